This design comes from an exercise in tuning for small area, a short achievable clock period and few clock cycles per item on the open sky130 flow, not from production work. In this exercise RTL edits were held to simulation tests only and were not proved equivalent to the original. Runs are listed by start time; runs that overlapped did not see each other's results, and the first one shown may already differ from the original design. Not every run is shown, and edits may drop behaviour that the tests do not exercise. Power figures rest on the tool's default switching activity, not on a simulated workload.

[design/flow/design.v]
module bpf_alu_seq #(
    parameter int WIDTH = 32
) (
    input  logic             clk,
    input  logic             rst,
    input  logic             in_valid,
    output logic             in_ready,
    input  logic [WIDTH-1:0] i1,
    input  logic [WIDTH-1:0] i2,
    input  logic [3:0]       op,
    output logic             out_valid,
    input  logic             out_ready,
    output logic [WIDTH-1:0] o,
    output logic             dz
);
    localparam int SHW = $clog2(WIDTH);
    localparam logic [3:0] OP_MOV = 4'd0;
    localparam logic [3:0] OP_ADD = 4'd1;
    localparam logic [3:0] OP_SUB = 4'd2;
    localparam logic [3:0] OP_MUL = 4'd3;
    localparam logic [3:0] OP_DIV = 4'd4;
    localparam logic [3:0] OP_AND = 4'd5;
    localparam logic [3:0] OP_OR  = 4'd6;
    localparam logic [3:0] OP_NOT = 4'd7;
    localparam logic [3:0] OP_XOR = 4'd8;
    localparam logic [3:0] OP_LSH = 4'd9;
    localparam logic [3:0] OP_RSH = 4'd10;
    localparam logic [3:0] OP_MOD = 4'd11;
    localparam logic [3:0] OP_NEG = 4'd12;
    typedef enum logic [1:0] {
        IDLE = 2'd0,
        BUSY = 2'd1,
        HOLD = 2'd2
    } state_t;
    state_t state, state_d;
    logic [WIDTH-1:0] dvd;
    logic [WIDTH-1:0] dvs;
    logic [WIDTH-1:0] rem;
    logic             is_mod;
    logic [SHW-1:0]   cnt;
    logic             accept;
    logic             div_start;
    logic             last_step;
    logic [SHW-1:0]   sh_amt;
    logic [WIDTH-1:0] alu_o;
    logic             alu_dz;
    logic [WIDTH:0]   rem_sh;
    logic             rem_ge;
    logic [WIDTH-1:0] rem_nx;
    logic [WIDTH-1:0] quo_nx;
    assign in_ready  = (state == IDLE) || (state == HOLD && out_ready);
    assign out_valid = (state == HOLD);
    assign accept    = in_valid && in_ready;
    assign div_start = ((op == OP_DIV) || (op == OP_MOD)) && (i2 != '0);
    assign last_step = (cnt == SHW'(WIDTH - 1));
    assign sh_amt    = i2[SHW-1:0];
    assign rem_sh = {rem, dvd[WIDTH-1]};
    assign rem_ge = (rem_sh >= {1'b0, dvs});
    assign rem_nx = rem_ge ? (rem_sh[WIDTH-1:0] - dvs) : rem_sh[WIDTH-1:0];
    assign quo_nx = {dvd[WIDTH-2:0], rem_ge};
    always_comb begin
        alu_o  = '0;
        alu_dz = 1'b0;
        case (op)
            OP_MOV: alu_o = i2;
            OP_ADD: alu_o = i1 + i2;
            OP_SUB: alu_o = i1 - i2;
            OP_MUL: alu_o = i1 * i2;
            OP_AND: alu_o = i1 & i2;
            OP_OR:  alu_o = i1 | i2;
            OP_NOT: alu_o = ~i1;
            OP_XOR: alu_o = i1 ^ i2;
            OP_LSH: alu_o = i1 << sh_amt;
            OP_RSH: alu_o = i1 >> sh_amt;
            OP_NEG: alu_o = '0 - i1;
            OP_DIV: begin
                alu_o  = '0;
                alu_dz = 1'b1;
            end
            OP_MOD: begin
                alu_o  = i1;
                alu_dz = 1'b1;
            end
            default: begin
                alu_o  = '0;
                alu_dz = 1'b0;
            end
        endcase
    end
    always_comb begin
        state_d = state;
        case (state)
            IDLE: begin
                if (accept) state_d = div_start ? BUSY : HOLD;
            end
            BUSY: begin
                if (last_step) state_d = HOLD;
            end
            HOLD: begin
                if (accept)         state_d = div_start ? BUSY : HOLD;
                else if (out_ready) state_d = IDLE;
            end
            default: state_d = IDLE;
        endcase
    end
    always_ff @(posedge clk or posedge rst) begin
        if (rst) state <= IDLE;
        else     state <= state_d;
    end
    always_ff @(posedge clk or posedge rst) begin
        if (rst) begin
            o      <= '0;
            dz     <= 1'b0;
            dvd    <= '0;
            dvs    <= '0;
            rem    <= '0;
            is_mod <= 1'b0;
            cnt    <= '0;
        end else if (accept) begin
            if (div_start) begin
                dvd    <= i1;
                dvs    <= i2;
                rem    <= '0;
                is_mod <= (op == OP_MOD);
                cnt    <= '0;
            end else begin
                o  <= alu_o;
                dz <= alu_dz;
            end
        end else if (state == BUSY) begin
            dvd <= quo_nx;
            rem <= rem_nx;
            cnt <= cnt + SHW'(1);
            if (last_step) begin
                o  <= is_mod ? rem_nx : quo_nx;
                dz <= 1'b0;
            end
        end
    end
endmodule
[design/flow/run.sh]
#!/bin/bash
# synth_recipe.tcl (not shown) runs the flow's synth.tcl, then flattens the netlist and writes it again
# the make line also repeats each setting of config.mk as NAME=value (left out here)
make -C /OpenROAD-flow-scripts/flow DESIGN_CONFIG=/design/flow/config.mk WORK_HOME=/design/flow/orfs CLKGATE_MAP_FILE= SYNTH_SCRIPT=/design/flow/synth_recipe.tcl finish
[design/flow/config.mk]
export PLATFORM = sky130hd
export DESIGN_NAME = bpf_alu_seq
export DESIGN_NICKNAME = bpf_alu_seq
export VERILOG_FILES = /design/flow/design.v
export SDC_FILE = /design/flow/constraint.sdc
export NUM_CORES = 4
export LEC_CHECK = 0
export CAP_MARGIN = 20
export CORE_MARGIN = 2
export CORE_UTILIZATION = 40
export SETUP_SLACK_MARGIN = 0.5
export SLEW_MARGIN = 20
[design/flow/constraint.sdc]
create_clock -name core_clock -period 10.0 [get_ports {clk}]
set_input_delay 2.0000 -clock core_clock [delete_from_list [all_inputs] [get_ports {clk}]]
set_output_delay 2.0000 -clock core_clock [all_outputs]
set_load 0.01 [all_outputs]
==> results of run 1 <==
-- cell usage after synthesis (21+ instances only) --
library cell / count / area share [%]
a211oi_1: 43 / 1.0
a21o_1: 38 / 0.91
a21oi_1: 129 / 2.0
a221oi_1: 35 / 0.97
a22oi_1: 49 / 1.2
a31oi_1: 28 / 0.56
buf_1: 42 / 0.50
clkbuf_1: 207 / 2.5
dfrtp_1: 137 / 11
fa_1: 410 / 26
ha_1: 255 / 10
inv_1: 469 / 5.6
mux2i_1: 58 / 1.8
mux4_2: 56 / 4.0
nand2_1: 479 / 5.7
nand3_1: 50 / 0.79
nor2_1: 535 / 6.4
nor2b_1: 21 / 0.42
nor3_1: 50 / 0.79
o211ai_1: 24 / 0.57
o21ai_0: 164 / 2.6
o22ai_1: 36 / 0.71
xnor2_1: 140 / 3.9
xor2_1: 41 / 1.1
-- area by class of cell --
| class | instances | share of cell area, % |
|---|---|---|
| repair buffers | 308 | 7.40 |
| multi-input cells | 2960 | 72.1 |
| flip-flops and latches | 137 | 9.77 |
| diodes | 1 | 0.00713 |
| inverters | 494 | 5.32 |
| clock buffers | 17 | 1.21 |
| clock inverters | 15 | 0.535 |
| well taps | 1040 | 3.71 |
-- state kept, by name, indices dropped and copies added, names as in the netlist --
name    flops
dvd        32
cnt         5
dvs        32
rem        32
is_mod      1
dz          1
o          32
state       2
-- layer usage --
metal / up-vias / part of all wire [%] / GRT usage (%)
met2: 1894 / 43 / 53.1
met3: 412 / 11 / 8.76
met1: 14945 / 39 / 46.4
met4: 12 / 6.6 / 19.0
met5: - / 0.047 / 0
li1: 12956 / - / -
-- cells by family (layout without fill, tap and decap cells) --
logic type,count (synthesis),in the layout,synth area share [%]
and+or+nand+nor,1261,1261,16.9
buffers and inverters,759,834,9.14
AOI/OAI and AO/OA,729,729,15.7
adders and majority gates,665,665,36.2
xor gates and xnor gates,181,181,5.03
DFF,137,137,10.9
muxes,124,124,6.20
other,0,1,0
-- repair_timing --
item / in CTS / in global routing
resized for setup: 2 / 7
hold endpoints to repair: 0 / 0
setup endpoints to repair: 1 / 6
-- through the flow --
stage / setup TNS, ps / area, sq um
2_1_floorplan: 0 / 31500
3_3_place_gp: -182 / 34400
3_5_place_dp: -235 / 34500
4_1_cts: 0 / 35100
5_1_grt: 0 / 35100
6_report: 0 / 35100
-- worst paths after layout --
| check | from | cells past startpoint | endpoint |
|---|---|---|---|
| worst min-delay path | dvd[25] | 2 | dvd[25] |
| worst max-delay path | i1[12] | 22 | o[26] |
| worst max register to register | dvd[31] | 13 | o[26] |
| max in group asynchronous | rst | 3 | is_mod |
| min in group asynchronous | rst | 2 | cnt[2] |
| worst min register to register | dvd[25] | 2 | dvd[25] |
-- worst register-to-register path, delay by kind of cell, from the launching register on --
family                     cells  cell delay, ps
xor gates and xnor gates       1             140
adders and majority gates      2             560
DFF                            1             400
muxes                          1             140
AOI/OAI and AO/OA              7            3220
buffers and inverters          2             140
==> results_dict.tcl, run 1 <==
set metrics [dict create \
    layout_commonest_cell "nor2_1" \
    dpl_worst_slack_ps -235 \
    relSlewSlack_pct 16.7 \
    final_nets 4655 \
    status "no timing/DRC/antenna violations" \
    design.core.area_sq_um 77700 \
    final_core_util_pct 45.2 \
    cts.root.buffer_cell "clkbuf_16" \
    antenna_found_initial 7 \
    cts-buffers-inserted 17 \
    finalHoldViolCount 0 \
    grt_util_all_layers_pct 35.2 \
    insertion_delay_ps 440 \
    route.detailed.drc 0 \
    gr-total-overflow 0 \
    start_util_pct 40.6 \
    grt_first_pass_wirelength_microns 209000 \
    syn_area_sq_um 31500 \
    cts_tree "done" \
    ys_types 84 \
    crit_family "adder cells" \
    drive_gt1_share_pct 9.11 \
    ys_ff_latch 137 \
    max_freq_mhz 106 \
    placedCellCount 4939 \
    synth_cells 3856 \
    io_buffers 106 \
    ys_seq_area_share_pct 10.9 \
    final_cell_mix "nor2_1 (531), nand2_1 (479), inv_1 (468), fa_1 (410), ha_1 (255)" \
    slowest_delay_ps 550 \
    postCtsHoldBufs 0 \
    crit_required_ps 10330 \
    fin_crit_ps 9450 \
    die_w_microns 285 \
    num_rows 102 \
    ant_nets 0 \
    cp.arrival_ps 9780 \
    h-tree-depth 4 \
    viasPerCell 6.08 \
    rsz0062_at_grt "true" \
    final.period_utilization_pct 94.5 \
    ys.flop_type "dfrtp_1" \
    critPathLaunchType "primary input" \
    clk_pin_slew_ps 70 \
    timing.hold.ws_ps 507 \
    dieArea_sq_um 81100 \
    endpoint_kind "flip-flop" \
    grt_pass1_vias 29989 \
    cp_max_fo 21 \
    cts_setup_buffers 0 \
    dp_hpwl_microns 111000 \
    dr.pass1.iters 8 \
    fin_ws_ps 550 \
    finalNonFillerCells 4972 \
    nFillCells 7744 \
    area.growth.synth_to_final_pct 11.4 \
    boundaryPins 107 \
    setup_viol_count_final 0 \
    max_cap_viol_count 0 \
    async_flop_share_pct 100 \
    fin_skew_ps 10.1 \
    gp_congestion 1.00 \
    path_class "primary input to flip-flop" \
    synth.yosys.warnings 1 \
    die_y_microns 285 \
    multiInputGateArea_sq_um 25300 \
    cts.sinks 137 \
    crit_chain "clkdlybuf4s50_1 -> buf_4 -> ha_1 -> inv_1 -> fa_1 -> fa_1 -> fa_1 -> fa_1 -> inv_1 -> fa_1 -> fa_1 -> fa_1 -> fa_1 -> ha_1 -> a21oi_1 -> o21ai_0 -> nand2_1 -> o2111ai_1 -> a2111oi_2 -> o21ai_0 -> a211o_1 -> a221o_1" \
    ff2ff_setup_slack_ps 5360 \
    slew_violations 0 \
    min-delay-path-class "flip-flop to flip-flop" \
    worst_pin_slew_ps 1220 \
    crit_path_frequent_cell "fa_1" \
    synth_edf_count 0 \
    drt_wl_total_microns 143000 \
    syn_nets 4593 \
    cts_max_path_buffers 2 \
    wl_per_cell_microns 28.7 \
    avgSynthCellArea_sq_um 8.17 \
    grt_max_degree 98 \
    vias 30219 \
    crit_slowest_cell "fa_1" \
    drt_iter0_drc 3581 \
    cp.buffers_inverters 4 \
    ff_latch_area_sq_um 3430 \
]
Testbench counts, summed over its fixed seeds: cycles 43,272, items 12,000.
Power of run 1 is not shown: default switching activity piles up to over one toggle a cycle in this logic, so the estimate is an artifact.
==> run 2, diff against run 1 <==
==> design/flow/design.v (replaced) <==
module bpf_alu_seq #(
    parameter int WIDTH = 32
) (
    input  logic             clk,
    input  logic             rst,
    input  logic             in_valid,
    output logic             in_ready,
    input  logic [WIDTH-1:0] i1,
    input  logic [WIDTH-1:0] i2,
    input  logic [3:0]       op,
    output logic             out_valid,
    input  logic             out_ready,
    output logic [WIDTH-1:0] o,
    output logic             dz
);
    function automatic logic [5:0] clz32(input logic [31:0] x);
        logic [5:0] n;
        n = 6'd32;
        for (int k = 0; k < 32; k++)
            if (x[k]) n = 31 - k;
        clz32 = n;
    endfunction
    function automatic logic [31:0] rev32(input logic [31:0] x);
        logic [31:0] r;
        for (int k = 0; k < 32; k++) r[k] = x[31-k];
        rev32 = r;
    endfunction
    logic d_mov, d_add, d_sub, d_mul, d_div, d_and, d_or, d_not, d_xor;
    logic d_lsh, d_rsh, d_mod, d_neg, d_rsv;
    assign d_mov = (op == 4'd0);
    assign d_add = (op == 4'd1);
    assign d_sub = (op == 4'd2);
    assign d_mul = (op == 4'd3);
    assign d_div = (op == 4'd4);
    assign d_and = (op == 4'd5);
    assign d_or  = (op == 4'd6);
    assign d_not = (op == 4'd7);
    assign d_xor = (op == 4'd8);
    assign d_lsh = (op == 4'd9);
    assign d_rsh = (op == 4'd10);
    assign d_mod = (op == 4'd11);
    assign d_neg = (op == 4'd12);
    assign d_rsv = (op[3:2] == 2'b11) && (op[1:0] != 2'b00);
    logic        xv;         
    logic        xd;         
    logic        rdy;        
    logic        f_sum, f_sub, f_and, f_or, f_xor, f_shl, f_shr, f_mul, f_dm, f_mod;
    logic        xinit;      
    logic        dzf;        
    logic [31:0] ra, rb, rq;
    logic [5:0]  lza, lzb;
    logic [4:0]  cnt;
    logic        ov, sv;
    logic [31:0] ro, rs;
    logic        rdz, sdz;
    logic [32:0] add_s;
    assign add_s = {1'b0, ra} + {1'b0, rb ^ {32{f_sub}}} + {32'd0, f_sub};
    logic [5:0]  dshift;
    logic        dtriv;
    logic [4:0]  dsh;
    logic [31:0] sh_in, sh_out;
    assign dshift = lzb - lza;
    assign dtriv  = dshift[5] | dzf;
    assign dsh    = dtriv ? 5'd0 : dshift[4:0];
    assign sh_in  = xinit ? rb : ra;
    assign sh_out = sh_in << (xinit ? dsh : rb[4:0]);
    logic [31:0] mul_s;
    assign mul_s = rq + (rb[0] ? ra : 32'd0) + (rb[1] ? {ra[30:0], 1'b0} : 32'd0)
                      + (rb[2] ? {ra[29:0], 2'b0} : 32'd0) + (rb[3] ? {ra[28:0], 3'b0} : 32'd0);
    logic        ge;
    logic [31:0] rem_nx, quo_nx;
    assign ge     = add_s[32] & ~dzf;
    assign rem_nx = ge ? add_s[31:0] : ra;
    assign quo_nx = {rq[30:0], ge};
    logic [31:0] xres;
    always_comb begin
        xres = 32'd0;
        if (f_sum) xres = xres | add_s[31:0];
        if (f_and) xres = xres | (ra & rb);
        if (f_or)  xres = xres | (ra | rb);
        if (f_xor) xres = xres | (ra ^ rb);
        if (f_shl) xres = xres | sh_out;
        if (f_shr) xres = xres | rev32(sh_out);
        if (f_mul) xres = xres | mul_s;
        if (f_dm)  xres = xres | (f_mod ? rem_nx : quo_nx);
    end
    logic ob_full, x_move, accept, ret;
    assign ob_full   = ov & sv;
    assign accept    = in_valid & rdy;
    assign x_move    = xv & xd & ~ob_full;
    assign ret       = ov & out_ready;
    assign in_ready  = rdy;
    assign out_valid = ov;
    assign o         = ro;
    assign dz        = rdz;
    logic xv_n, xd_n, ov_n, sv_n;
    always_comb begin
        xv_n = accept ? 1'b1 : (x_move ? 1'b0 : xv);
        if (accept)
            xd_n = d_mul ? (i2[31:4] == 28'd0) : !(d_div | d_mod);
        else if (!xv || xd)
            xd_n = xd;
        else if (f_mul)
            xd_n = (rb[31:8] == 24'd0);
        else if (xinit)
            xd_n = dtriv | (dshift[4:0] == 5'd0);
        else
            xd_n = (cnt == 5'd1);
        ov_n = ov ? (~ret | sv | x_move) : x_move;
        sv_n = sv ? ~ret : (x_move & ov & ~ret);
    end
    always_ff @(posedge clk or posedge rst) begin
        if (rst) begin
            xv  <= 1'b0;
            xd  <= 1'b0;
            rdy <= 1'b0;
            ov  <= 1'b0;
            sv  <= 1'b0;
        end else begin
            xv  <= xv_n;
            xd  <= xd_n;
            rdy <= ~xv_n | (xd_n & ~(ov_n & sv_n));
            ov  <= ov_n;
            sv  <= sv_n;
        end
    end
    always_ff @(posedge clk) begin
        if (accept) begin
            f_sum <= d_add | d_sub | d_neg;
            f_sub <= d_sub | d_neg | d_div | d_mod;
            f_and <= d_and;
            f_or  <= d_or | d_mov | d_rsv;
            f_xor <= d_xor | d_not;
            f_shl <= d_lsh;
            f_shr <= d_rsh;
            f_mul <= d_mul;
            f_dm  <= d_div | d_mod;
            f_mod <= d_mod;
            xinit <= d_div | d_mod;
            dzf   <= (i2 == 32'd0);
            ra    <= (d_neg | d_mov | d_rsv) ? 32'd0 : (d_rsh ? rev32(i1) : i1);
            rb    <= d_neg ? i1 : (d_not ? 32'hFFFF_FFFF : (d_rsv ? 32'd0 : i2));
            rq    <= 32'd0;
            lza   <= clz32(i1);
            lzb   <= clz32(i2);
        end else if (xv && !xd) begin
            if (f_mul) begin
                rq <= mul_s;
                ra <= {ra[27:0], 4'd0};
                rb <= {4'd0, rb[31:4]};
            end else if (xinit) begin
                rb    <= sh_out;
                cnt   <= dtriv ? 5'd0 : dshift[4:0];
                xinit <= 1'b0;
            end else begin
                ra  <= rem_nx;
                rq  <= quo_nx;
                rb  <= {1'b0, rb[31:1]};
                cnt <= cnt - 5'd1;
            end
        end
        if (ret && sv) begin
            ro  <= rs;
            rdz <= sdz;
        end else if (x_move && (!ov || ret)) begin
            ro  <= xres;
            rdz <= f_dm & dzf;
        end
        if (x_move && ov && !ret) begin
            rs  <= xres;
            sdz <= f_dm & dzf;
        end
    end
endmodule
--- a/design/flow/config.mk
+++ b/design/flow/config.mk
@@ -7,6 +7,6 @@
 export LEC_CHECK = 0
 export CAP_MARGIN = 20
 export CORE_MARGIN = 2
-export CORE_UTILIZATION = 40
-export SETUP_SLACK_MARGIN = 0.5
+export CORE_UTILIZATION = 30
+export SETUP_SLACK_MARGIN = 5
 export SLEW_MARGIN = 20
==> results_dict.tcl, run 2 <==
set metrics [dict create \
    status "no timing/DRC/antenna violations" \
    cp.arrival_ps 5680 \
    dr.pass1.iters 6 \
    syn_area_sq_um 21800 \
    clk_pin_slew_ps 80 \
    grt_first_pass_wirelength_microns 172000 \
    boundaryPins 107 \
    avgSynthCellArea_sq_um 8.48 \
    finalHoldViolCount 0 \
    io_buffers 106 \
    viasPerCell 6.51 \
    cts_max_path_buffers 2 \
    postCtsHoldBufs 0 \
    synth_top_area_share_pct 21.9 \
    final_cell_mix "nor2_1 (290), nand2_1 (212), a21oi_1 (209), buf_4 (169), edfxtp_1 (159)" \
    grt_util_all_layers_pct 32.6 \
    ant_nets 0 \
    yosys-top-cells-area "edfxtp_1 (22%), fa_1 (8.3%), ha_1 (7.6%)" \
    gr-total-overflow 0 \
    design.core.area_sq_um 71700 \
    synth_common_cells "nor2_1 (314), nand2_1 (221), a21oi_1 (219)" \
    die_y_microns 274 \
    cp_max_fo 5 \
    worstHoldPathCells 2 \
    final.period_utilization_pct 53.3 \
    async_flop_share_pct 2.55 \
    syn_nets 2866 \
    num_rows 98 \
    synth_edf_count 159 \
    cts.root.buffer_cell "clkbuf_16" \
    r2r-end "ro[29]" \
    dp_hpwl_microns 92300 \
    min-delay-path-class "flip-flop to flip-flop" \
    relSlewSlack_pct 11.3 \
    min_to "rq[31]" \
    synth_cells 2571 \
    rsz0062_at_grt "true" \
    synth.yosys.warnings 1 \
    gp_congestion 1.10 \
    dieArea_sq_um 74900 \
    grt_pass1_vias 22214 \
    reg2reg_depth 20 \
    worst_pin_slew_ps 1320 \
    final_core_util_pct 36.7 \
    grt_max_degree 60 \
    insertion_delay_ps 510 \
    crit_required_ps 10340 \
    synth_most_common_cell "nor2_1" \
    wl_per_cell_microns 34.0 \
    min_from "rq[31]" \
    max_cap_viol_count 0 \
    cts_tree "done" \
    ff2ff_setup_slack_ps 4670 \
    critPathLaunchType "flip-flop" \
    antenna_found_initial 1 \
    final_nets 3015 \
    vias 24003 \
    fin_crit_ps 5330 \
    drt_wl_total_microns 125000 \
    timing.hold.ws_ps 512 \
    area.growth.synth_to_final_pct 20.7 \
    ys.flop_type "edfxtp_1" \
    fin_skew_ps 20.4 \
    timing.rr.start "ra[2]" \
    slew_violations 0 \
    cts-buffers-inserted 17 \
    max_freq_mhz 188 \
    drt_iter0_drc 3798 \
    endpoint_kind "flip-flop" \
    fin_setup_tns_ps 0 \
    ys_seq_area_share_pct 25.4 \
    synth_top_area_cell "edfxtp_1" \
    drive_gt1_share_pct 15.8 \
    cts.sinks 196 \
    layout_commonest_cell "nor2_1" \
    ys_types 98 \
    route.detailed.drc 0 \
    start_util_pct 30.4 \
    path_class "flip-flop to flip-flop" \
    h-tree-depth 4 \
    ys_ff_latch 196 \
    die_w_microns 274 \
    setup_viol_count_final 0 \
]
[run 2: worst max-delay path, stage by stage, from the launching register on]
cell	delay, ps
edfxtp_1	580
inv_2	180
nor2_4	40
fa_1	490
fa_1	430
fa_1	540
ha_4	170
inv_2	40
fa_2	360
nor2b_4	160
o2111ai_4	160
a211oi_4	300
nor2_4	100
o311ai_4	400
buf_4	200
a41oi_4	140
buf_6	170
a31oi_4	170
mux2i_2	270
a21oi_2	80
a31oi_1	190
[run 2: metal layers]
metal	share of wire, %	wire length (microns)	track usage, %	vias to the layer above
met5	0.0088	11	0	-
met4	7.6	9550	20.0	2
met3	13	16700	12.2	468
met2	40	50200	45.8	1864
met1	39	48800	41.9	11693
li1	-	-	-	9976
[run 2: worst max path at each step]
stage	end	cells past startpoint	startpoint	slack [ps]
2_1_floorplan	ro[25]	21	rb[0]	4910
3_3_place_gp	ro[25]	18	rb[0]	3720
3_5_place_dp	ro[25]	18	rb[0]	3570
4_1_cts	ro[25]	18	ra[3]	4750
5_1_grt	ro[31]	19	rb[1]	4520
6_report	ro[29]	20	ra[2]	4670
[run 2: layout make-up]
class	count	area, sq um
fillers	7437	45400
repair buffers	286	2480
clock inverters	14	120
multi-input cells	2093	16000
well taps	950	1190
diodes	4	10.0
repair inverters	5	48.8
inverters	121	507
flip-flops and latches	196	5540
clock buffers	17	425
[run 2: cells by family after synthesis]
| logic type | after synthesis | synth area share, % |
|---|---|---|
| buffers and inverters | 282 | 5.05 |
| AO/OA/AOI/OAI | 886 | 28.2 |
| flip-flops | 196 | 25.4 |
| multiplexers | 130 | 6.31 |
| XOR/XNOR | 96 | 3.86 |
| AND/OR/NAND/NOR | 758 | 15.3 |
| adder cells (fa/ha/maj) | 223 | 15.9 |
[run 2: repair_timing]
| item | 4_1_cts | 5_1_grt |
|---|---|---|
| gates cloned | 4 | 1 |
| setup buffers | 68 | 30 |
| resized for setup | 105 | 75 |
| pin swaps | 41 | 50 |
| setup endpoints to repair | 85 | 68 |
[run 2: stage by stage]
stage,instances,setup WS [ps],instance area [sq um]
floorplan,2571,4910,21900
global placement,3548,3720,24200
detailed placement,3548,3570,24200
CTS,3651,4750,25700
global route,3682,4520,26300
finish,3686,4670,26300
Testbench counts for the RTL of run 2, summed over its fixed seeds: cycles 23,277, items 12,000.
Power of run 2 is not shown: the default activity estimate is doubtful for this run.
==> run 3, diff against run 2 <==
==> design/flow/design.v (replaced) <==
module bpf_alu_seq #(
    parameter int WIDTH = 32
) (
    input  logic             clk,
    input  logic             rst,
    input  logic             in_valid,
    output logic             in_ready,
    input  logic [WIDTH-1:0] i1,
    input  logic [WIDTH-1:0] i2,
    input  logic [3:0]       op,
    output logic             out_valid,
    input  logic             out_ready,
    output logic [WIDTH-1:0] o,
    output logic             dz
);
    function automatic logic [5:0] clz32(input logic [31:0] x);
        logic [5:0] n;
        n = 6'd32;
        for (int k = 0; k < 32; k++)
            if (x[k]) n = 31 - k;
        clz32 = n;
    endfunction
    function automatic logic [31:0] rev32(input logic [31:0] x);
        logic [31:0] r;
        for (int k = 0; k < 32; k++) r[k] = x[31-k];
        rev32 = r;
    endfunction
    logic d_mov, d_add, d_sub, d_mul, d_div, d_and, d_or, d_not, d_xor;
    logic d_lsh, d_rsh, d_mod, d_neg, d_rsv;
    assign d_mov = (op == 4'd0);
    assign d_add = (op == 4'd1);
    assign d_sub = (op == 4'd2);
    assign d_mul = (op == 4'd3);
    assign d_div = (op == 4'd4);
    assign d_and = (op == 4'd5);
    assign d_or  = (op == 4'd6);
    assign d_not = (op == 4'd7);
    assign d_xor = (op == 4'd8);
    assign d_lsh = (op == 4'd9);
    assign d_rsh = (op == 4'd10);
    assign d_mod = (op == 4'd11);
    assign d_neg = (op == 4'd12);
    assign d_rsv = (op[3:2] == 2'b11) && (op[1:0] != 2'b00);
    logic swp;
    assign swp = d_mul & (((i2[31:16] != 16'd0) & (i1[31:16] == 16'd0)) |
                          ((i2[31:8] != 24'd0) & (i1[31:8] == 24'd0)));
    logic        xv;         
    logic        xd;         
    logic        f_sum, f_sub, f_and, f_or, f_xor, f_shl, f_shr, f_mul, f_dm, f_mod;
    logic        xinit;      
    logic        dzf;        
    logic [31:0] ra, rq;
    logic [32:0] rb;
    logic [5:0]  lza, lzb;
    logic [3:0]  cnt;
    logic        ov;
    logic [31:0] ro;
    logic        rdz;
    logic [32:0] add_s;
    assign add_s = {1'b0, ra} + {1'b0, rb[31:0] ^ {32{f_sub}}} + {32'd0, f_sub};
    logic [5:0]  dshift;
    logic        dtriv;
    logic [4:0]  dsh;
    logic [32:0] sh_out;
    assign dshift = lzb - lza;
    assign dtriv  = dshift[5] | dzf;
    assign dsh    = dshift[0] ? dshift[4:0] : dshift[4:0] + 5'd1;
    assign sh_out = {1'b0, (xinit ? rb[31:0] : ra)} << (xinit ? dsh : rb[4:0]);
    logic [31:0] mul_s;
    assign mul_s = rq + (rb[0] ? ra : 32'd0) + (rb[1] ? {ra[30:0], 1'b0} : 32'd0)
                      + (rb[2] ? {ra[29:0], 2'b0} : 32'd0) + (rb[3] ? {ra[28:0], 3'b0} : 32'd0);
    logic        ge1, ge2;
    logic [31:0] r1, r2;
    logic [32:0] t2;
    logic [31:0] quo_nx;
    assign ge1    = add_s[32] & ~rb[32];
    assign r1     = ge1 ? add_s[31:0] : ra;
    assign t2     = {1'b0, r1} - {1'b0, rb[32:1]};
    assign ge2    = ~t2[32];
    assign r2     = ge2 ? t2[31:0] : r1;
    assign quo_nx = {rq[29:0], ge1, ge2};
    logic [31:0] xres;
    always_comb begin
        xres = 32'd0;
        if (f_sum) xres = xres | add_s[31:0];
        if (f_and) xres = xres | (ra & rb[31:0]);
        if (f_or)  xres = xres | (ra | rb[31:0]);
        if (f_xor) xres = xres | (ra ^ rb[31:0]);
        if (f_shl) xres = xres | sh_out[31:0];
        if (f_shr) xres = xres | rev32(sh_out[31:0]);
        if (f_mul) xres = xres | mul_s;
        if (f_dm)  xres = xres | (xinit ? (f_mod ? ra : 32'd0) : (f_mod ? r2 : quo_nx));
    end
    logic x_done, x_move, accept, ret, o_free;
    assign x_done    = xd | (xinit & dtriv);
    assign ret       = ov & out_ready;
    assign o_free    = ~ov | out_ready;
    assign in_ready  = ~xv | (x_done & o_free);
    assign accept    = in_valid & in_ready;
    assign x_move    = xv & x_done & o_free;
    assign out_valid = ov;
    assign o         = ro;
    assign dz        = rdz;
    always_ff @(posedge clk or posedge rst) begin
        if (rst) begin
            xv <= 1'b0;
            xd <= 1'b0;
            ov <= 1'b0;
        end else begin
            xv <= accept | (xv & ~x_move);
            if (accept)
                xd <= d_mul ? ((swp ? i1[31:4] : i2[31:4]) == 28'd0) : !(d_div | d_mod);
            else if (xv && !xd) begin
                if (f_mul)      xd <= (rb[31:8] == 24'd0);
                else if (xinit) xd <= (dsh[4:1] == 4'd0);
                else            xd <= (cnt == 4'd1);
            end
            ov <= x_move | (ov & ~out_ready);
        end
    end
    always_ff @(posedge clk) begin
        if (accept) begin
            f_sum <= d_add | d_sub | d_neg;
            f_sub <= d_sub | d_neg | d_div | d_mod;
            f_and <= d_and;
            f_or  <= d_or | d_mov | d_rsv;
            f_xor <= d_xor | d_not;
            f_shl <= d_lsh;
            f_shr <= d_rsh;
            f_mul <= d_mul;
            f_dm  <= d_div | d_mod;
            f_mod <= d_mod;
            xinit <= d_div | d_mod;
            dzf   <= (i2 == 32'd0);
            ra    <= (d_neg | d_mov | d_rsv) ? 32'd0 : (d_rsh ? rev32(i1) : (swp ? i2 : i1));
            rb    <= {1'b0, (d_neg | swp) ? i1 : (d_not ? 32'hFFFF_FFFF : (d_rsv ? 32'd0 : i2))};
            rq    <= 32'd0;
            lza   <= clz32(i1);
            lzb   <= clz32(i2);
        end else if (xv && !x_done) begin
            if (f_mul) begin
                rq <= mul_s;
                ra <= {ra[27:0], 4'd0};
                rb <= {5'd0, rb[31:4]};
            end else if (xinit) begin
                rb    <= sh_out;
                cnt   <= dsh[4:1];
                xinit <= 1'b0;
            end else begin
                ra  <= r2;
                rq  <= quo_nx;
                rb  <= {2'b0, rb[32:2]};
                cnt <= cnt - 4'd1;
            end
        end
        if (x_move) begin
            ro  <= xres;
            rdz <= f_dm & xinit & dzf;
        end
    end
endmodule
--- a/design/flow/config.mk
+++ b/design/flow/config.mk
@@ -8,5 +8,5 @@
 export CAP_MARGIN = 20
 export CORE_MARGIN = 2
 export CORE_UTILIZATION = 30
-export SETUP_SLACK_MARGIN = 5
+export SETUP_SLACK_MARGIN = 4
 export SLEW_MARGIN = 20
==> results_dict.tcl, run 3 <==
set metrics [dict create \
    dp_hpwl_microns 76700 \
    gp_congestion 1.03 \
    dr.pass1.iters 8 \
    h-tree-depth 4 \
    final_cell_mix "nor2_1 (294), a21oi_1 (239), nand2_1 (204), o21ai_0 (148), ha_1 (139)" \
    synth_most_common_cell "nor2_1" \
    async_flop_share_pct 1.86 \
    dieArea_sq_um 75300 \
    worst_pin_slew_ps 1260 \
    max_cap_viol_count 0 \
    grt_pass1_vias 21476 \
    final.period_utilization_pct 65.3 \
    cp.arrival_ps 6810 \
    design.core.area_sq_um 72700 \
    grt_first_pass_wirelength_microns 153000 \
    largest_reg_flops 33 \
    finalNonFillerCells 3795 \
    synth_top_area_cell "edfxtp_1" \
    die_y_microns 274 \
    finalHoldViolCount 0 \
    ant_nets 0 \
    antenna_found_initial 7 \
    min-delay-path-class "flip-flop to flip-flop" \
    synth_top_area_share_pct 17.1 \
    cts.sinks 161 \
    nFillCells 7556 \
    setup_viol_count_final 0 \
    max_freq_mhz 153 \
    postCtsHoldBufs 0 \
    synth_common_cells "nor2_1 (303), a21oi_1 (251), nand2_1 (215)" \
    route.detailed.drc 0 \
    vias 23312 \
    cts-buffers-inserted 17 \
    ys.flop_type "edfxtp_1" \
    slew_violations 0 \
    insertion_delay_ps 530 \
    largest-register "rb" \
    placedCellCount 3656 \
    ys_seq_area_share_pct 20.5 \
    num_rows 99 \
    worstHoldPathCells 2 \
    synth.yosys.warnings 1 \
    clk_pin_slew_ps 80 \
    yosys-top-cells-area "edfxtp_1 (17%), ha_1 (9.5%), fa_1 (8.3%)" \
    ys_ff_latch 161 \
    syn_nets 3039 \
    grt_max_degree 133 \
    drt_iter0_drc 2974 \
    grt_util_all_layers_pct 28.0 \
    syn_area_sq_um 21900 \
    synth_edf_count 125 \
    final_nets 3151 \
    cts_tree "done" \
    boundaryPins 107 \
    drt_wl_total_microns 108000 \
    cts_max_path_buffers 2 \
    start_util_pct 30.2 \
    fin_crit_ps 6530 \
    cts.root.buffer_cell "clkbuf_16" \
    avgSynthCellArea_sq_um 8.10 \
    io_buffers 106 \
    endpoint_kind "flip-flop" \
    area.growth.synth_to_final_pct 21.7 \
    cp_max_fo 7 \
    layout_commonest_cell "nor2_1" \
    fin_skew_ps 17.8 \
    gr-total-overflow 0 \
    relSlewSlack_pct 15.7 \
    ys_types 83 \
    rsz0062_at_grt "true" \
    die_w_microns 274 \
    status "no timing/DRC/antenna violations" \
    critPathLaunchType "flip-flop" \
    crit_required_ps 10270 \
    synth_cells 2710 \
    drive_gt1_share_pct 13.4 \
    viasPerCell 6.14 \
    path_class "flip-flop to flip-flop" \
    reg2reg_depth 26 \
    wl_per_cell_microns 28.5 \
    fin_setup_tns_ps 0 \
]
==> run 3: cell types whose count changed in the layout (fill, tap and decap cells not counted), sizes merged, moves of 20 or more <==
cell,change
a211oi,-20
a21oi,+33
a221oi,-38
and2,+37
buf,-31
edfxtp,-34
ha,+33
mux2i,+25
nand2b,+26
nor2b,+30
o21ai,+31
==> run 3: per-stage QoR <==
| stage | setup WS [ps] | cell area [sq um] | util (%) | hold WS [ps] |
|---|---|---|---|---|
| 5_1_grt | 3380 | 26700 | 36.7 | 558 |
| 6_report | 3470 | 26700 | 36.7 | 499 |
| 3_3_place_gp | 2330 | 24000 | 33.0 | 486 |
| 2_1_floorplan | 3990 | 22000 | - | 460 |
| 4_1_cts | 3730 | 25800 | 35.4 | 507 |
| 3_5_place_dp | 2220 | 24000 | 33.0 | 486 |
==> run 3: kinds of logic after synthesis <==
| family | synth area share, % |
|---|---|
| XOR/XNOR | 4.75 |
| multiplexers | 7.32 |
| AO/OA/AOI/OAI | 27.0 |
| adder cells (fa/ha/maj) | 17.8 |
| AND/OR/NAND/NOR | 17.4 |
| buffers and inverters | 5.28 |
| flip-flops | 20.5 |
==> run 3: layout make-up <==
| cell class | count | area, sq um | area share, % |
|---|---|---|---|
| Tap cell | 959 | 1200 | 4.49 |
| Timing Repair inverter | 1 | 7.51 | 0.0281 |
| Multi-Input combinational cell | 2257 | 17300 | 64.7 |
| Sequential cell | 161 | 4490 | 16.8 |
| Timing Repair Buffer | 259 | 2640 | 9.90 |
| Antenna cell | 1 | 2.50 | 0.00937 |
| Clock buffer | 17 | 425 | 1.59 |
| Clock inverter | 15 | 185 | 0.694 |
| Inverter | 125 | 482 | 1.80 |
==> run 3: per-layer routing <==
layer  GRT usage (%)  part of all wire [%]  vias to the layer above
li1                -                     -                    10199
met1            38.2                    42                    11365
met2            40.1                    41                     1439
met3            8.45                    12                      299
met4            12.9                   5.1                       10
met5               0                 0.053                        -
==> run 3: critical path, stage by stage, from the launching register on <==
cell       delay, ps
edfxtp_1         520
buf_6            180
mux2_4           280
fa_2             370
a211oi_2         220
o21ai_2          130
o211a_1          300
or4_4            580
a31oi_4          230
buf_12           150
buf_12           140
nor2_4            40
xnor2_2          200
ha_2             200
inv_2             40
fa_2             400
a211oi_4         240
o21ai_2          140
nand4_1          160
nand3_2          160
a41oi_4          230
o211ai_1         220
buf_4            210
clkbuf_16        180
buf_6            140
mux2_4           300
a221o_1          300
==> run 3: worst paths after layout <==
| check | slack, ps | start | endpoint |
|---|---|---|---|
| min | 500 | rq[31] | rq[31] |
| max in group asynchronous | 8250 | rst | xd |
| max | 3470 | f_sub | ro[11] |
| max reg2reg | 3470 | f_sub | ro[11] |
| min reg2reg | 500 | rq[31] | rq[31] |
| min in group asynchronous | 1630 | rst | xv |
==> run 3: timing repair <==
action	CTS	global route
endpoints found under the hold margin	0	0
gates resized for setup	138	139
cloned	9	0
setup endpoints to repair	77	67
pin swaps	49	59
setup buffers	50	47
Testbench counts for the RTL of run 3, summed over its fixed seeds: cycles 18,344, items 12,000.
Power of run 3 is left out: the tool's default activity adds up to more than one toggle a clock period on the data nets, which glitch-free logic cannot reach.
==> run 4, diff against run 3 <==
--- a/design/flow/design.v
+++ b/design/flow/design.v
@@ -57,7 +57,7 @@
     logic [31:0] ro;
     logic        rdz;
     logic [32:0] add_s;
-    assign add_s = {1'b0, ra} + {1'b0, rb[31:0] ^ {32{f_sub}}} + {32'd0, f_sub};
+    assign add_s = {1'b0, ra} + {1'b0, rb[31:0]} + {32'd0, f_sub};
     logic [5:0]  dshift;
     logic        dtriv;
     logic [4:0]  dsh;
@@ -73,10 +73,10 @@
     logic [31:0] r1, r2;
     logic [32:0] t2;
     logic [31:0] quo_nx;
-    assign ge1    = add_s[32] & ~rb[32];
+    assign ge1    = add_s[32] & rb[32];
     assign r1     = ge1 ? add_s[31:0] : ra;
-    assign t2     = {1'b0, r1} - {1'b0, rb[32:1]};
-    assign ge2    = ~t2[32];
+    assign t2     = {1'b0, r1} + {1'b0, rb[32:1]} + 33'd1;
+    assign ge2    = t2[32];
     assign r2     = ge2 ? t2[31:0] : r1;
     assign quo_nx = {rq[29:0], ge1, ge2};
     logic [31:0] xres;
@@ -133,7 +133,7 @@
             xinit <= d_div | d_mod;
             dzf   <= (i2 == 32'd0);
             ra    <= (d_neg | d_mov | d_rsv) ? 32'd0 : (d_rsh ? rev32(i1) : (swp ? i2 : i1));
-            rb    <= {1'b0, (d_neg | swp) ? i1 : (d_not ? 32'hFFFF_FFFF : (d_rsv ? 32'd0 : i2))};
+            rb    <= {1'b0, d_neg ? ~i1 : (d_sub ? ~i2 : (swp ? i1 : (d_not ? 32'hFFFF_FFFF : (d_rsv ? 32'd0 : i2))))};
             rq    <= 32'd0;
             lza   <= clz32(i1);
             lzb   <= clz32(i2);
@@ -143,13 +143,13 @@
                 ra <= {ra[27:0], 4'd0};
                 rb <= {5'd0, rb[31:4]};
             end else if (xinit) begin
-                rb    <= sh_out;
+                rb    <= ~sh_out;
                 cnt   <= dsh[4:1];
                 xinit <= 1'b0;
             end else begin
                 ra  <= r2;
                 rq  <= quo_nx;
-                rb  <= {2'b0, rb[32:2]};
+                rb  <= {2'b11, rb[32:2]};
                 cnt <= cnt - 4'd1;
             end
         end
--- a/design/flow/config.mk
+++ b/design/flow/config.mk
@@ -8,5 +8,5 @@
 export CAP_MARGIN = 20
 export CORE_MARGIN = 2
 export CORE_UTILIZATION = 30
-export SETUP_SLACK_MARGIN = 4
+export SETUP_SLACK_MARGIN = 4.5
 export SLEW_MARGIN = 20
==> results_dict.tcl, run 4 <==
set metrics [dict create \
    status "no timing/DRC/antenna violations" \
    synth.yosys.warnings 1 \
    ff_latch_area_sq_um 4490 \
    cp_max_fo 8 \
    placedCellCount 3703 \
    syn_area_sq_um 21600 \
    slowest_delay_ps 500 \
    nFillCells 7387 \
    fin_crit_ps 5690 \
    slew_violations 0 \
    synth_comb_area_leader "compound AO/OA/AOI/OAI gates" \
    largest-register "rb" \
    h-tree-depth 4 \
    critPathLaunchType "flip-flop" \
    min_from "rq[31]" \
    avgSynthCellArea_sq_um 7.78 \
    final_cell_mix "nor2_1 (294), nand2_1 (267), a21oi_1 (246), o21ai_0 (165), buf_4 (148)" \
    cp.arrival_ps 5970 \
    wl_per_cell_microns 28.0 \
    grt_first_pass_wirelength_microns 152000 \
    synth_edf_count 125 \
    cts-buffers-inserted 17 \
    boundaryPins 107 \
    dr.pass1.iters 6 \
    min-delay-path-class "flip-flop to flip-flop" \
    postCtsHoldBufs 0 \
    design.core.area_sq_um 71400 \
    drt_wl_total_microns 108000 \
    gp_congestion 1.05 \
    start_util_pct 30.2 \
    insertion_delay_ps 500 \
    yosys-top-cells-area "edfxtp_1 (17%), fa_1 (8.5%), ha_1 (8.0%)" \
    antenna_found_initial 5 \
    clk_pin_slew_ps 90 \
    drt_iter0_drc 3279 \
    vias 24218 \
    layout_commonest_cell "nor2_1" \
    num_rows 98 \
    multiInputGateArea_sq_um 17200 \
    cts_max_path_buffers 2 \
    cts.root.buffer_cell "clkbuf_16" \
    synth_top_area_share_pct 17.4 \
    timing.rr.start "ra[4]" \
    synth_compound_area_share_pct 30.6 \
    fin_skew_ps 20.0 \
    yosys.area_share.xor_xnor_pct 3.33 \
    ff2ff_setup_slack_ps 4310 \
    ys.flop_type "edfxtp_1" \
    viasPerCell 6.25 \
    ys_ff_latch 161 \
    ys_types 76 \
    relSlewSlack_pct 21.8 \
    die_w_microns 272 \
    largest_reg_flops 33 \
    setup_viol_count_final 0 \
    async_flop_share_pct 1.86 \
    crit_slowest_cell "edfxtp_1" \
    synth_cells 2771 \
    synth_top_area_cell "edfxtp_1" \
    final.period_utilization_pct 56.9 \
    finalNonFillerCells 3872 \
    fin_setup_tns_ps 0 \
    finalHoldViolCount 0 \
    max_freq_mhz 176 \
    gr-total-overflow 0 \
    grt_util_all_layers_pct 27.6 \
    synth_most_common_cell "nor2_1" \
    final_nets 3205 \
    synthAdderAreaFrac_pct 16.5 \
    io_buffers 106 \
    yosys.area_share.simple_pct 18.3 \
    crit_required_ps 10280 \
    path_class "flip-flop to flip-flop" \
    syn_nets 3072 \
    dieArea_sq_um 74000 \
    cts.sinks 161 \
    power.total_mw 7.44 \
    reg2reg_depth 23 \
    worst_pin_slew_ps 1160 \
    min_to "rq[31]" \
    dp_hpwl_microns 77000 \
    endpoint_kind "flip-flop" \
    max_cap_viol_count 0 \
    max-vdd-ir-drop_mv 0.157 \
    die_y_microns 272 \
    p_leak_nw 10.4 \
    r2r-end "ro[23]" \
    synth_mux_area_share_pct 5.03 \
    grt_max_degree 108 \
    worstHoldPathCells 2 \
    grt_pass1_vias 22071 \
    synth_common_cells "nor2_1 (307), nand2_1 (274), a21oi_1 (272)" \
    ys_seq_area_share_pct 20.8 \
    area.growth.synth_to_final_pct 24.7 \
    crit_chain "ha_1 -> a21o_1 -> or3_4 -> o221a_4 -> a211o_4 -> nand4_4 -> a21o_4 -> nand2_8 -> mux2_4 -> inv_4 -> ha_4 -> fa_2 -> nor2b_2 -> o31a_1 -> o21ai_2 -> a21oi_2 -> o211ai_1 -> nand4b_1 -> and2_4 -> buf_12 -> buf_12 -> mux2i_4 -> o211ai_1" \
    cts_tree "done" \
    route.detailed.drc 0 \
    rsz0062_at_grt "true" \
    power_per_cell_area_nw_per_um2 277 \
    drive_gt1_share_pct 16.2 \
    ant_nets 0 \
]
-- run 4: what timing repair did --
action | 4_1_cts | 5_1_grt
setup buffers | 68 | 47
cloned | 7 | 10
endpoints found under the setup margin | 77 | 78
resized for setup | 110 | 211
pin swaps | 27 | 102
hold endpoints to repair | 0 | 0
-- run 4: cell families (layout without fill, tap and decap cells) --
group / after synthesis / after routing
other: 0 / 5
buffers and inverters: 309 / 453
multiplexers: 103 / 103
adder cells (fa/ha/maj): 229 / 229
XOR/XNOR: 82 / 82
AO/OA/AOI/OAI: 1010 / 1010
AND/OR/NAND/NOR: 877 / 879
flip-flops: 161 / 161
-- run 4: worst max path at each step --
stage          startpoint  endpoint  slack, ps  depth (start not counted)
6_report            ra[4]    ro[23]       4310                         23
3_3_place_gp        ra[0]    ro[17]       3090                         24
3_5_place_dp        rb[3]    ro[17]       3040                         23
5_1_grt            ra[23]    ro[17]       4210                         23
4_1_cts             rb[0]    ro[17]       4430                         23
2_1_floorplan       rb[1]     ra[4]       4500                         27
-- run 4: per-layer routing --
| metal | share of wire, % | global-route usage [%] | vias to the layer above | wire length (microns) |
|---|---|---|---|---|
| met4 | 5.7 | 12.1 | 4 | 6140 |
| met5 | 0.021 | 0 | - | 23 |
| met3 | 12 | 6.29 | 283 | 13000 |
| met2 | 42 | 40.6 | 1640 | 45100 |
| met1 | 41 | 38.5 | 11752 | 44200 |
| li1 | - | - | 10539 | - |
-- run 4: critical path: cells and delay by family, from the launching register on --
family,cells,cell delay (ps)
compound gates,9,2300
fa+ha+maj,3,670
buf+inv,3,370
simple gates,6,1060
mux,2,550
flops,1,500
-- run 4: area by class of cell --
cell class	count	share of cell area, %
Inverter	130	1.89
Sequential cell	161	16.7
Tap cell	950	4.42
Multi-Input combinational cell	2303	64.0
Timing Repair Buffer	290	10.7
Clock inverter	15	0.703
Timing Repair inverter	1	0.0140
Antenna cell	5	0.0466
Clock buffer	17	1.58
-- run 4: per-stage QoR --
| step | setup slack (ps) | area, sq um | hold WS [ps] | utilization, % |
|---|---|---|---|---|
| detailed placement | 3040 | 23600 | 485 | 33.1 |
| floorplan | 4500 | 21600 | 458 | - |
| global route | 4210 | 26900 | 537 | 37.6 |
| global placement | 3090 | 23600 | 480 | 33.0 |
| CTS | 4430 | 25400 | 495 | 35.6 |
| finish | 4310 | 26900 | 489 | 37.7 |
-- run 4: report_power, final --
part | internal, mW | switching, mW | leakage (nW) | total, mW
combinational | 2.19 | 3.41 | 8.64 | 5.60
sequential | 0.908 | 0.213 | 1.48 | 1.12
clock | 0.340 | 0.378 | 0.290 | 0.718
total | 3.44 | 4.00 | 10.4 | 7.44
Testbench counts for the RTL of run 4, summed over its fixed seeds: cycles 18,344, items 12,000.
==> run 5, diff against run 4 <==
--- a/design/flow/design.v
+++ b/design/flow/design.v
@@ -49,12 +49,15 @@
     logic        f_sum, f_sub, f_and, f_or, f_xor, f_shl, f_shr, f_mul, f_dm, f_mod;
     logic        xinit;      
     logic        dzf;        
-    logic [31:0] ra, rq;
+    logic [31:0] ra;
+    logic        qz;         
     logic [32:0] rb;
     logic [5:0]  lza, lzb;
     logic [3:0]  cnt;
     logic        ov;
     logic [31:0] ro;
+    logic [31:0] rq;
+    assign rq = qz ? 32'd0 : ro;
     logic        rdz;
     logic [32:0] add_s;
     assign add_s = {1'b0, ra} + {1'b0, rb[31:0]} + {32'd0, f_sub};
@@ -89,7 +92,7 @@
         if (f_shl) xres = xres | sh_out[31:0];
         if (f_shr) xres = xres | rev32(sh_out[31:0]);
         if (f_mul) xres = xres | mul_s;
-        if (f_dm)  xres = xres | (xinit ? (f_mod ? ra : 32'd0) : (f_mod ? r2 : quo_nx));
+        if (f_dm)  xres = xres | (xinit ? (f_mod ? ra : 32'd0) : ((f_mod & xd) ? r2 : quo_nx));
     end
     logic x_done, x_move, accept, ret, o_free;
     assign x_done    = xd | (xinit & dtriv);
@@ -110,7 +113,7 @@
             xv <= accept | (xv & ~x_move);
             if (accept)
                 xd <= d_mul ? ((swp ? i1[31:4] : i2[31:4]) == 28'd0) : !(d_div | d_mod);
-            else if (xv && !xd) begin
+            else if (xv && !xd && o_free) begin
                 if (f_mul)      xd <= (rb[31:8] == 24'd0);
                 else if (xinit) xd <= (dsh[4:1] == 4'd0);
                 else            xd <= (cnt == 4'd1);
@@ -134,12 +137,12 @@
             dzf   <= (i2 == 32'd0);
             ra    <= (d_neg | d_mov | d_rsv) ? 32'd0 : (d_rsh ? rev32(i1) : (swp ? i2 : i1));
             rb    <= {1'b0, d_neg ? ~i1 : (d_sub ? ~i2 : (swp ? i1 : (d_not ? 32'hFFFF_FFFF : (d_rsv ? 32'd0 : i2))))};
-            rq    <= 32'd0;
+            qz    <= 1'b1;
             lza   <= clz32(i1);
             lzb   <= clz32(i2);
-        end else if (xv && !x_done) begin
+        end else if (xv && !x_done && o_free) begin
             if (f_mul) begin
-                rq <= mul_s;
+                qz <= 1'b0;
                 ra <= {ra[27:0], 4'd0};
                 rb <= {5'd0, rb[31:4]};
             end else if (xinit) begin
@@ -148,13 +151,13 @@
                 xinit <= 1'b0;
             end else begin
                 ra  <= r2;
-                rq  <= quo_nx;
+                qz  <= 1'b0;
                 rb  <= {2'b11, rb[32:2]};
                 cnt <= cnt - 4'd1;
             end
         end
+        if (x_move || (xv && !x_done && o_free && !xinit)) ro <= xres;
         if (x_move) begin
-            ro  <= xres;
             rdz <= f_dm & xinit & dzf;
         end
     end
==> results_dict.tcl, run 5 <==
set metrics [dict create \
    synth_most_common_cell "nor2_1" \
    viasPerCell 6.25 \
    gr-total-overflow 0 \
    max_freq_mhz 178 \
    die_w_microns 267 \
    start_util_pct 30.3 \
    fin_setup_tns_ps 0 \
    insertion_delay_ps 450 \
    worstHoldPathCells 2 \
    dieArea_sq_um 71500 \
    cts.sinks 130 \
    boundaryPins 107 \
    async_flop_share_pct 2.31 \
    area.growth.synth_to_final_pct 23.4 \
    final.period_utilization_pct 56.3 \
    path_class "flip-flop to flip-flop" \
    final_cell_mix "nor2_1 (254), a21oi_1 (234), nand2_1 (230), buf_4 (151), o21ai_0 (132)" \
    reg2reg_depth 22 \
    critPathLaunchType "flip-flop" \
    synth_common_cells "nor2_1 (262), a21oi_1 (246), nand2_1 (233)" \
    setup_viol_count_final 0 \
    drive_gt1_share_pct 15.6 \
    io_buffers 106 \
    h-tree-depth 4 \
    grt_max_degree 88 \
    drt_wl_total_microns 105000 \
    fin_crit_ps 5630 \
    layout_commonest_cell "nor2_1" \
    num_rows 96 \
    ant_nets 0 \
    worst_pin_slew_ps 1280 \
    cts_max_path_buffers 2 \
    cts-buffers-inserted 17 \
    gp_congestion 1.04 \
    fin_ws_ps 4370 \
    fin_skew_ps 13.5 \
    drt_iter0_drc 3653 \
    design.core.area_sq_um 68600 \
    biggestRegsByFlops "rb (33), ra (32), ro (32)" \
    timing.rr.start "rb[8]" \
    slew_violations 0 \
    endpoint_kind "flip-flop" \
    grt_first_pass_wirelength_microns 150000 \
    vias 23225 \
    worstSetupEndpoint "ro[23]" \
    rsz0062_at_grt "true" \
    grt_pass1_vias 21831 \
    finalHoldViolCount 0 \
    max_cap_viol_count 0 \
    die_y_microns 267 \
    dr.pass1.iters 8 \
    largest_reg_flops 33 \
    dpl_worst_slack_ps 2660 \
    final_nets 3074 \
    cts.root.buffer_cell "clkbuf_16" \
    wl_per_cell_microns 28.2 \
    antenna_found_initial 6 \
    ys_seq_area_share_pct 18.6 \
    synth_edf_count 125 \
    synth_top_area_cell "edfxtp_1" \
    postCtsHoldBufs 0 \
    status "no timing/DRC/antenna violations" \
    worstSetupStartpoint "rb[8]" \
    synth.yosys.warnings 1 \
    ys_types 78 \
    syn_area_sq_um 20800 \
    cp.arrival_ps 5780 \
    synth_cells 2633 \
    ff2ff_setup_slack_ps 4370 \
    cts_tree "done" \
    clk_pin_slew_ps 60 \
    largest-register "rb" \
    synth_top_area_share_pct 18.0 \
    route.detailed.drc 0 \
    min_from "xv" \
    ys.flop_type "edfxtp_1" \
    ys_ff_latch 130 \
    cp_max_fo 8 \
    dp_hpwl_microns 76200 \
    min-delay-path-class "flip-flop to flip-flop" \
    yosys-top-cells-area "edfxtp_1 (18%), fa_1 (8.8%), ha_1 (8.2%)" \
    syn_nets 2934 \
    grt_util_all_layers_pct 28.5 \
    r2r-end "ro[23]" \
    avgSynthCellArea_sq_um 7.91 \
    relSlewSlack_pct 14.0 \
    crit_required_ps 10150 \
]
## run 5: cell count changes after synthesis, moves of 19 or more
cell / change
nor2_1: -45
nor2b_1: +45
o21ai_0: -45
nand2_1: -41
dfxtp_1: -31
a211oi_1: -26
a21oi_1: -26
a221o_1: +24
clkbuf_1: -19
## run 5: timing repair
item                                    4_1_cts  5_1_grt
setup buffers                                87       30
pin swaps                                    44       62
gates cloned                                  4        3
gates resized for setup                     160      104
endpoints found under the setup margin       65       66
## run 5: worst min path at each step
stage	endpoint	slack, ps
3_3_place_gp	ov	590
4_1_cts	ov	620
3_5_place_dp	ov	610
6_report	xv	610
2_1_floorplan	rb[32]	510
5_1_grt	xv	670
## run 5: area by class of cell
class,instances,area (sq um)
Tap cell,931,1160
Fill cell,7080,42900
Sequential cell,130,3870
Multi-Input combinational cell,2203,16900
Clock inverter,12,110
Inverter,138,526
Clock buffer,20,437
Timing Repair Buffer,283,2680
Antenna cell,1,2.50
## run 5: cells by family (layout without fill, tap and decap cells)
family                   count (synthesis)  after routing  share of synthesized area, %
AO/OA/AOI/OAI                          921            921                          29.8
flip-flops                             130            130                          18.6
multiplexers                           125            125                          6.30
buffers and inverters                  300            453                          5.66
other                                    0              1                             0
AND/OR/NAND/NOR                        847            847                          19.2
XOR/XNOR                                81             81                          3.41
adder cells (fa/ha/maj)                229            229                          17.1
## run 5: metal layers
metal,vias to the layer above,part of all wire [%],GRT usage (%)
met5,-,0.011,0
met4,2,7.0,15.9
met3,301,13,6.75
met2,1628,40,41.0
met1,11230,39,38.9
li1,10064,-,-
## run 5: critical path, stage by stage, from the launching register on
cell	delay, ps
edfxtp_1	520
buf_4	200
ha_1	230
a211o_1	340
a211oi_2	220
o21a_1	210
o211ai_4	130
a32oi_4	300
buf_12	180
buf_8	140
mux2_4	330
ha_4	270
nor2b_4	140
o31a_1	220
o2111ai_4	190
a2111o_1	500
a31oi_4	190
o211ai_1	120
buf_4	190
buf_12	170
and2_4	160
o31ai_4	200
o211ai_1	150
## run 5: per-stage QoR
step / instances / hold WS, ps / area [sq um] / util [%]
5_1_grt: 3717 / 667 / 25700 / 37.4
3_3_place_gp: 3561 / 589 / 22900 / 33.3
3_5_place_dp: 3561 / 605 / 22900 / 33.4
6_report: 3718 / 613 / 25700 / 37.4
2_1_floorplan: 2633 / 509 / 20800 / -
4_1_cts: 3684 / 622 / 24900 / 36.3
Testbench counts for the RTL of run 5, summed over its fixed seeds: cycles 18,344, items 12,000.
Power of run 5 is not shown: the default activity estimate is doubtful for this run.
==> run 6, diff against run 5 <==
--- a/design/flow/config.mk
+++ b/design/flow/config.mk
@@ -7,6 +7,6 @@
 export LEC_CHECK = 0
 export CAP_MARGIN = 20
 export CORE_MARGIN = 2
-export CORE_UTILIZATION = 30
+export CORE_UTILIZATION = 50
 export SETUP_SLACK_MARGIN = 4.5
 export SLEW_MARGIN = 20
==> results_dict.tcl, run 6 <==
set metrics [dict create \
    status "no timing/DRC/antenna violations" \
    grt_util_all_layers_pct 46.1 \
    h-tree-depth 4 \
    layout_commonest_cell "nor2_1" \
    start_util_pct 50.9 \
    antenna_found_initial 3 \
    gr-total-overflow 0 \
    crit_slowest_cell "edfxtp_1" \
    relSlewSlack_pct 13.4 \
    dp_hpwl_microns 75500 \
    viasPerCell 7.21 \
    yosys-top-cells-area "edfxtp_1 (18%), fa_1 (8.8%), ha_1 (8.2%)" \
    synth_edf_count 125 \
    worstHoldPathCells 2 \
    cts-buffers-inserted 17 \
    cp_max_fo 7 \
    biggestRegsByFlops "rb (33), ra (32), ro (32)" \
    cts_max_path_buffers 2 \
    final_area_sq_um 25200 \
    min_to "ov" \
    gp_congestion 1.06 \
    endpoint_kind "flip-flop" \
    slowest_delay_ps 560 \
    r2r-end "ro[12]" \
    num_rows 74 \
    critPathLaunchType "flip-flop" \
    cts.sinks 130 \
    area.growth.synth_to_final_pct 21.2 \
    cp.arrival_ps 5850 \
    ant_nets 0 \
    ff2ff_setup_slack_ps 4360 \
    largest_reg_flops 33 \
    drt_iter0_drc 3993 \
    cts_tree "done" \
    syn_area_sq_um 20800 \
    drt_wl_total_microns 105000 \
    async_flop_share_pct 2.31 \
    largest-register "rb" \
    setup_viol_count_final 0 \
    synth_top_area_cell "edfxtp_1" \
    final_nets 3071 \
    grt_first_pass_wirelength_microns 148000 \
    min-delay-path-class "flip-flop to flip-flop" \
    drive_gt1_share_pct 16.1 \
    finalHoldViolCount 0 \
    n_antenna_cell 0 \
    min_from "ov" \
    synth.yosys.warnings 1 \
    die_w_microns 208 \
    reg2reg_depth 18 \
    ys.flop_type "edfxtp_1" \
    avgSynthCellArea_sq_um 7.91 \
    final_cell_mix "nor2_1 (254), a21oi_1 (233), nand2_1 (230), buf_4 (150), o21ai_0 (135)" \
    insertion_delay_ps 460 \
    max_cap_viol_count 0 \
    rsz0062_at_grt "true" \
    fin_crit_ps 5640 \
    vias 23916 \
    postCtsHoldBufs 0 \
    grt_pass1_vias 21960 \
    fin_skew_ps 12.0 \
    clk_pin_slew_ps 70 \
    route.detailed.drc 0 \
    boundaryPins 107 \
    io_buffers 106 \
    ys_seq_area_share_pct 18.6 \
    grt_max_degree 72 \
    synth_cells 2633 \
    ys_types 78 \
    slew_violations 0 \
    path_class "flip-flop to flip-flop" \
    timing.rr.start "ra[7]" \
    die_y_microns 208 \
    crit_chain "buf_4 -> ha_1 -> nor2_1 -> or4_4 -> o211ai_4 -> a32oi_4 -> buf_12 -> buf_12 -> mux2_4 -> ha_4 -> nor2b_4 -> o31a_1 -> o2111ai_4 -> a2111o_1 -> a31oi_4 -> o211a_4 -> mux2_4 -> a221o_1" \
    max_freq_mhz 177 \
    fin_setup_tns_ps 0 \
    final.period_utilization_pct 56.4 \
    wl_per_cell_microns 31.7 \
    design.core.area_sq_um 40900 \
    synth_most_common_cell "nor2_1" \
    dr.pass1.iters 9 \
    place_area_sq_um 22300 \
    dieArea_sq_um 43300 \
    synth_common_cells "nor2_1 (262), a21oi_1 (246), nand2_1 (233)" \
    ys_ff_latch 130 \
    cts.root.buffer_cell "clkbuf_16" \
    worst_pin_slew_ps 1290 \
    crit_required_ps 10200 \
    syn_nets 2934 \
    synth_top_area_share_pct 18.0 \
]
==> run 6: cell types whose count changed in the layout (fill, tap and decap cells not counted), moves of 5 or more <==
| cell | previous run | this run |
|---|---|---|
| buf_6 | 9 | 4 |
| ha_1 | 105 | 100 |
| inv_1 | 121 | 110 |
| inv_2 | 14 | 25 |
| inv_8 | 0 | 5 |
| o221ai_1 | 20 | 28 |
| o221ai_2 | 10 | 2 |
==> run 6: cell families (layout without fill, tap and decap cells) <==
logic type / Yosys count / after routing / synth area share (%)
adder cells (fa/ha/maj): 229 / 229 / 17.1
AND/OR/NAND/NOR: 847 / 847 / 19.2
flip-flops: 130 / 130 / 18.6
XOR/XNOR: 81 / 81 / 3.41
buffers and inverters: 300 / 448 / 5.66
AO/OA/AOI/OAI: 921 / 923 / 29.8
multiplexers: 125 / 125 / 6.30
==> run 6: worst max-delay path: cells and delay by family, from the launching register on <==
family	cells	cell delay (ps)
DFF	1	560
buffers and inverters	3	580
and+or+nand+nor	3	710
muxes	2	670
adders and majority gates	2	570
AOI/OAI and AO/OA	8	2290
==> run 6: final cells by class <==
type	instances	area [sq um]
timing repair inverter	1	5.00
timing repair buffer	277	2590
fill	3614	15700
multi-input combinational	2205	17000
clock buffer	17	425
tap	532	666
sequential	130	3870
clock inverter	15	186
inverter	138	526
==> run 6: worst max path at each step <==
stage             end   start  slack, ps
4_1_cts         ro[7]   rb[0]       4460
6_report       ro[12]   ra[7]       4360
3_5_place_dp   ro[12]  ra[23]       2780
5_1_grt         ra[7]   rb[0]       4340
2_1_floorplan  ra[18]   rb[1]       4520
3_3_place_gp   ro[12]  ra[23]       2950
==> run 6: layer usage <==
metal  part of all wire, %  global-route usage (%)  vias up
li1                      -                       -    10076
met2                    40                    65.2     2092
met4                   7.3                    24.9        4
met3                    16                    15.7      395
met1                    37                    61.5    11349
met5                 0.021                       0        -
==> run 6: stage by stage <==
stage | hold slack [ps] | instances | setup slack [ps] | utilization [%]
6_report | 609 | 3315 | 4360 | 61.7
5_1_grt | 651 | 3315 | 4340 | 61.7
4_1_cts | 606 | 3276 | 4460 | 59.4
3_5_place_dp | 588 | 3155 | 2780 | 54.5
3_3_place_gp | 575 | 3155 | 2950 | 54.5
2_1_floorplan | 509 | 2633 | 4520 | -
==> run 6: timing repair <==
item / CTS / global route
gates cloned: 6 / 5
endpoints found under the setup margin: 79 / 72
pin swaps: 31 / 58
endpoints found under the hold margin: 0 / 0
setup buffers: 83 / 34
resized for setup: 153 / 130
Power of run 6 is not shown: the default activity estimate is doubtful for this run.
==> run 7, diff against run 6 <==
--- a/design/flow/config.mk
+++ b/design/flow/config.mk
@@ -8,5 +8,5 @@
 export CAP_MARGIN = 20
 export CORE_MARGIN = 2
 export CORE_UTILIZATION = 50
-export SETUP_SLACK_MARGIN = 4.5
+export SETUP_SLACK_MARGIN = 5
 export SLEW_MARGIN = 20
==> results_dict.tcl, run 7 <==
set metrics [dict create \
    dieArea_sq_um 43300 \
    boundaryPins 107 \
    wl_per_cell_microns 31.5 \
    start_util_pct 50.9 \
    ant_nets 0 \
    h-tree-depth 4 \
    final.period_utilization_pct 58.0 \
    yosys-top-cells-area "edfxtp_1 (18%), fa_1 (8.8%), ha_1 (8.2%)" \
    drt_wl_total_microns 106000 \
    relSlewSlack_pct 22.4 \
    gp_congestion 1.05 \
    drive_gt1_share_pct 17.8 \
    max_cap_viol_count 0 \
    route.detailed.drc 0 \
    min-delay-path-class "flip-flop to flip-flop" \
    finalHoldViolCount 0 \
    avgSynthCellArea_sq_um 7.91 \
    drt_iter0_drc 3830 \
    ff2ff_setup_slack_ps 4200 \
    antenna_found_initial 7 \
    final_nets 3108 \
    async_flop_share_pct 2.31 \
    fin_setup_tns_ps 0 \
    grt_pass1_vias 22016 \
    synth.yosys.warnings 1 \
    grt_util_all_layers_pct 46.5 \
    num_rows 74 \
    largest-register "rb" \
    fin_crit_ps 5800 \
    ys_ff_latch 130 \
    synth_most_common_cell "nor2_1" \
    crit_path_frequent_cell "buf_12" \
    synth_top_area_share_pct 18.0 \
    vias 24100 \
    synth_cells 2633 \
    die_y_microns 208 \
    cts-buffers-inserted 17 \
    area.growth.synth_to_final_pct 23.3 \
    largest_reg_flops 33 \
    syn_area_sq_um 20800 \
    viasPerCell 7.19 \
    fin_skew_ps 8.36 \
    endpoint_kind "flip-flop" \
    slowest_delay_ps 580 \
    final_cell_mix "nor2_1 (248), a21oi_1 (228), nand2_1 (225), buf_4 (169), o21ai_0 (128)" \
    syn_nets 2934 \
    dr.pass1.iters 9 \
    synth_edf_count 125 \
    biggestRegsByFlops "rb (33), ra (32), ro (32)" \
    synth_top_area_cell "edfxtp_1" \
    n_antenna_cell 0 \
    synth_common_cells "nor2_1 (262), a21oi_1 (246), nand2_1 (233)" \
    cts_max_path_buffers 2 \
    crit_required_ps 10200 \
    postCtsHoldBufs 0 \
    setup_viol_count_final 0 \
    die_w_microns 208 \
    slew_violations 0 \
    worst_pin_slew_ps 1160 \
    status "no timing/DRC/antenna violations" \
    ys.flop_type "edfxtp_1" \
    crit_chain "inv_1 -> ha_4 -> nand4_1 -> or4_4 -> o211ai_4 -> a32oi_4 -> buf_6 -> buf_12 -> mux2i_4 -> ha_2 -> fa_2 -> nor2b_4 -> o31a_1 -> o2111ai_4 -> a2111o_1 -> a31oi_2 -> o211a_4 -> buf_12 -> buf_16 -> buf_8 -> nor2_4 -> a221o_1" \
    cp.arrival_ps 6000 \
    nFillCells 3560 \
    io_buffers 106 \
    ys_types 78 \
    cp_max_fo 6 \
    cts_tree "done" \
    critPathLaunchType "flip-flop" \
    layout_commonest_cell "nor2_1" \
    design.core.area_sq_um 40900 \
    cts.root.buffer_cell "clkbuf_16" \
    rsz0062_at_grt "true" \
    grt_first_pass_wirelength_microns 149000 \
    gr-total-overflow 0 \
    crit_slowest_cell "or4_4" \
    insertion_delay_ps 460 \
    path_class "flip-flop to flip-flop" \
    clk_pin_slew_ps 70 \
    grt_max_degree 73 \
    max_freq_mhz 172 \
    cts.sinks 130 \
    dp_hpwl_microns 74600 \
    ys_seq_area_share_pct 18.6 \
]
## run 7: cell counts after synthesis
Identical to the previous run, type by type.
## run 7: kinds of logic after synthesis
logic type | after synthesis | synth area share [%]
compound gates | 921 | 29.8
xor+xnor | 81 | 3.41
fa+ha+maj | 229 | 17.1
buf+inv | 300 | 5.66
flops | 130 | 18.6
mux | 125 | 6.30
simple gates | 847 | 19.2
## run 7: per-stage QoR
| stage | cell area [sq um] | worst slack [ps] | instances | hold slack [ps] | utilization, % |
|---|---|---|---|---|---|
| after floorplan | 21100 | 4760 | 2633 | 509 | - |
| after global placement | 22600 | 3080 | 3163 | 574 | 55.1 |
| after detailed placement | 22600 | 2810 | 3164 | 593 | 55.2 |
| after CTS | 24700 | 4420 | 3290 | 580 | 60.4 |
| after global routing | 25700 | 4230 | 3352 | 625 | 62.7 |
| final | 25700 | 4200 | 3352 | 596 | 62.7 |
## run 7: per-layer routing
metal	global-route usage [%]	vias up	wire length [microns]
met5	0	-	67
met4	26.9	10	8040
met3	16.3	441	16600
met2	67.0	2027	42700
met1	60.2	11447	38200
li1	-	10175	-
## run 7: worst max-delay path: cells and delay by family, from the launching register on
family	cells	cell delay, ps
AO/OA/AOI/OAI	8	2160
adder cells (fa/ha/maj)	3	890
buffers and inverters	6	820
flip-flops	1	570
multiplexers	1	190
AND/OR/NAND/NOR	4	870
## run 7: what timing repair did
| action | CTS | global route |
|---|---|---|
| setup buffers | 82 | 57 |
| gates resized for setup | 172 | 106 |
| endpoints found under the setup margin | 89 | 79 |
| pin swaps | 59 | 50 |
| cloned | 12 | 4 |
## run 7: path summary, 6_finish.rpt
kind	startpoint	to	depth (start not counted)
worst max-delay path	rb[10]	ro[25]	22
worst min-delay path	ov	ov	2
worst max register to register	rb[10]	ro[25]	22
worst min register to register	ov	ov	2
max in group asynchronous	rst	ov	2
min in group asynchronous	rst	xv	2
## run 7: area by class of cell
type | instances | area [sq um] | share of cell area, %
multi-input combinational | 2206 | 17000 | 66.3
timing repair inverter | 2 | 12.5 | 0.0487
tap | 532 | 666 | 2.59
inverter | 138 | 527 | 2.05
sequential | 130 | 3870 | 15.1
clock inverter | 15 | 125 | 0.487
clock buffer | 17 | 425 | 1.66
timing repair buffer | 312 | 3020 | 11.8
Power of run 7 is not shown: the default activity estimate is doubtful for this run.
==> run 8, diff against run 7 <==
--- a/design/flow/config.mk
+++ b/design/flow/config.mk
@@ -7,6 +7,7 @@
 export LEC_CHECK = 0
 export CAP_MARGIN = 20
 export CORE_MARGIN = 2
-export CORE_UTILIZATION = 50
-export SETUP_SLACK_MARGIN = 5
+export CORE_UTILIZATION = 30
+export CTS_BUF_LIST = sky130_fd_sc_hd__clkbuf_8
+export SETUP_SLACK_MARGIN = 4.5
 export SLEW_MARGIN = 20
==> results_dict.tcl, run 8 <==
set metrics [dict create \
    dr.pass1.iters 6 \
    fin_setup_tns_ps 0 \
    max_freq_mhz 177 \
    min-delay-path-class "flip-flop to flip-flop" \
    cts_max_path_buffers 2 \
    yosys-top-cells-area "edfxtp_1 (18%), fa_1 (8.8%), ha_1 (8.2%)" \
    num_rows 96 \
    final_area_sq_um 25500 \
    crit_required_ps 10200 \
    worstSetupStartpoint "ra[6]" \
    path_class "flip-flop to flip-flop" \
    fin_skew_ps 21.0 \
    synth_cells 2633 \
    ys_types 78 \
    setup_viol_count_final 0 \
    worst_pin_slew_ps 1360 \
    gp_congestion 1.04 \
    clk_pin_slew_ps 80 \
    status "no timing/DRC/antenna violations" \
    synth_common_cells "nor2_1 (262), a21oi_1 (246), nand2_1 (233)" \
    boundaryPins 107 \
    ff2ff_setup_slack_ps 4350 \
    met3_usage_pct 6.86 \
    syn_area_sq_um 20800 \
    cp.arrival_ps 5850 \
    gr-total-overflow 0 \
    antenna_found_initial 7 \
    h-tree-depth 4 \
    cts-buffers-inserted 17 \
    slew_violations 0 \
    finalHoldViolCount 0 \
    dp_hpwl_microns 76200 \
    ant_nets 0 \
    final.period_utilization_pct 56.5 \
    largest-register "rb" \
    cts.sinks 130 \
    grt.met1_usage_pct 39.0 \
    avgSynthCellArea_sq_um 7.91 \
    area.growth.synth_to_final_pct 22.3 \
    ys_ff_latch 130 \
    synth.yosys.warnings 1 \
    grt-busiest-layer "met2" \
    cp_max_fo 7 \
    synth_top_area_cell "edfxtp_1" \
    critPathLaunchType "flip-flop" \
    grt_first_pass_wirelength_microns 149000 \
    final_nets 3072 \
    ys.flop_type "edfxtp_1" \
    place_area_sq_um 22900 \
    syn_nets 2934 \
    dieArea_sq_um 71500 \
    layout_commonest_cell "nor2_1" \
    vias 23300 \
    drive_gt1_share_pct 15.4 \
    viasPerCell 6.27 \
    insertion_delay_ps 500 \
    drt_iter0_drc 3658 \
    worstSetupEndpoint "ro[23]" \
    fin_crit_ps 5650 \
    rsz0062_at_grt "true" \
    timing.rr.start "ra[6]" \
    reg2reg_depth 22 \
    route.detailed.drc 0 \
    io_buffers 106 \
    cts.root.buffer_cell "clkbuf_8" \
    start_util_pct 30.3 \
    final_cell_mix "nor2_1 (255), a21oi_1 (234), nand2_1 (230), buf_4 (154), o21ai_0 (132)" \
    use_met2_pct 41.1 \
    endpoint_kind "flip-flop" \
    biggestRegsByFlops "rb (33), ra (32), ro (32)" \
    design.core.area_sq_um 68600 \
    synth_top_area_share_pct 18.0 \
    largest_reg_flops 33 \
    drt_wl_total_microns 105000 \
    grt_util_all_layers_pct 28.4 \
    ys_seq_area_share_pct 18.6 \
    max_cap_viol_count 0 \
    wl_per_cell_microns 28.2 \
    die_y_microns 267 \
    async_flop_share_pct 2.31 \
    synth_edf_count 125 \
    relSlewSlack_pct 8.78 \
    postCtsHoldBufs 0 \
    cts_tree "done" \
    synth_most_common_cell "nor2_1" \
    die_w_microns 267 \
    grt_pass1_vias 21735 \
    r2r-end "ro[23]" \
    grt_max_degree 88 \
]
==> run 8: critical path, cell delays in order, from the launching register on <==
cell and delay, ps:
edfxtp_1 500, buf_4 210, ha_2 260, o21a_1 200
nor2_1 90, or4_4 460, o211ai_4 300, a32oi_4 160
buf_12 180, buf_12 140, mux2_4 320, ha_4 280
nor2b_4 150, o31a_1 220, o2111ai_4 190, a2111o_1 510
a31oi_4 190, o211ai_1 140, buf_4 200, buf_12 160
and2_4 160, o31ai_2 190, o211ai_1 150
==> run 8: routing by layer <==
| layer | up-vias | part of all wire, % |
|---|---|---|
| met5 | - | 0.038 |
| met4 | 6 | 6.4 |
| met3 | 303 | 13 |
| met2 | 1676 | 41 |
| met1 | 11243 | 40 |
| li1 | 10072 | - |
==> run 8: what timing repair did <==
action                     CTS  global route
setup buffers               86            28
gates cloned                 3             5
hold endpoints to repair     0             0
setup endpoints to repair   65            65
resized for setup          140           121
pin swaps                   34            59
==> run 8: per-stage QoR <==
| stage | setup slack [ps] | cells | util [%] | hold slack (ps) |
|---|---|---|---|---|
| finish | 4350 | 3719 | 37.1 | 617 |
| global route | 4270 | 3715 | 37.1 | 671 |
| CTS | 4360 | 3682 | 35.8 | 627 |
| detailed placement | 2660 | 3561 | 33.4 | 605 |
| global placement | 2840 | 3561 | 33.3 | 589 |
| floorplan | 4520 | 2633 | - | 509 |
==> run 8: cell families (layout without fill, tap and decap cells) <==
kind of cell	after synthesis	in the layout	synth area share, %
xor+xnor	81	81	3.41
compound gates	921	921	29.8
other cells	0	4	0
buf+inv	300	451	5.66
simple gates	847	847	19.2
mux	125	125	6.30
flops	130	130	18.6
fa+ha+maj	229	229	17.1
==> run 8: cell type report <==
cell class	count	area (sq um)
Tap cell	931	1160
Timing Repair Buffer	281	2660
Multi-Input combinational cell	2203	16900
Sequential cell	130	3870
Clock inverter	15	121
Antenna cell	4	10.0
Clock buffer	17	234
Fill cell	7134	43100
Inverter	138	526
==> run 8: worst min-delay path by stage <==
stage | start | end | cells past startpoint
after detailed placement | ov | ov | 2
after global routing | xv | xv | 2
final | ov | ov | 2
after CTS | xv | xv | 2
after global placement | ov | ov | 2
after floorplan | rb[32] | rb[32] | 2
Power of run 8 is not shown: the default activity estimate is doubtful for this run.
==> run 9, diff against run 8 <==
--- a/design/flow/config.mk
+++ b/design/flow/config.mk
@@ -9,5 +9,6 @@
 export CORE_MARGIN = 2
 export CORE_UTILIZATION = 30
 export CTS_BUF_LIST = sky130_fd_sc_hd__clkbuf_8
-export SETUP_SLACK_MARGIN = 4.5
+export SETUP_SLACK_MARGIN = 5
 export SLEW_MARGIN = 20
+export TNS_END_PERCENT = 10
==> results_dict.tcl, run 9 <==
set metrics [dict create \
    largest_reg_flops 33 \
    crit_family "compound AO/OA/AOI/OAI gates" \
    fin_setup_tns_ps 0 \
    fin_crit_ps 5830 \
    grt_pass1_vias 21392 \
    ff2ff_setup_slack_ps 4170 \
    design.core.area_sq_um 68600 \
    crit_chain "inv_2 -> ha_4 -> nand2_2 -> or4_4 -> o211ai_4 -> a32oi_4 -> buf_6 -> buf_12 -> mux2i_4 -> ha_2 -> fa_2 -> nor2b_4 -> o31a_1 -> o2111ai_4 -> a2111o_1 -> a31oi_4 -> o211a_4 -> buf_12 -> mux2_4 -> mux2i_1 -> o22ai_1" \
    cp_max_fo 6 \
    dr.pass1.iters 7 \
    yosys-top-cells-area "edfxtp_1 (18%), fa_1 (8.8%), ha_1 (8.2%)" \
    synth_common_cells "nor2_1 (262), a21oi_1 (246), nand2_1 (233)" \
    ff_latch_area_sq_um 3870 \
    layout_commonest_cell "nor2_1" \
    ys_types 78 \
    ant_nets 0 \
    route.detailed.drc 0 \
    avgSynthCellArea_sq_um 7.91 \
    io_buffers 106 \
    relSlewSlack_pct 20.0 \
    final.period_utilization_pct 58.3 \
    final_cell_mix "nor2_1 (258), a21oi_1 (231), nand2_1 (231), buf_4 (142), o21ai_0 (141)" \
    cts_tree "done" \
    cp.arrival_ps 6040 \
    cts.sinks 130 \
    status "no timing/DRC/antenna violations" \
    min-delay-path-class "flip-flop to flip-flop" \
    final_core_util_pct 36.7 \
    antenna_found_initial 6 \
    final_area_sq_um 25200 \
    path_class "flip-flop to flip-flop" \
    grt_max_degree 89 \
    boundaryPins 107 \
    die_y_microns 267 \
    endpoint_kind "flip-flop" \
    ys_ff_latch 130 \
    place_area_sq_um 23000 \
    max_freq_mhz 172 \
    grt_util_all_layers_pct 27.8 \
    ys_seq_area_share_pct 18.6 \
    slew_violations 0 \
    largest-register "rb" \
    dp_hpwl_microns 76200 \
    crit_slowest_cell "or4_4" \
    vias 23283 \
    drive_gt1_share_pct 14.3 \
    finalHoldViolCount 0 \
    drt_iter0_drc 3347 \
    nFillCells 7115 \
    multiInputGateArea_sq_um 16600 \
    area.growth.synth_to_final_pct 21.1 \
    syn_area_sq_um 20800 \
    synth_most_common_cell "nor2_1" \
    ys.flop_type "edfxtp_1" \
    worst_pin_slew_ps 1170 \
    die_w_microns 267 \
    crit_path_frequent_cell "buf_12" \
    drt_wl_total_microns 103000 \
    synth_edf_count 125 \
    gr-total-overflow 0 \
    clk_pin_slew_ps 80 \
    async_flop_share_pct 2.31 \
    viasPerCell 6.28 \
    synth.yosys.warnings 1 \
    cts-buffers-inserted 17 \
    dieArea_sq_um 71500 \
    insertion_delay_ps 500 \
    syn_nets 2934 \
    gp_congestion 1.04 \
    wl_per_cell_microns 27.9 \
    num_rows 96 \
    cts.root.buffer_cell "clkbuf_8" \
    cp.buffers_inverters 4 \
    cts_max_path_buffers 2 \
    synth_cells 2633 \
    slowest_delay_ps 610 \
    grt_first_pass_wirelength_microns 147000 \
    synth_top_area_cell "edfxtp_1" \
    rsz0062_at_grt "true" \
    h-tree-depth 4 \
    start_util_pct 30.3 \
    synth_top_area_share_pct 18.0 \
    critPathLaunchType "flip-flop" \
    setup_viol_count_final 0 \
    final_nets 3062 \
    postCtsHoldBufs 0 \
    max_cap_viol_count 0 \
    fin_skew_ps 16.6 \
    biggestRegsByFlops "rb (33), ra (32), ro (32)" \
    crit_required_ps 10210 \
]
-- run 9: worst reg2reg max path, stage by stage (launching register included) --
cell and delay, ps:
edfxtp_1 540, inv_2 110, ha_4 320, nand2_2 100, or4_4 610, o211ai_4 280, a32oi_4 220, buf_6 190
buf_12 130, mux2i_4 190, ha_2 190, fa_2 360, nor2b_4 140, o31a_1 230, o2111ai_4 160, a2111o_1 510
a31oi_4 260, o211a_4 250, buf_12 160, mux2_4 320, mux2i_1 170, o22ai_1 90
-- run 9: metal layers --
layer | track usage, % | wire, microns
met1 | 37.3 | 40600
met2 | 39.8 | 41800
met3 | 8.64 | 14200
met4 | 14.6 | 6670
met5 | 0 | 13
-- run 9: kinds of logic (layout without fill, tap and decap cells) --
kind of cell / after synthesis / count (layout) / synth area share, %
mux: 125 / 125 / 6.30
fa+ha+maj: 229 / 229 / 17.1
buf+inv: 300 / 441 / 5.66
other cells: 0 / 3 / 0
flops: 130 / 130 / 18.6
simple gates: 847 / 847 / 19.2
xor+xnor: 81 / 81 / 3.41
compound gates: 921 / 921 / 29.8
-- run 9: what timing repair did --
| action | CTS | global route |
|---|---|---|
| setup buffers | 54 | 53 |
| resized for setup | 74 | 106 |
| endpoints found under the setup margin | 89 | 89 |
| pin swaps | 20 | 36 |
| gates cloned | 5 | 4 |
-- run 9: metrics by stage --
stage / setup WS, ps / hold slack, ps / std cells
floorplan: 4750 / 509 / 2633
global placement: 3270 / 615 / 3557
detailed placement: 3310 / 615 / 3557
CTS: 4320 / 628 / 3648
global route: 4150 / 673 / 3706
finish: 4170 / 625 / 3708
-- run 9: final timing paths --
path                         end    from  cells past startpoint
min reg2reg                   ov      xv                      2
max in group asynchronous     xd     rst                      2
max reg2reg                ra[5]  rb[13]                     21
min in group asynchronous     ov     rst                      2
max                        ra[5]  rb[13]                     21
min                           ov      xv                      2
-- run 9: final cells by class --
class                   count  share of cell area, %
multi-input cells        2203                   65.9
repair buffers            271                   10.3
well taps                 931                   4.62
diodes                      3                 0.0298
clock inverters            14                  0.655
flip-flops and latches    130                   15.4
inverters                 138                   2.09
clock buffers              18                  0.983
Power of run 9 is not shown: the default activity estimate is doubtful for this run.
==> run 10, diff against run 9 <==
--- a/design/flow/config.mk
+++ b/design/flow/config.mk
@@ -9,6 +9,6 @@
 export CORE_MARGIN = 2
 export CORE_UTILIZATION = 30
 export CTS_BUF_LIST = sky130_fd_sc_hd__clkbuf_8
-export SETUP_SLACK_MARGIN = 5
+export SETUP_SLACK_MARGIN = 4.5
 export SLEW_MARGIN = 20
 export TNS_END_PERCENT = 10
==> results_dict.tcl, run 10 <==
set metrics [dict create \
    drt_wl_total_microns 104000 \
    die_y_microns 267 \
    ys_ff_latch 130 \
    synth_most_common_cell "nor2_1" \
    cts-buffers-inserted 17 \
    cts.sinks 130 \
    ys_types 78 \
    boundaryPins 107 \
    max_freq_mhz 177 \
    ff_latch_area_sq_um 3870 \
    cts_tree "done" \
    dr.pass1.iters 6 \
    ff2ff_setup_slack_ps 4350 \
    drt_iter0_drc 3468 \
    start_util_pct 30.3 \
    io_buffers 106 \
    synth_edf_count 125 \
    antenna_found_initial 10 \
    multiInputGateArea_sq_um 16600 \
    postCtsHoldBufs 0 \
    ys.flop_type "edfxtp_1" \
    clk_pin_slew_ps 90 \
    synth.yosys.warnings 1 \
    route.detailed.drc 0 \
    met3_usage_pct 7.14 \
    ys_seq_area_share_pct 18.6 \
    gp_congestion 1.04 \
    biggestRegsByFlops "rb (33), ra (32), ro (32)" \
    grt.met1_usage_pct 38.8 \
    largest_reg_flops 33 \
    finalNonFillerCells 3703 \
    layout_commonest_cell "nor2_1" \
    use_met2_pct 40.9 \
    grt_pass1_vias 21793 \
    syn_nets 2934 \
    cp_max_fo 7 \
    dp_hpwl_microns 76200 \
    timing.hold.ws_ps 619 \
    fin_setup_tns_ps 0 \
    syn_area_sq_um 20800 \
    h-tree-depth 4 \
    rsz0062_at_grt "true" \
    vias 23183 \
    largest-register "rb" \
    grt_first_pass_wirelength_microns 149000 \
    synth_common_cells "nor2_1 (262), a21oi_1 (246), nand2_1 (233)" \
    endpoint_kind "flip-flop" \
    area.growth.synth_to_final_pct 20.4 \
    avgSynthCellArea_sq_um 7.91 \
    dieArea_sq_um 71500 \
    synth_cells 2633 \
    viasPerCell 6.26 \
    num_rows 96 \
    grt_util_all_layers_pct 28.4 \
    setup_viol_count_final 0 \
    slew_violations 0 \
    ant_nets 0 \
    drive_gt1_share_pct 13.8 \
    synth_top_area_cell "edfxtp_1" \
    wl_per_cell_microns 28.2 \
    final_nets 3056 \
    path_class "flip-flop to flip-flop" \
    relSlewSlack_pct 9.47 \
    fin_skew_ps 21.5 \
    cp.arrival_ps 5890 \
    die_w_microns 267 \
    final_cell_mix "nor2_1 (257), a21oi_1 (239), nand2_1 (232), o21ai_0 (144), buf_4 (141)" \
    final_core_util_pct 36.5 \
    max_cap_viol_count 0 \
    nFillCells 7163 \
    fin_crit_ps 5650 \
    synth_top_area_share_pct 18.0 \
    grt_max_degree 88 \
    cts_max_path_buffers 2 \
    worst_pin_slew_ps 1350 \
    design.core.area_sq_um 68600 \
    status "no timing/DRC/antenna violations" \
    insertion_delay_ps 500 \
    crit_required_ps 10240 \
    gr-total-overflow 0 \
    critPathLaunchType "flip-flop" \
    final.period_utilization_pct 56.5 \
    finalHoldViolCount 0 \
    min-delay-path-class "flip-flop to flip-flop" \
    yosys-top-cells-area "edfxtp_1 (18%), fa_1 (8.8%), ha_1 (8.2%)" \
    placedCellCount 3561 \
    async_flop_share_pct 2.31 \
    grt-busiest-layer "met2" \
    cts.root.buffer_cell "clkbuf_8" \
]
==> run 10: cell counts after synthesis <==
No cell type changed its count.
==> run 10: kinds of logic (layout without fill, tap and decap cells) <==
kind of cell    Yosys count  after routing  share of synthesized area [%]
compound gates          921            921                           29.8
xor+xnor                 81             81                           3.41
fa+ha+maj               229            229                           17.1
other cells               0              4                              0
flops                   130            130                           18.6
buf+inv                 300            435                           5.66
mux                     125            125                           6.30
simple gates            847            847                           19.2
==> run 10: layout make-up <==
cell class	instances	share of cell area (%)
Clock buffer	17	0.934
Clock inverter	15	0.484
Inverter	138	2.10
Multi-Input combinational cell	2203	66.4
Tap cell	931	4.65
Sequential cell	130	15.4
Antenna cell	4	0.0399
Timing Repair Buffer	265	9.94
==> run 10: path summary, 6_finish.rpt <==
kind | start | end | cells past startpoint
min in group asynchronous | rst | ov | 2
max in group asynchronous | rst | xd | 2
worst min-delay path | ov | ov | 2
worst max-delay path | rb[26] | ro[7] | 19
worst max register to register | rb[26] | ro[7] | 19
worst min register to register | ov | ov | 2
==> run 10: through the flow <==
step	setup WS (ps)	cell area, sq um
after floorplan	4520	20800
after global placement	2840	22900
after detailed placement	2660	22900
after CTS	4360	24400
after global routing	4270	25000
final	4350	25100
==> run 10: layer usage <==
metal / vias up / wire length (microns)
met4: 4 / 6340
met3: 283 / 13600
met1: 11222 / 41700
li1: 10035 / -
met2: 1639 / 42700
met5: - / 23
==> run 10: what timing repair did <==
| item | CTS | global route |
|---|---|---|
| setup buffers | 84 | 15 |
| endpoints found under the setup margin | 65 | 65 |
| resized for setup | 113 | 79 |
| pin swaps | 25 | 38 |
| gates cloned | 3 | 4 |
==> run 10: critical path: stages (launching register included) <==
cell and delay [ps]:
edfxtp_1 610, inv_1 90, ha_1 380, nand2_1 120
o21ai_1 120, nor3_2 360, o211ai_4 190, a32oi_4 300
buf_12 180, buf_4 190, mux2_4 340, ha_2 410
a21oi_1 150, and3_4 220, a2111o_1 510, a31oi_4 190
o211a_4 260, buf_8 140, mux2_4 310, a221o_1 290
Power of run 10 is not shown: the default activity estimate is doubtful for this run.
==> run 11, diff against run 10 <==
--- a/design/flow/config.mk
+++ b/design/flow/config.mk
@@ -11,4 +11,4 @@
 export CTS_BUF_LIST = sky130_fd_sc_hd__clkbuf_8
 export SETUP_SLACK_MARGIN = 4.5
 export SLEW_MARGIN = 20
-export TNS_END_PERCENT = 10
+export TNS_END_PERCENT = 0
==> results_dict.tcl, run 11 <==
set metrics [dict create \
    status "no timing/DRC/antenna violations" \
    grt-busiest-layer "met2" \
    synth_cells 2633 \
    design.core.area_sq_um 68600 \
    ant_nets 0 \
    ys_types 78 \
    cp.arrival_ps 5850 \
    worstHoldPathCells 2 \
    crit_family "compound AO/OA/AOI/OAI gates" \
    slowest_delay_ps 530 \
    postCtsHoldBufs 0 \
    path_depth 22 \
    cts.sinks 130 \
    yosys-top-cells-area "edfxtp_1 (18%), fa_1 (8.8%), ha_1 (8.2%)" \
    avgSynthCellArea_sq_um 7.91 \
    synth_top_area_cell "edfxtp_1" \
    cp.buffers_inverters 5 \
    grt_util_all_layers_pct 28.4 \
    finalNonFillerCells 3702 \
    cp_max_fo 9 \
    start_util_pct 30.3 \
    relSlewSlack_pct 13.6 \
    cts_max_path_buffers 2 \
    grt_max_degree 88 \
    viasPerCell 6.27 \
    num_rows 96 \
    nFillCells 7178 \
    ys_ff_latch 130 \
    wl_per_cell_microns 28.1 \
    drt_wl_total_microns 104000 \
    dp_hpwl_microns 76200 \
    antenna_found_initial 9 \
    reg2reg_depth 22 \
    cts-buffers-inserted 17 \
    met3_usage_pct 7.30 \
    final_nets 3053 \
    gr-total-overflow 0 \
    crit_chain "buf_4 -> ha_1 -> a211o_1 -> a211oi_2 -> o21a_1 -> o211ai_4 -> a32oi_4 -> buf_12 -> buf_12 -> mux2_4 -> ha_4 -> nor2b_4 -> o31a_1 -> o2111ai_4 -> a2111o_1 -> a31oi_4 -> o211ai_1 -> buf_4 -> buf_8 -> and2_4 -> a211oi_2 -> o211ai_1" \
    die_w_microns 267 \
    synth_common_cells "nor2_1 (262), a21oi_1 (246), nand2_1 (233)" \
    boundaryPins 107 \
    layout_commonest_cell "nor2_1" \
    crit_slowest_cell "edfxtp_1" \
    fin_ws_ps 4340 \
    dpl_worst_slack_ps 2660 \
    crit_required_ps 10190 \
    finalHoldViolCount 0 \
    drt_iter0_drc 3604 \
    path_class "flip-flop to flip-flop" \
    synth.yosys.warnings 1 \
    largest-register "rb" \
    die_y_microns 267 \
    final.period_utilization_pct 56.6 \
    dieArea_sq_um 71500 \
    grt.met1_usage_pct 38.6 \
    syn_nets 2934 \
    syn_area_sq_um 20800 \
    multiInputGateArea_sq_um 16600 \
    async_flop_share_pct 2.31 \
    rsz0062_at_grt "true" \
    insertion_delay_ps 490 \
    synth_top_area_share_pct 18.0 \
    gp_congestion 1.04 \
    synth_edf_count 125 \
    synth_most_common_cell "nor2_1" \
    final_cell_mix "nor2_1 (257), a21oi_1 (239), nand2_1 (232), o21ai_0 (144), buf_4 (140)" \
    clk_pin_slew_ps 80 \
    ys_seq_area_share_pct 18.6 \
    cts.root.buffer_cell "clkbuf_8" \
    drive_gt1_share_pct 13.4 \
    slew_violations 0 \
    min-delay-path-class "flip-flop to flip-flop" \
    fin_crit_ps 5660 \
    critPathLaunchType "flip-flop" \
    ys.flop_type "edfxtp_1" \
    max_cap_viol_count 0 \
    grt_pass1_vias 21759 \
    endpoint_kind "flip-flop" \
    biggestRegsByFlops "rb (33), ra (32), ro (32)" \
    largest_reg_flops 33 \
    placedCellCount 3561 \
    grt_first_pass_wirelength_microns 149000 \
    ff_latch_area_sq_um 3870 \
    vias 23215 \
    h-tree-depth 4 \
    area.growth.synth_to_final_pct 19.8 \
    route.detailed.drc 0 \
    setup_viol_count_final 0 \
    dr.pass1.iters 6 \
    fin_skew_ps 20.3 \
    max_freq_mhz 177 \
    use_met2_pct 40.7 \
    worst_pin_slew_ps 1290 \
    cts_tree "done" \
    fin_setup_tns_ps 0 \
    io_buffers 106 \
]
run 11: changes by cell type in the layout (fill, tap and decap cells not counted), moves of 2 or more:
cell / delta
o32ai_2: -2
o221ai_1: +2
o32ai_1: +2
diode_2: +2
buf_12: -2
o221ai_2: -2
run 11: kinds of logic after synthesis:
family                   synth area share [%]
AND/OR/NAND/NOR                          19.2
AO/OA/AOI/OAI                            29.8
flip-flops                               18.6
multiplexers                             6.30
buffers and inverters                    5.66
XOR/XNOR                                 3.41
adder cells (fa/ha/maj)                  17.1
run 11: worst reg2reg max path: cells and delay by family, from the launching register on:
kind / cells / cell delay (ps)
AND/OR/NAND/NOR: 2 / 320
adder cells (fa/ha/maj): 2 / 510
multiplexers: 1 / 330
AO/OA/AOI/OAI: 12 / 2800
buffers and inverters: 5 / 870
flip-flops: 1 / 530
run 11: worst paths after layout:
path,start,endpoint,slack (ps)
min in group asynchronous,rst,ov,1670
max reg2reg,rb[8],ro[15],4340
min,ov,ov,620
max,rb[8],ro[15],4340
max in group asynchronous,rst,xd,8200
min reg2reg,ov,ov,620
run 11: through the flow:
stage	area, sq um	utilization, %	hold slack [ps]
final	24900	36.4	616
after global routing	24900	36.3	684
after CTS	24400	35.6	627
after detailed placement	22900	33.4	605
after global placement	22900	33.3	589
after floorplan	20800	-	509
run 11: metal layers:
layer  part of all wire [%]  vias to the layer above
li1                       -                    10045
met1                     40                    11223
met2                     41                     1654
met3                     13                      289
met4                    6.1                        4
met5                  0.023                        -
run 11: what timing repair did:
| action | in CTS | in global routing |
|---|---|---|
| gates resized for setup | 113 | 66 |
| setup endpoints to repair | 65 | 66 |
| setup buffers | 84 | 13 |
| cloned | 3 | 3 |
| pin swaps | 22 | 34 |
run 11: final cells by class:
type / instances / share of cell area (%)
timing repair buffer: 262 / 9.74
sequential: 130 / 15.5
inverter: 138 / 2.11
clock buffer: 17 / 0.938
clock inverter: 15 / 0.487
tap: 931 / 4.67
antenna: 6 / 0.0602
multi-input combinational: 2203 / 66.5
Power of run 11 is not shown: the default activity estimate is doubtful for this run.
==> run 12, diff against run 11 <==
--- a/design/flow/config.mk
+++ b/design/flow/config.mk
@@ -9,6 +9,6 @@
 export CORE_MARGIN = 2
 export CORE_UTILIZATION = 30
 export CTS_BUF_LIST = sky130_fd_sc_hd__clkbuf_8
-export SETUP_SLACK_MARGIN = 4.5
+export SETUP_SLACK_MARGIN = 4
 export SLEW_MARGIN = 20
-export TNS_END_PERCENT = 0
+export TNS_END_PERCENT = 10
==> results_dict.tcl, run 12 <==
set metrics [dict create \
    synth.yosys.warnings 1 \
    biggestRegsByFlops "rb (33), ra (32), ro (32)" \
    finalHoldViolCount 0 \
    synth_top_area_share_pct 18.0 \
    synth_edf_count 125 \
    n_antenna_cell 0 \
    async_flop_share_pct 2.31 \
    fin_setup_tns_ps 0 \
    synth_cells 2633 \
    syn_area_sq_um 20800 \
    rsz0062_at_grt "true" \
    cp_max_fo 28 \
    area.growth.synth_to_final_pct 14.8 \
    drive_gt1_share_pct 8.79 \
    final_cell_mix "nor2_1 (258), a21oi_1 (244), nand2_1 (233), o21ai_0 (150)" \
    avgSynthCellArea_sq_um 7.91 \
    critPathLaunchType "flip-flop" \
    fin_crit_ps 5960 \
    cts_max_path_buffers 2 \
    ys_types 78 \
    cts.sinks 130 \
    synth_top_area_cell "edfxtp_1" \
    insertion_delay_ps 490 \
    max_cap_viol_count 0 \
    layout_commonest_cell "nor2_1" \
    max_freq_mhz 168 \
    viasPerCell 6.25 \
    postCtsHoldBufs 0 \
    synth_most_common_cell "nor2_1" \
    ys_ff_latch 130 \
    antenna_found_initial 5 \
    cts_tree "done" \
    gp_congestion 1.00 \
    cts-buffers-inserted 17 \
    grt_util_all_layers_pct 26.8 \
    synth_common_cells "nor2_1 (262), a21oi_1 (246), nand2_1 (233)" \
    cts.root.buffer_cell "clkbuf_8" \
    cp.arrival_ps 6160 \
    dr.pass1.iters 7 \
    setup_viol_count_final 0 \
    min-delay-path-class "flip-flop to flip-flop" \
    relSlewSlack_pct 17.5 \
    design.core.area_sq_um 68600 \
    wl_per_cell_microns 27.3 \
    boundaryPins 107 \
    yosys-top-cells-area "edfxtp_1 (18%), fa_1 (8.8%), ha_1 (8.2%)" \
    dp_hpwl_microns 75700 \
    endpoint_kind "flip-flop" \
    slew_violations 0 \
    grt_max_degree 114 \
    largest_reg_flops 33 \
    die_w_microns 267 \
    final_nets 2995 \
    h-tree-depth 4 \
    dieArea_sq_um 71500 \
    grt_first_pass_wirelength_microns 142000 \
    io_buffers 106 \
    fin_skew_ps 15.6 \
    worst_pin_slew_ps 1200 \
    crit_required_ps 10200 \
    largest-register "rb" \
    start_util_pct 30.3 \
    gr-total-overflow 0 \
    drt_iter0_drc 3305 \
    drt_wl_total_microns 99200 \
    grt_pass1_vias 20750 \
    die_y_microns 267 \
    clk_pin_slew_ps 90 \
    syn_nets 2934 \
    final.period_utilization_pct 59.6 \
    num_rows 96 \
    ys_seq_area_share_pct 18.6 \
    ys.flop_type "edfxtp_1" \
    status "no timing/DRC/antenna violations" \
    path_class "flip-flop to flip-flop" \
    ant_nets 0 \
    route.detailed.drc 0 \
    vias 22734 \
]
==> run 12: cell count changes in the layout (fill, tap and decap cells not counted), moves of 8 or more <==
cell / delta
buf_4: -54
ha_1: +23
ha_4: -18
inv_2: -8
mux2_2: +8
mux2_4: -8
==> run 12: timing repair <==
item | 4_1_cts | 5_1_grt
setup buffers | 18 | 24
cloned | 1 | 2
pin swaps | 5 | 8
gates resized for setup | 16 | 36
endpoints found under the setup margin | 64 | 63
==> run 12: path summary, 6_finish.rpt <==
kind	from	endpoint	slack (ps)	cells after the start
min in group asynchronous	rst	ov	1670	2
max in group asynchronous	rst	xd	8190	2
setup / recovery	rb[3]	ro[22]	4040	18
hold reg to reg	rb[32]	rb[32]	460	2
hold / removal	rb[32]	rb[32]	460	2
setup reg to reg	rb[3]	ro[22]	4040	18
==> run 12: cell families after synthesis <==
group / Yosys count / synth area share, %
AOI/OAI and AO/OA: 921 / 29.8
and+or+nand+nor: 847 / 19.2
buffers and inverters: 300 / 5.66
adders and majority gates: 229 / 17.1
DFF: 130 / 18.6
muxes: 125 / 6.30
xor gates and xnor gates: 81 / 3.41
==> run 12: metrics by stage <==
| step | utilization, % | setup slack [ps] | instances | hold WS, ps | cell area (sq um) |
|---|---|---|---|---|---|
| after CTS | 34.3 | 3970 | 3612 | 462 | 23500 |
| after global routing | 34.8 | 3940 | 3638 | 502 | 23900 |
| after floorplan | - | 4310 | 2633 | 489 | 20800 |
| final | 34.8 | 4040 | 3638 | 462 | 23900 |
| after detailed placement | 33.3 | 2870 | 3561 | 450 | 22900 |
| after global placement | 33.3 | 3050 | 3561 | 446 | 22900 |
==> run 12: final cells by class <==
type                       instances  area, sq um
fill                            7165        44700
multi-input combinational       2203        16000
sequential                       130         3870
timing repair buffer             204         1940
tap                              931         1160
inverter                         138          523
clock buffer                      17          234
clock inverter                    15          158
==> run 12: worst max-delay path, cell delays in order (launching register included) <==
cell	delay (ps)
edfxtp_1	610
inv_6	170
ha_1	450
and3_1	230
a22oi_1	120
a211oi_1	600
or2_2	260
xor2_1	390
mux2_2	290
ha_1	300
a2111oi_2	440
and3_1	270
a2111o_1	270
a31oi_4	120
o211a_4	280
buf_12	130
clkbuf_16	170
o21ai_0	340
o221ai_1	210
==> run 12: metal layers <==
layer | global-route usage (%) | vias up | share of wire (%)
li1 | - | 9916 | -
met1 | 37.7 | 10989 | 41
met2 | 39.0 | 1580 | 41
met3 | 5.54 | 241 | 13
met4 | 12.6 | 8 | 5.7
met5 | 0 | - | 0.063
Power of run 12 is not shown: the default activity estimate is doubtful for this run.

static timing again, ports no longer ideal:
How much do the figures lean on ideal ports? The routed layouts below were timed once more, with nothing changed but the port constraints. Step 1: set_driving_cell puts a clkbuf_16 on clk and a buf_2 on each other input, an assumption about the parent block. Step 2, shift: input delay + t, output delay - t, t = (earliest + latest rising clock arrival at the registers) / 2. This alone moves slack from input paths to output paths. a / b / c = ideal / step 1 / step 2; a / b = the first two.
run | t, ns | setup WS [ns] | worst setup path at the end | clock arrival spread, ns | worst slew at a driven data input, ns
run 1 | 0.485 | 0.550 / 0.573 / 0.088 | input to register | 0.010 / 0.010 | 0.17
run 2 | 0.572 | 4.668 / 4.668 / 4.576 | input to register | 0.021 / 0.021 | 0.06
run 3 | 0.577 | 3.467 / 3.467 / 3.467 | register to register | 0.018 / 0.018 | 0.05
run 4 | 0.559 | 4.308 / 4.308 / 4.090 | input to register | 0.020 / 0.020 | 0.04
run 5 | 0.491 | 4.368 / 4.368 / 4.151 | input to register | 0.014 / 0.014 | 0.04
run 6 | 0.508 | 4.355 / 4.355 / 4.313 | input to register | 0.012 / 0.012 | 0.04
run 7 | 0.505 | 4.198 / 4.198 / 4.198 | register to register | 0.008 / 0.008 | 0.05
run 8 | 0.532 | 4.351 / 4.351 / 4.151 | input to register | 0.021 / 0.021 | 0.04
run 9 | 0.544 | 4.169 / 4.169 / 4.006 | input to register | 0.017 / 0.017 | 0.04
run 10 | 0.534 | 4.354 / 4.354 / 4.116 | input to register | 0.021 / 0.021 | 0.04
run 11 | 0.534 | 4.338 / 4.338 / 4.102 | input to register | 0.020 / 0.020 | 0.04
run 12 | 0.529 | 4.042 / 4.042 / 3.881 | input to register | 0.016 / 0.016 | 0.04
After both steps every run listed still meets setup and hold. The setup slack of run 1, which loses most, moves by +0.023 ns with the drivers and by -0.462 ns with both steps.
